This design comes from an exercise in tuning for small area, a short achievable clock period and few clock cycles on the open sky130 flow, not from production work.
Where RTL was checked, it was by simulation tests only, not by an equivalence proof against the original.
The runs stand in the order in which they began. Some may have run side by side, so a run need not build on the results above it, and the first need not be the original design.
Some runs may be left out. An edit can pass the tests and still lose a function that they never use.
No functional check of the RTL was part of runs 4 and 7 to 9.

**run.sh**
```bash
#!/bin/bash
# synth_recipe.tcl (not shown) runs the flow's synth.tcl, then flattens the netlist and writes it again
# the make line also repeats each setting of config.mk as NAME=value (left out here)
make -C /OpenROAD-flow-scripts/flow DESIGN_CONFIG=/design/flow/config.mk WORK_HOME=/design/flow/orfs CLKGATE_MAP_FILE= SYNTH_SCRIPT=/design/flow/synth_recipe.tcl finish
```
**config.mk**
```make
export PLATFORM = sky130hd
export DESIGN_NAME = complex_divider
export DESIGN_NICKNAME = complex_divider
export VERILOG_FILES = /design/flow/design.v
export SDC_FILE = /design/flow/constraint.sdc
export NUM_CORES = 4
export LEC_CHECK = 0
export CAP_MARGIN = 20
export CORE_MARGIN = 2
export CORE_UTILIZATION = 40
export SLEW_MARGIN = 20
```
**constraint.sdc**
```tcl
create_clock -name core_clock -period 9.0 [get_ports {clk}]
set_input_delay 1.8000 -clock core_clock [delete_from_list [all_inputs] [get_ports {clk}]]
set_output_delay 1.8000 -clock core_clock [all_outputs]
set_load 0.01 [all_outputs]
```
**design.v**
```verilog
package cdiv_pkg;
  localparam int NUM_W  = 16;            
  localparam int DEN_W  = 8;             
  localparam int PROD_W = 26;            
  localparam int ITER   = 25;            
  localparam int DVD_W  = ITER;          
  localparam int DVS_W  = 16;            
  localparam int ITER_W = $clog2(ITER);
  localparam logic [NUM_W-1:0] SAT_MAX = 16'h7FFF;   
  localparam logic [NUM_W-1:0] SAT_MIN = 16'h8000;   
  typedef enum logic [1:0] {
    IDLE = 2'd0,
    MULT = 2'd1,
    DIV  = 2'd2,
    DONE = 2'd3
  } state_t;
endpackage
import cdiv_pkg::*;
module udiv_serial
(
  input  logic             clk,
  input  logic             rst_n,
  input  logic             start,
  input  logic             step,
  input  logic             last,
  input  logic [DVD_W-1:0] dividend,
  input  logic [DVS_W-1:0] divisor,
  output logic             busy,
  output logic             done,
  output logic [DVD_W-1:0] quotient
);
  logic [DVS_W-1:0] rem;
  logic [DVD_W-1:0] quo;
  logic [DVS_W-1:0] dvs;
  logic [DVS_W:0]   trial;
  logic             ge;
  logic [DVS_W-1:0] diff;
  assign trial    = {rem, quo[DVD_W-1]};
  assign ge       = trial >= {1'b0, dvs};
  assign diff     = trial[DVS_W-1:0] - dvs;
  assign quotient = quo;
  always_ff @(posedge clk or negedge rst_n) begin
    if (!rst_n) begin
      rem  <= '0;
      quo  <= '0;
      dvs  <= '0;
      busy <= 1'b0;
      done <= 1'b0;
    end else if (start) begin
      rem  <= '0;
      quo  <= dividend;
      dvs  <= divisor;
      busy <= 1'b1;
      done <= 1'b0;
    end else if (step && busy) begin
      rem <= ge ? diff : trial[DVS_W-1:0];
      quo <= {quo[DVD_W-2:0], ge};
      if (last) begin
        busy <= 1'b0;
        done <= 1'b1;
      end
    end
  end
endmodule
import cdiv_pkg::*;
module complex_divider
(
  input  logic             clk,
  input  logic             rst_n,
  input  logic             in_valid,
  output logic             in_ready,
  input  logic [NUM_W-1:0] num_real,
  input  logic [NUM_W-1:0] num_imag,
  input  logic [DEN_W-1:0] den_real,
  input  logic [DEN_W-1:0] den_imag,
  output logic             out_valid,
  input  logic             out_ready,
  output logic [NUM_W-1:0] quo_real,
  output logic [NUM_W-1:0] quo_imag,
  output logic             div_zero,
  output logic             sat
);
  function automatic logic [NUM_W:0] sign_sat(input logic [DVD_W-1:0] mag,
                                               input logic neg);
    logic [NUM_W:0] res;
    if (!neg) begin
      if (mag > DVD_W'(SAT_MAX)) res = {1'b1, SAT_MAX};
      else                       res = {1'b0, mag[NUM_W-1:0]};
    end else begin
      if (mag > DVD_W'(SAT_MIN)) res = {1'b1, SAT_MIN};
      else                       res = {1'b0, ~mag[NUM_W-1:0] + NUM_W'(1)};
    end
    sign_sat = res;
  endfunction
  cdiv_pkg::state_t state;
  cdiv_pkg::state_t state_nxt;
  logic [NUM_W-1:0]  nr_q, ni_q;
  logic [DEN_W-1:0]  dr_q, di_q;
  logic              p_neg, q_neg, dz_q;
  logic [ITER_W-1:0] iter;
  logic signed [PROD_W-1:0] nr_x, ni_x, dr_x, di_x, p, q;
  logic signed [DVS_W-1:0]  dr_s, di_s;
  logic [DVS_W-1:0]         d;
  logic [DVD_W-1:0]         p_abs, q_abs;
  logic                     dz_comb;
  assign nr_x = {{(PROD_W-NUM_W){nr_q[NUM_W-1]}}, nr_q};
  assign ni_x = {{(PROD_W-NUM_W){ni_q[NUM_W-1]}}, ni_q};
  assign dr_x = {{(PROD_W-DEN_W){dr_q[DEN_W-1]}}, dr_q};
  assign di_x = {{(PROD_W-DEN_W){di_q[DEN_W-1]}}, di_q};
  assign dr_s = {{(DVS_W-DEN_W){dr_q[DEN_W-1]}}, dr_q};
  assign di_s = {{(DVS_W-DEN_W){di_q[DEN_W-1]}}, di_q};
  assign p = nr_x * dr_x + ni_x * di_x;
  assign q = ni_x * dr_x - nr_x * di_x;
  assign d = dr_s * dr_s + di_s * di_s;
  assign p_abs   = p[PROD_W-1] ? (~p[DVD_W-1:0] + DVD_W'(1)) : p[DVD_W-1:0];
  assign q_abs   = q[PROD_W-1] ? (~q[DVD_W-1:0] + DVD_W'(1)) : q[DVD_W-1:0];
  assign dz_comb = (dr_q == '0) && (di_q == '0);
  logic             start, step, last;
  logic             re_busy, im_busy, re_done, im_done;
  logic [DVD_W-1:0] re_quo, im_quo;
  logic [NUM_W:0]   re_res, im_res;
  assign start  = (state == MULT) && !dz_comb;
  assign step   = (state == DIV) && re_busy && im_busy;
  assign last   = (iter == ITER_W'(ITER - 1));
  assign re_res = sign_sat(re_quo, p_neg);
  assign im_res = sign_sat(im_quo, q_neg);
  udiv_serial u_div_re (
    .clk(clk), .rst_n(rst_n), .start(start), .step(step), .last(last),
    .dividend(p_abs), .divisor(d),
    .busy(re_busy), .done(re_done), .quotient(re_quo)
  );
  udiv_serial u_div_im (
    .clk(clk), .rst_n(rst_n), .start(start), .step(step), .last(last),
    .dividend(q_abs), .divisor(d),
    .busy(im_busy), .done(im_done), .quotient(im_quo)
  );
  assign in_ready = (state == IDLE);
  always_ff @(posedge clk or negedge rst_n) begin
    if (!rst_n) state <= IDLE;
    else        state <= state_nxt;
  end
  always_comb begin
    state_nxt = state;
    case (state)
      IDLE: if (in_valid) state_nxt = MULT;
      MULT: state_nxt = dz_comb ? DONE : DIV;
      DIV:  if (step && last) state_nxt = DONE;
      DONE: if (out_valid && out_ready) state_nxt = IDLE;
      default: state_nxt = IDLE;
    endcase
  end
  always_ff @(posedge clk or negedge rst_n) begin
    if (!rst_n) begin
      nr_q      <= '0;
      ni_q      <= '0;
      dr_q      <= '0;
      di_q      <= '0;
      p_neg     <= 1'b0;
      q_neg     <= 1'b0;
      dz_q      <= 1'b0;
      iter      <= '0;
      out_valid <= 1'b0;
      quo_real  <= '0;
      quo_imag  <= '0;
      div_zero  <= 1'b0;
      sat       <= 1'b0;
    end else begin
      case (state)
        IDLE: if (in_valid) begin
          nr_q <= num_real;
          ni_q <= num_imag;
          dr_q <= den_real;
          di_q <= den_imag;
        end
        MULT: begin
          p_neg <= p[PROD_W-1];
          q_neg <= q[PROD_W-1];
          dz_q  <= dz_comb;
          iter  <= '0;
        end
        DIV: if (step) iter <= iter + ITER_W'(1);
        DONE: begin
          if (out_valid && out_ready) begin
            out_valid <= 1'b0;
          end else if (!out_valid && (dz_q || (re_done && im_done))) begin
            out_valid <= 1'b1;
            div_zero  <= dz_q;
            quo_real  <= dz_q ? '0 : re_res[NUM_W-1:0];
            quo_imag  <= dz_q ? '0 : im_res[NUM_W-1:0];
            sat       <= dz_q ? 1'b0 : (re_res[NUM_W] | im_res[NUM_W]);
          end
        end
        default: ;
      endcase
    end
  end
endmodule
```
==> results of run 1 <==
## cells in the mapped netlist, drive strengths merged, types with 25 or more instances
cell    number
nand3       44
nand2      478
or3         29
clkbuf     185
mux2        51
xor2        49
and3        72
and2       274
xnor2       89
ha         245
nand2b      42
a211oi      25
dfrtp      195
nand4       25
fa         622
inv        795
o21ai      125
nor3        71
a21oi      127
nor2       196
## stage by stage
stage | hold WS (ns) | utilization
after floorplan | 0.450 | -
after global placement | 0.465 | 0.425
final | 0.483 | 0.432
after global routing | 0.511 | 0.432
after detailed placement | 0.469 | 0.425
after CTS | 0.489 | 0.432
## critical path: cells and delay by family, from the launching register on
kind	cells	cell delay (ns)
xor gates and xnor gates	1	0.24
AOI/OAI and AO/OA	5	1.09
and+or+nand+nor	4	1.32
adders and majority gates	7	3.14
buffers and inverters	6	0.93
DFF	1	0.89
## registers in the layout, indices dropped and copies added, names as in the netlist, 2 cells and up
name / cells
u_div_im.quo: 25
ni_q: 16
quo_real: 16
u_div_re.quo: 25
di_q: 8
iter: 5
u_div_re.dvs: 16
state: 2
u_div_re.rem: 16
u_div_im.rem: 16
nr_q: 16
dr_q: 8
quo_imag: 16
## final timing paths
check,slack [ns],cells after the start,end
worst min register to register,0.48,2,quo_real[12]
min in group asynchronous,1.30,1,u_div_im.quo[4]
worst max-delay path,1.24,23,u_div_im.quo[22]
max in group asynchronous,6.30,2,u_div_re.quo[23]
worst min-delay path,0.48,2,quo_real[12]
worst max register to register,1.24,23,u_div_im.quo[22]
## kinds of logic (layout without fill, tap and decap cells)
logic type	count (synthesis)	after routing
AO/OA/AOI/OAI	475	475
adder cells (fa/ha/maj)	867	867
flip-flops	195	195
buffers and inverters	995	956
multiplexers	70	70
AND/OR/NAND/NOR	1307	1307
XOR/XNOR	138	138
## per-layer routing
layer	vias up	routed length (um)	share of wire	track usage
met4	0	1470	0.017	0.0427
met2	585	42000	0.47	0.340
li1	12502	-	-	-
met1	13572	41400	0.46	0.289
met5	-	0	0	0
met3	78	4090	0.046	0.0275
## final cells by class
class | count | area, um2 | area share
Inverter | 796 | 2990 | 0.0782
Sequential cell | 195 | 4880 | 0.128
Timing Repair Buffer | 128 | 1190 | 0.0313
Clock inverter | 14 | 175 | 0.00458
Tap cell | 1165 | 1460 | 0.0381
Multi-Input combinational cell | 2857 | 27100 | 0.709
Clock buffer | 18 | 439 | 0.0115
## cell usage in the layout (no fill, tap or decap), drive strengths merged, types with 16 or more instances in the layout
cell type / count
and3: 72
nand2b: 42
clkdlybuf4s50: 86
nand4: 25
and2: 274
ha: 245
nor2b: 16
mux2i: 19
dfrtp: 195
mux2: 51
nor2: 196
nand3: 44
fa: 622
inv: 802
nor4: 17
o21ai: 125
a31oi: 20
or3: 29
clkbuf: 18
xor2: 49
nand2: 478
o21a: 20
a21oi: 127
o211ai: 24
xnor2: 89
a211oi: 25
a21o: 16
nor3: 71
buf: 42
==> impl_metrics.ini, run 1 <==
[outcome]
outcome = timing/DRC/antenna clean

[sta]
rsz0062_at_grt = false
worstMarginPinSlew_ns = 1.15
fin_crit_sh = 0.862
skew_ns = 0.0278
hold_viol = 0
max_freq_mhz = 129
fin_crit_ns = 7.76
fin_setup_tns_ns = 0
slew_headroom = 0.231
setup_viol = 0
fin_ws_ns = 1.24
maxSlewViolCount = 0

[synth]
syn_inst = 4047
yosysSeqAreaShare = 0.137
yosysTopAreaCellShare = 0.349
synth.area.top_cells = fa_1 35%, dfrtp_1 14%, ha_1 8.6%
avgSynthCellArea_um2 = 8.82
synth_comb_area_leader = adder cells
synth_compound_area_frac = 0.0867
syn-num-nets = 4966
yosysUniqueCellTypes = 82
synth_mux_area_frac = 0.0214
syn_area_mm2 = 0.0357
ys_seq_elements = 195
synth_edf_count = 0
synth-xor-area-share = 0.0339
yosys.area_share.adder = 0.435
ys.flop_type = dfrtp_1
yosysWarnings = 2
async_flop_share = 1.00
synth-simple-area-share = 0.181
yosysTopAreaCell = fa_1

[finish]
finalNonFillerCells = 5173
final_area_mm2 = 0.0382
diodes = 0
final_nets = 4914
area_delta_synth_final_pct = 7.03
nFillCells = 8832
drive_above_1_share = 0.0419

[placed_design]
dp_cells = 5139
place_area_mm2 = 0.0376
globalplace.congestion = 0.868
dp_hpwl_mm = 70.5
dp_slack_ns = 1.33
portBuffers = 87

[floorplan]
ioPinCount = 88
placementRows = 109
dieArea_mm2 = 0.0917
die_y_um = 303
core-area_mm2 = 0.0884
fp.dieW_um = 303
start_util = 0.404

[clocking]
ctsHoldBuffers = 0
numCtsBuffers = 17
cts.path.max_buffers = 2
cts_root_buf = clkbuf_16
cts_resized = 0
cts.sinks = 195
post_cts_buffers = 0
cts_tree = built
htreeDepth = 4
clk_latency_ns = 0.53
clkTransAtPathRegs_ns = 0.10

[critical_path]
worstSetupPathType = reg -> reg
start_kind = flip-flop
crit_path_start = dr_q[5]
crit_arrival_ns = 8.16
worst-path-max-fanout = 23
cp_common_cell = fa_1
critPathSlowestCell = dfrtp_1
required_ns = 9.39
crit_path_end_kind = flip-flop
crit_chain = buf_4, and2_1, fa_1, inv_1, fa_1, fa_1, inv_1, fa_1, fa_1, inv_1, fa_1, inv_1, ha_1, a21oi_1, o21ai_0, or3_1, o21ai_1, o211ai_1, a41oi_1, xnor2_2, buf_4, or4_1, and3_1
max_stage_delay_ns = 0.89
r2r-start = dr_q[5]

[routing]
num_vias = 26737
via_per_inst = 5.17
initialDrtViolationCount = 1584
ant_nets = 0
wl_mm = 89.0
post_drt_wl_per_cell_um = 17.2
first_pass_iters = 7
drc = 0

[global_routing]
grt_pass1_wl_mm = 148
grt_use_total = 0.206
antenna_found_initial = 0
grt_overflow_total = 0
grt_max_degree = 88
grt_pass1_vias = 27519

[flow_run]
maxCapViolations = 0

[worst_hold_path]
hp-class = reg -> reg
min-delay-start = quo_real[12]
Testbench counts, summed over its fixed seeds: cycles 69,600.
Power of run 1 is not shown: default switching activity piles up to over one toggle a cycle in this logic, so the estimate is an artifact.
==> inputs of run 2 (changes only) <==
==> design.v (replaced) <==
package cdiv_pkg;
  localparam int NUM_W = 16;   
  localparam int DEN_W = 8;    
endpackage
import cdiv_pkg::*;
module complex_divider
(
  input  logic             clk,
  input  logic             rst_n,
  input  logic             in_valid,
  output logic             in_ready,
  input  logic [NUM_W-1:0] num_real,
  input  logic [NUM_W-1:0] num_imag,
  input  logic [DEN_W-1:0] den_real,
  input  logic [DEN_W-1:0] den_imag,
  output logic             out_valid,
  input  logic             out_ready,
  output logic [NUM_W-1:0] quo_real,
  output logic [NUM_W-1:0] quo_imag,
  output logic             div_zero,
  output logic             sat
);
  localparam logic [15:0] ROWREG = 16'hFFFF;
  logic adv;
  assign in_ready = adv;
  logic               v0;
  logic signed [15:0] nr, ni;
  logic signed [7:0]  dr, di;
  always_ff @(posedge clk or negedge rst_n) begin
    if (!rst_n)   v0 <= 1'b0;
    else if (adv) v0 <= in_valid;
  end
  always_ff @(posedge clk) begin
    if (adv) begin
      nr <= num_real;
      ni <= num_imag;
      dr <= den_real;
      di <= den_imag;
    end
  end
  logic signed [4:0]  drl, dil;
  logic signed [3:0]  drh, dih;
  logic signed [20:0] pl_c, ph_c, ql_c, qh_c;
  logic        [15:0] d_c;
  assign drl  = {1'b0, dr[3:0]};
  assign dil  = {1'b0, di[3:0]};
  assign drh  = dr[7:4];
  assign dih  = di[7:4];
  assign pl_c = nr * drl + ni * dil;
  assign ph_c = nr * drh + ni * dih;
  assign ql_c = ni * drl - nr * dil;
  assign qh_c = ni * drh - nr * dih;
  assign d_c  = 16'(dr * dr + di * di);
  logic signed [20:0] pl_q, ph_q, ql_q, qh_q;
  logic        [15:0] d1_q;
  logic               v1;
  always_ff @(posedge clk or negedge rst_n) begin
    if (!rst_n)   v1 <= 1'b0;
    else if (adv) v1 <= v0;
  end
  always_ff @(posedge clk) begin
    if (adv) begin
      pl_q <= pl_c;
      ph_q <= ph_c;
      ql_q <= ql_c;
      qh_q <= qh_c;
      d1_q <= d_c;
    end
  end
  logic signed [24:0] p_s, q_s;
  logic        [15:0] d_s;
  logic               v_s;
  always_ff @(posedge clk or negedge rst_n) begin
    if (!rst_n)   v_s <= 1'b0;
    else if (adv) v_s <= v1;
  end
  always_ff @(posedge clk) begin
    if (adv) begin
      p_s <= 25'(pl_q) + (25'(ph_q) <<< 4);
      q_s <= 25'(ql_q) + (25'(qh_q) <<< 4);
      d_s <= d1_q;
    end
  end
  logic [16:0][15:0] rr0, rr1;
  logic [16:0][15:0] zz0, zz1;
  logic [16:0]       sg0, sg1, ov0, ov1, vv;
  logic [16:0][15:0] dd;
  logic [23:0] pa, qa;
  assign pa = p_s[24] ? 24'(-p_s) : p_s[23:0];
  assign qa = q_s[24] ? 24'(-q_s) : q_s[23:0];
  assign rr0[0] = {8'd0, pa[23:16]};
  assign rr1[0] = {8'd0, qa[23:16]};
  assign zz0[0] = pa[15:0];
  assign zz1[0] = qa[15:0];
  assign sg0[0] = p_s[24];
  assign sg1[0] = q_s[24];
  assign ov0[0] = {8'd0, pa[23:16]} >= d_s;
  assign ov1[0] = {8'd0, qa[23:16]} >= d_s;
  assign dd[0]  = d_s;
  assign vv[0]  = v_s;
  genvar r;
  for (r = 0; r < 16; r++) begin : g_row
    localparam int RW = (r + 9 < 16) ? r + 9 : 16;   
    logic [RW-1:0] t0, t1;
    logic [16:0]   s0, s1;
    logic          b0, b1;
    logic [15:0]   n0, n1, m0, m1;
    assign t0 = {rr0[r][RW-2:0], zz0[r][15]};
    assign t1 = {rr1[r][RW-2:0], zz1[r][15]};
    assign s0 = 17'(t0) - {1'b0, dd[r]};
    assign s1 = 17'(t1) - {1'b0, dd[r]};
    assign b0 = ~s0[16];
    assign b1 = ~s1[16];
    assign n0 = b0 ? 16'(s0[RW-1:0]) : 16'(t0);
    assign n1 = b1 ? 16'(s1[RW-1:0]) : 16'(t1);
    assign m0 = {zz0[r][14:0], b0};
    assign m1 = {zz1[r][14:0], b1};
    if (ROWREG[r]) begin : g_reg
      localparam int OW = (RW < 15) ? RW : 15;       
      logic [OW-1:0] rq0, rq1;
      logic [15:0]   zq0, zq1, dq;
      logic          sq0, sq1, oq0, oq1, vq;
      always_ff @(posedge clk or negedge rst_n) begin
        if (!rst_n)   vq <= 1'b0;
        else if (adv) vq <= vv[r];
      end
      always_ff @(posedge clk) begin
        if (adv) begin
          rq0 <= n0[OW-1:0];
          rq1 <= n1[OW-1:0];
          zq0 <= m0;
          zq1 <= m1;
          sq0 <= sg0[r];
          sq1 <= sg1[r];
          oq0 <= ov0[r];
          oq1 <= ov1[r];
          dq  <= dd[r];
        end
      end
      assign rr0[r+1] = 16'(rq0);
      assign rr1[r+1] = 16'(rq1);
      assign zz0[r+1] = zq0;
      assign zz1[r+1] = zq1;
      assign sg0[r+1] = sq0;
      assign sg1[r+1] = sq1;
      assign ov0[r+1] = oq0;
      assign ov1[r+1] = oq1;
      assign dd[r+1]  = dq;
      assign vv[r+1]  = vq;
    end else begin : g_comb
      assign rr0[r+1] = n0;
      assign rr1[r+1] = n1;
      assign zz0[r+1] = m0;
      assign zz1[r+1] = m1;
      assign sg0[r+1] = sg0[r];
      assign sg1[r+1] = sg1[r];
      assign ov0[r+1] = ov0[r];
      assign ov1[r+1] = ov1[r];
      assign dd[r+1]  = dd[r];
      assign vv[r+1]  = vv[r];
    end
  end
  function automatic logic [16:0] sign_sat(input logic [15:0] mag,
                                           input logic ovf, input logic neg);
    logic [16:0] res;
    if (!neg) begin
      if (ovf || mag[15])                  res = {1'b1, 16'h7FFF};
      else                                 res = {1'b0, mag};
    end else begin
      if (ovf || (mag[15] && |mag[14:0]))  res = {1'b1, 16'h8000};
      else                                 res = {1'b0, 16'(-mag)};
    end
    sign_sat = res;
  endfunction
  logic [16:0] f0, f1;
  logic        fdz;
  logic [33:0] res_c;
  assign f0    = sign_sat(zz0[16], ov0[16], sg0[16]);
  assign f1    = sign_sat(zz1[16], ov1[16], sg1[16]);
  assign fdz   = (dd[16] == 16'd0);
  assign res_c = fdz ? {32'd0, 1'b1, 1'b0}
                     : {f0[15:0], f1[15:0], 1'b0, f0[16] | f1[16]};
  logic        arrive, take;
  logic [1:0]  cnt, cnt_nxt;
  logic [33:0] skid;
  assign arrive = adv && vv[16];
  assign take   = out_valid && out_ready;
  always_comb begin
    cnt_nxt = cnt;
    case ({arrive, take})
      2'b10:   cnt_nxt = cnt + 2'd1;
      2'b01:   cnt_nxt = cnt - 2'd1;
      default: cnt_nxt = cnt;
    endcase
  end
  always_ff @(posedge clk or negedge rst_n) begin
    if (!rst_n) begin
      cnt       <= 2'd0;
      out_valid <= 1'b0;
      adv       <= 1'b1;
    end else begin
      cnt       <= cnt_nxt;
      out_valid <= (cnt_nxt != 2'd0);
      adv       <= (cnt_nxt != 2'd2);
    end
  end
  logic head_load, head_from_skid, skid_load;
  assign head_from_skid = (cnt == 2'd2);
  assign head_load      = (cnt == 2'd0) || take;
  assign skid_load      = arrive && (cnt == 2'd1) && !take;
  always_ff @(posedge clk) begin
    if (head_load && (head_from_skid || arrive))
      {quo_real, quo_imag, div_zero, sat} <= head_from_skid ? skid : res_c;
    if (skid_load)
      skid <= res_c;
  end
endmodule
==> impl_metrics.ini, run 2 <==
[outcome]
outcome = timing/DRC/antenna clean

[routing]
initialDrtViolationCount = 2624
first_pass_iters = 5
via_per_inst = 5.02
ant_nets = 0
wl_mm = 196
drc = 0
num_vias = 56940
post_drt_wl_per_cell_um = 17.3

[clocking]
numCtsBuffers = 171
cts_resized = 0
clkTransAtPathRegs_ns = 0.06
ctsHoldBuffers = 0
cts_tree = built
clk_latency_ns = 0.82
cts.path.max_buffers = 3
post_cts_buffers = 0
cts_root_buf = clkbuf_16
cts.sinks = 1545
htreeDepth = 4

[placed_design]
dp_slack_ns = 2.30
globalplace.congestion = 0.849
dp_hpwl_mm = 146
portBuffers = 87
place_area_mm2 = 0.101

[critical_path]
crit_end = ql_q[20]
r2r_end = ql_q[20]
crit_path_end_kind = flip-flop
required_ns = 9.62
crit_arrival_ns = 7.27
worstSetupPathType = reg -> reg
r2r_slack_ns = 2.35
crit_path_start = di[1]
worst-path-max-fanout = 15
r2r_cells = 20
r2r-start = di[1]
start_kind = flip-flop

[synth]
synth_compound_area_frac = 0.0768
yosysTopAreaCellShare = 0.475
yosys-top-cells-count = 1,522 x edfxtp_1, 1,038 x inv_1, 804 x ha_1
yosysUniqueCellTypes = 81
async_flop_share = 0.0149
synth-xor-area-share = 0.0437
syn_area_mm2 = 0.0963
yosys.area_share.adder = 0.219
synth.most_common_cell = edfxtp_1
yosysWarnings = 1
yosysTopAreaCell = edfxtp_1
syn-num-nets = 9240
synth_mux_area_frac = 0.0430
yosysSeqAreaShare = 0.481
synth.area.top_cells = edfxtp_1 47%, fa_1 11%, ha_1 10%
ys_seq_elements = 1545
ys.flop_type = edfxtp_1
synth_edf_count = 1522
syn_inst = 7835
synth_comb_area_leader = adder cells
synth-simple-area-share = 0.0904
avgSynthCellArea_um2 = 12.3

[sta]
rsz0062_at_grt = false
worstMarginPinSlew_ns = 1.09
hold_viol = 0
maxSlewViolCount = 0
holdWs_ns = 0.393
setup_viol = 0
skew_ns = 0.0625
max_freq_mhz = 150
fin_setup_tns_ns = 0
fin_crit_ns = 6.65
fin_ws_ns = 2.35
slew_headroom = 0.265
fin_crit_sh = 0.739

[finish]
diodes = 0
area_delta_synth_final_pct = 11.1
mostFrequentLayoutCells = 1,522 x edfxtp_1, 1,037 x inv_1, 802 x ha_1
seqCellArea_mm2 = 0.0463
final_area_mm2 = 0.107
final_nets = 9418
drive_above_1_share = 0.0878
largestRegisters = g_row.g_reg.dq (256), g_row.g_reg.zq0 (256), g_row.g_reg.zq1 (256)
final_common_cell = edfxtp_1
nFillCells = 21635
multi_input_area_mm2 = 0.0457

[global_routing]
grt-busiest-layer = met2
grt_pass1_vias = 60495
grt.met3_usage = 0.0214
grt_pass1_wl_mm = 318
use_met2 = 0.302
grt_max_degree = 164
grt_use_total = 0.162
grt_overflow_total = 0
antenna_found_initial = 5
use_met1 = 0.188

[floorplan]
dieArea_mm2 = 0.245
core-area_mm2 = 0.240
fp.dieW_um = 495
start_util = 0.401
ioPinCount = 88
placementRows = 180
die_y_um = 495

[worst_hold_path]
hold_depth = 0
hp-class = reg -> reg

[flow_run]
maxCapViolations = 0
[run 2: how the worst min path moves through the flow]
stage / start / end
global route: g_row[4].g_reg.zq0[14] / g_row[5].g_reg.zq0[15]
finish: g_row[5].g_reg.zq1[14] / g_row[6].g_reg.zq1[15]
CTS: g_row[0].g_reg.zq1[13] / g_row[1].g_reg.zq1[14]
floorplan: d1_q[0] / d_s[0]
global placement: g_row[3].g_reg.zq0[5] / g_row[4].g_reg.zq0[6]
detailed placement: g_row[9].g_reg.zq0[1] / g_row[10].g_reg.zq0[2]
[run 2: critical path: stages (launching register included)]
cell and delay, ns:
edfxtp_1 0.97, buf_4 0.33, and2_1 0.17, fa_1 0.43, ha_1 0.31, inv_1 0.07, fa_1 0.43, fa_1 0.49
inv_1 0.05, fa_1 0.47, inv_1 0.04, ha_1 0.32, nor2b_1 0.15, o21ai_0 0.19, a21boi_0 0.15, o21ai_0 0.28
a211oi_1 0.15, a211oi_1 0.86, o21ai_0 0.23, and3_1 0.21, a211oi_1 0.17
[run 2: through the flow]
step,utilization,std cells
after floorplan,-,7835
after global placement,0.422,11023
after detailed placement,0.422,11023
after CTS,0.446,11331
after global routing,0.446,11333
final,0.446,11333
[run 2: cell families (layout without fill, tap and decap cells)]
| family | Yosys count | count (layout) |
|---|---|---|
| simple gates | 1745 | 1745 |
| flops | 1545 | 1545 |
| fa+ha+maj | 1353 | 1353 |
| buf+inv | 1190 | 1503 |
| compound gates | 1149 | 1149 |
| xor+xnor | 480 | 480 |
| mux | 373 | 373 |
[run 2: layout make-up]
type,count,area share
multi-input combinational,5100,0.427
timing repair buffer,156,0.0137
inverter,1039,0.0365
clock buffer,207,0.0414
tap,3185,0.0372
clock inverter,101,0.0115
sequential,1545,0.433
[run 2: metal layers]
metal / up-vias / part of all wire / wire (um)
met3: 397 / 0.031 / 6070
met1: 27997 / 0.41 / 79500
li1: 27667 / - / -
met5: - / 0.000056 / 11
met4: 2 / 0.032 / 6260
met2: 877 / 0.53 / 104000
Testbench counts for the RTL of run 2, summed over its fixed seeds: cycles 2,560.
Power of run 2 is left out for the same reason.
==> inputs of run 3 (changes only) <==
--- a/config.mk
+++ b/config.mk
@@ -8,4 +8,5 @@
 export CAP_MARGIN = 20
 export CORE_MARGIN = 2
 export CORE_UTILIZATION = 40
+export SETUP_SLACK_MARGIN = 5
 export SLEW_MARGIN = 20
==> impl_metrics.ini, run 3 <==
[critical_path]
worst-path-max-fanout = 7
start_kind = flip-flop
crit_path_start = dr[2]
crit_path_end_kind = flip-flop
r2r_end = d1_q[15]
r2r_slack_ns = 3.31
crit_end = d1_q[15]
r2r-start = dr[2]
worstSetupPathType = reg -> reg
crit_arrival_ns = 6.20
required_ns = 9.51
r2r_cells = 21

[sta]
setup_viol = 0
skew_ns = 0.0616
max_freq_mhz = 176
fin_setup_tns_ns = 0
slew_headroom = 0.271
fin_crit_ns = 5.69
holdWs_ns = 0.394
rsz0062_at_grt = true
worstMarginPinSlew_ns = 1.09
hold_viol = 0
fin_crit_sh = 0.632
maxSlewViolCount = 0

[floorplan]
core-area_mm2 = 0.240
start_util = 0.401
placementRows = 180
fp.dieW_um = 495
die_y_um = 495
dieArea_mm2 = 0.245
ioPinCount = 88

[clocking]
cts_root_buf = clkbuf_16
clk_latency_ns = 0.82
cts_tree = built
cts.path.max_buffers = 3
clkTransAtPathRegs_ns = 0.06
htreeDepth = 4
ctsHoldBuffers = 0
numCtsBuffers = 171
cts.sinks = 1545

[synth]
avgSynthCellArea_um2 = 12.3
syn-num-nets = 9240
yosysWarnings = 1
yosysTopAreaCellShare = 0.475
yosysSeqAreaShare = 0.481
synth_edf_count = 1522
ys.flop_type = edfxtp_1
syn_inst = 7835
synth.most_common_cell = edfxtp_1
syn_area_mm2 = 0.0963
ys_seq_elements = 1545
async_flop_share = 0.0149
yosysTopAreaCell = edfxtp_1
yosysUniqueCellTypes = 81
yosys-top-cells-count = 1,522 x edfxtp_1, 1,038 x inv_1, 804 x ha_1
synth.area.top_cells = edfxtp_1 47%, fa_1 11%, ha_1 10%

[outcome]
outcome = timing/DRC/antenna clean

[routing]
first_pass_iters = 7
ant_nets = 0
wl_mm = 212
post_drt_wl_per_cell_um = 18.2
initialDrtViolationCount = 2837
num_vias = 58953
drc = 0
via_per_inst = 5.07

[finish]
seqCellArea_mm2 = 0.0463
final_common_cell = edfxtp_1
final_area_mm2 = 0.113
nFillCells = 21090
drive_above_1_share = 0.164
largestRegisters = g_row.g_reg.dq (256), g_row.g_reg.zq0 (256), g_row.g_reg.zq1 (256)
final_nets = 9718
multi_input_area_mm2 = 0.0482
mostFrequentLayoutCells = 1,522 x edfxtp_1, 986 x inv_1, 732 x ha_1
area_delta_synth_final_pct = 17.2

[global_routing]
antenna_found_initial = 6
grt_pass1_wl_mm = 334
grt_overflow_total = 0
grt_use_total = 0.171
grt_pass1_vias = 62280
grt_max_degree = 164

[placed_design]
dp_hpwl_mm = 146
portBuffers = 87
globalplace.congestion = 0.849
place_area_mm2 = 0.101

[flow_run]
maxCapViolations = 0

[worst_hold_path]
hp-class = reg -> reg
## run 3: final cells by class
cell class / count / share of cell area
multi-input combinational: 5101 / 0.427
timing repair buffer: 455 / 0.0426
inverter: 1039 / 0.0347
clock inverter: 101 / 0.0109
antenna: 3 / 0.0000665
clock buffer: 207 / 0.0392
tap: 3185 / 0.0353
sequential: 1545 / 0.410
## run 3: metrics by stage
stage | worst slack [ns] | util | std cells
2_1_floorplan | -1.67 | - | 7835
3_3_place_gp | 2.35 | 0.422 | 11023
3_5_place_dp | 2.30 | 0.422 | 11023
4_1_cts | 3.26 | 0.463 | 11557
5_1_grt | 3.13 | 0.471 | 11633
6_report | 3.31 | 0.471 | 11636
## run 3: how the worst min path moves through the flow
stage,start,endpoint,slack (ns),cells past startpoint
final,g_row[5].g_reg.zq1[14],g_row[6].g_reg.zq1[15],0.39,0
after global placement,g_row[3].g_reg.zq0[5],g_row[4].g_reg.zq0[6],0.40,0
after CTS,g_row[0].g_reg.zq1[13],g_row[1].g_reg.zq1[14],0.39,0
after detailed placement,g_row[9].g_reg.zq0[1],g_row[10].g_reg.zq0[2],0.40,0
after global routing,g_row[4].g_reg.zq0[14],g_row[5].g_reg.zq0[15],0.40,0
after floorplan,d1_q[0],d_s[0],0.40,0
## run 3: routing by layer
layer / GRT usage / up-vias / wire, um / share of wire
li1: - / 28269 / - / -
met1: 0.198 / 29138 / 83500 / 0.39
met2: 0.317 / 1075 / 111000 / 0.53
met3: 0.0239 / 471 / 7680 / 0.036
met4: 0.0677 / 0 / 8850 / 0.042
met5: 0 / - / 0 / 0
## run 3: cells by family after synthesis
group,Yosys count,synth area share
AO/OA/AOI/OAI,1149,0.0768
XOR/XNOR,480,0.0437
adder cells (fa/ha/maj),1353,0.219
buffers and inverters,1190,0.0467
flip-flops,1545,0.481
multiplexers,373,0.0430
AND/OR/NAND/NOR,1745,0.0904
## run 3: worst max-delay path: stages (launching register included)
cell and delay [ns]:
edfxtp_1 0.43, buf_6 0.16, buf_12 0.14, buf_6 0.12
and2_4 0.16, fa_1 0.50, inv_2 0.05, fa_2 0.46
fa_1 0.50, inv_2 0.04, fa_1 0.50, fa_1 0.56
inv_2 0.04, fa_1 0.48, inv_2 0.05, ha_4 0.23
a21oi_4 0.14, nor2b_2 0.06, o2111ai_1 0.17, nand3_1 0.12
o41a_1 0.33, xnor2_1 0.14
## run 3: timing repair
item                       CTS  global route
setup endpoints to repair  301           360
setup buffers              214            68
pin swaps                  180           192
cloned                      12             6
resized for setup          418           253
Power of run 3 is left out for the same reason.
==> run 4: too many edits to list; what changed since run 3 <==
design.v: 217 -> 2330 lines; modules unchanged: 0
  cdiv_products: new, 2109 lines, shown in part
  complex_divider: edited, 212 -> 216 lines
==> module cdiv_products as of run 4, first 54 of 2109 lines <==
module cdiv_products (
  input  logic [15:0] nr, ni,
  input  logic [7:0]  dr, di,
  output logic [24:0] p_s, p_c, q_s, q_c,
  output logic [15:0] d_s, d_c
);
  logic p_w0;
  logic p_w1;
  logic p_w2;
  assign p_w0 = dr[0] ^ 1'b0;
  assign p_w1 = (dr[1] & ~dr[0] & ~1'b0) | (~dr[1] & dr[0] & 1'b0);
  assign p_w2 = dr[1];
  logic p_w3;
  assign p_w3 = ((p_w0 & nr[0]) | (p_w1 & 1'b0)) ^ p_w2;
  logic p_w4;
  assign p_w4 = ((p_w0 & nr[1]) | (p_w1 & nr[0])) ^ p_w2;
  logic p_w5;
  assign p_w5 = ((p_w0 & nr[2]) | (p_w1 & nr[1])) ^ p_w2;
  logic p_w6;
  assign p_w6 = ((p_w0 & nr[3]) | (p_w1 & nr[2])) ^ p_w2;
  logic p_w7;
  assign p_w7 = ((p_w0 & nr[4]) | (p_w1 & nr[3])) ^ p_w2;
  logic p_w8;
  assign p_w8 = ((p_w0 & nr[5]) | (p_w1 & nr[4])) ^ p_w2;
  logic p_w9;
  assign p_w9 = ((p_w0 & nr[6]) | (p_w1 & nr[5])) ^ p_w2;
  logic p_w10;
  assign p_w10 = ((p_w0 & nr[7]) | (p_w1 & nr[6])) ^ p_w2;
  logic p_w11;
  assign p_w11 = ((p_w0 & nr[8]) | (p_w1 & nr[7])) ^ p_w2;
  logic p_w12;
  assign p_w12 = ((p_w0 & nr[9]) | (p_w1 & nr[8])) ^ p_w2;
  logic p_w13;
  assign p_w13 = ((p_w0 & nr[10]) | (p_w1 & nr[9])) ^ p_w2;
  logic p_w14;
  assign p_w14 = ((p_w0 & nr[11]) | (p_w1 & nr[10])) ^ p_w2;
  logic p_w15;
  assign p_w15 = ((p_w0 & nr[12]) | (p_w1 & nr[11])) ^ p_w2;
  logic p_w16;
  assign p_w16 = ((p_w0 & nr[13]) | (p_w1 & nr[12])) ^ p_w2;
  logic p_w17;
  assign p_w17 = ((p_w0 & nr[14]) | (p_w1 & nr[13])) ^ p_w2;
  logic p_w18;
  assign p_w18 = ((p_w0 & nr[15]) | (p_w1 & nr[14])) ^ p_w2;
  logic p_w19;
  assign p_w19 = ((p_w0 & nr[15]) | (p_w1 & nr[15])) ^ p_w2;
  logic p_w20;
  assign p_w20 = ~p_w19;
  logic p_w21;
  logic p_w22;
  logic p_w23;
  assign p_w21 = dr[2] ^ dr[1];
  assign p_w22 = (dr[3] & ~dr[2] & ~dr[1]) | (~dr[3] & dr[2] & dr[1]);
  assign p_w23 = dr[3];
==> module complex_divider as of run 4 <==
module complex_divider
(
  input  logic             clk,
  input  logic             rst_n,
  input  logic             in_valid,
  output logic             in_ready,
  input  logic [NUM_W-1:0] num_real,
  input  logic [NUM_W-1:0] num_imag,
  input  logic [DEN_W-1:0] den_real,
  input  logic [DEN_W-1:0] den_imag,
  output logic             out_valid,
  input  logic             out_ready,
  output logic [NUM_W-1:0] quo_real,
  output logic [NUM_W-1:0] quo_imag,
  output logic             div_zero,
  output logic             sat
);
  localparam logic [14:0] ROWREG = 15'b111_1111_1111_1111;
  logic adv, adv_in;
  assign in_ready = adv_in;
  logic        v0;
  logic [15:0] nr, ni;
  logic [7:0]  dr, di;
  always_ff @(posedge clk or negedge rst_n) begin
    if (!rst_n)   v0 <= 1'b0;
    else if (adv) v0 <= in_valid;
  end
  always_ff @(posedge clk) begin
    if (adv) begin
      nr <= num_real;
      ni <= num_imag;
      dr <= den_real;
      di <= den_imag;
    end
  end
  logic [24:0] ps_c, pc_c, qs_c, qc_c;
  logic [15:0] ds_c, dc_c;
  cdiv_products u_prod (
    .nr(nr), .ni(ni), .dr(dr), .di(di),
    .p_s(ps_c), .p_c(pc_c), .q_s(qs_c), .q_c(qc_c), .d_s(ds_c), .d_c(dc_c)
  );
  logic        v1;
  logic [24:0] ps1, pc1, qs1, qc1;
  logic [15:0] ds1, dc1;
  always_ff @(posedge clk or negedge rst_n) begin
    if (!rst_n)   v1 <= 1'b0;
    else if (adv) v1 <= v0;
  end
  always_ff @(posedge clk) begin
    if (adv) begin
      ps1 <= ps_c;
      pc1 <= pc_c;
      qs1 <= qs_c;
      qc1 <= qc_c;
      ds1 <= ds_c;
      dc1 <= dc_c;
    end
  end
  logic [24:0] p_c, q_c;
  logic [15:0] d_c;
  assign p_c = ps1 + pc1;
  assign q_c = qs1 + qc1;
  assign d_c = ds1 + dc1;
  logic        v2, sp2, sq2;
  logic [23:0] pa2, qa2;
  logic [15:0] d2;
  always_ff @(posedge clk or negedge rst_n) begin
    if (!rst_n)   v2 <= 1'b0;
    else if (adv) v2 <= v1;
  end
  always_ff @(posedge clk) begin
    if (adv) begin
      sp2 <= p_c[24];
      sq2 <= q_c[24];
      pa2 <= p_c[24] ? 24'(-p_c) : p_c[23:0];
      qa2 <= q_c[24] ? 24'(-q_c) : q_c[23:0];
      d2  <= d_c;
    end
  end
  logic [16:0][15:0] rr0, rr1;
  logic [16:0][15:0] zz0, zz1;
  logic [16:0]       sg0, sg1, ov0, ov1, vv;
  logic [16:0][15:0] dd;
  assign rr0[0] = {8'd0, pa2[23:16]};
  assign rr1[0] = {8'd0, qa2[23:16]};
  assign zz0[0] = pa2[15:0];
  assign zz1[0] = qa2[15:0];
  assign sg0[0] = sp2;
  assign sg1[0] = sq2;
  assign ov0[0] = {8'd0, pa2[23:16]} >= d2;
  assign ov1[0] = {8'd0, qa2[23:16]} >= d2;
  assign dd[0]  = d2;
  assign vv[0]  = v2;
  genvar r;
  for (r = 0; r < 16; r++) begin : g_row
    localparam int RW = (r + 9 < 16) ? r + 9 : 16;   
    logic [RW-1:0] t0, t1;
    logic [16:0]   s0, s1;
    logic          b0, b1;
    logic [15:0]   n0, n1, m0, m1;
    assign t0 = {rr0[r][RW-2:0], zz0[r][15]};
    assign t1 = {rr1[r][RW-2:0], zz1[r][15]};
    assign s0 = 17'(t0) - {1'b0, dd[r]};
    assign s1 = 17'(t1) - {1'b0, dd[r]};
    assign b0 = ~s0[16];
    assign b1 = ~s1[16];
    assign n0 = b0 ? 16'(s0[RW-1:0]) : 16'(t0);
    assign n1 = b1 ? 16'(s1[RW-1:0]) : 16'(t1);
    assign m0 = {zz0[r][14:0], b0};
    assign m1 = {zz1[r][14:0], b1};
    if (r < 15 && ROWREG[r]) begin : g_reg
      localparam int OW = (RW < 15) ? RW : 15;       
      logic [OW-1:0] rq0, rq1;
      logic [15:0]   zq0, zq1, dq;
      logic          sq0, sq1, oq0, oq1, vq;
      always_ff @(posedge clk or negedge rst_n) begin
        if (!rst_n)   vq <= 1'b0;
        else if (adv) vq <= vv[r];
      end
      always_ff @(posedge clk) begin
        if (adv) begin
          rq0 <= n0[OW-1:0];
          rq1 <= n1[OW-1:0];
          zq0 <= m0;
          zq1 <= m1;
          sq0 <= sg0[r];
          sq1 <= sg1[r];
          oq0 <= ov0[r];
          oq1 <= ov1[r];
          dq  <= dd[r];
        end
      end
      assign rr0[r+1] = 16'(rq0);
      assign rr1[r+1] = 16'(rq1);
      assign zz0[r+1] = zq0;
      assign zz1[r+1] = zq1;
      assign sg0[r+1] = sq0;
      assign sg1[r+1] = sq1;
      assign ov0[r+1] = oq0;
      assign ov1[r+1] = oq1;
      assign dd[r+1]  = dq;
      assign vv[r+1]  = vq;
    end else begin : g_comb
      assign rr0[r+1] = n0;
      assign rr1[r+1] = n1;
      assign zz0[r+1] = m0;
      assign zz1[r+1] = m1;
      assign sg0[r+1] = sg0[r];
      assign sg1[r+1] = sg1[r];
      assign ov0[r+1] = ov0[r];
      assign ov1[r+1] = ov1[r];
      assign dd[r+1]  = dd[r];
      assign vv[r+1]  = vv[r];
    end
  end
  function automatic logic [16:0] sign_sat(input logic [14:0] hi,
                                           input logic lo, input logic ovf,
                                           input logic neg);
    logic [16:0] res;
    logic [14:0] nhi;
    nhi = -hi;
    if (!neg) begin
      if (ovf || hi[14])                        res = {1'b1, 16'h7FFF};
      else                                      res = {1'b0, hi, lo};
    end else begin
      if (ovf || (hi[14] && (|hi[13:0] || lo))) res = {1'b1, 16'h8000};
      else if (lo)                              res = {1'b0, ~hi, 1'b1};
      else                                      res = {1'b0, nhi, 1'b0};
    end
    sign_sat = res;
  endfunction
  logic [16:0] f0, f1;
  logic        fdz;
  logic [33:0] res_c;
  assign f0    = sign_sat(zz0[15][14:0], zz0[16][0], ov0[16], sg0[16]);
  assign f1    = sign_sat(zz1[15][14:0], zz1[16][0], ov1[16], sg1[16]);
  assign fdz   = (dd[16] == 16'd0);
  assign res_c = fdz ? {32'd0, 1'b1, 1'b0}
                     : {f0[15:0], f1[15:0], 1'b0, f0[16] | f1[16]};
  logic        arrive, take;
  logic [1:0]  cnt, cnt_nxt;
  logic [33:0] skid;
  assign arrive = adv && vv[16];
  assign take   = out_valid && out_ready;
  always_comb begin
    cnt_nxt = cnt;
    case ({arrive, take})
      2'b10:   cnt_nxt = cnt + 2'd1;
      2'b01:   cnt_nxt = cnt - 2'd1;
      default: cnt_nxt = cnt;
    endcase
  end
  always_ff @(posedge clk or negedge rst_n) begin
    if (!rst_n) begin
      cnt       <= 2'd0;
      out_valid <= 1'b0;
      adv       <= 1'b1;
      adv_in    <= 1'b1;
    end else begin
      cnt       <= cnt_nxt;
      out_valid <= (cnt_nxt != 2'd0);
      adv       <= (cnt_nxt != 2'd2);
      adv_in    <= (cnt_nxt != 2'd2);
    end
  end
  logic head_load, head_from_skid, skid_load;
  assign head_from_skid = (cnt == 2'd2);
  assign head_load      = (cnt == 2'd0) || take;
  assign skid_load      = arrive && (cnt == 2'd1) && !take;
  always_ff @(posedge clk) begin
    if (head_load && (head_from_skid || arrive))
      {quo_real, quo_imag, div_zero, sat} <= head_from_skid ? skid : res_c;
    if (skid_load)
      skid <= res_c;
  end
endmodule
==> impl_metrics.ini, run 4 <==
[outcome]
outcome = timing/DRC/antenna clean

[global_routing]
antenna_found_initial = 2
grt_pass1_wl_mm = 315
grt_use_total = 0.177
grt_max_degree = 174
grt_overflow_total = 0
grt_pass1_vias = 57113

[synth]
yosys-top-cells-count = 1,497 x edfxtp_1, 739 x inv_1, 608 x ha_1
yosysUniqueCellTypes = 79
synth.area.top_cells = edfxtp_1 51%, ha_1 8.7%, fa_1 6.1%
synth-xor-area-share = 0.0658
ys_seq_elements = 1519
yosysTopAreaCell = edfxtp_1
synth_compound_area_frac = 0.0907
synth.most_common_cell = edfxtp_1
avgSynthCellArea_um2 = 12.2
syn-num-nets = 8124
synth_edf_count = 1497
synth-simple-area-share = 0.0826
syn_area_mm2 = 0.0878
yosysTopAreaCellShare = 0.512
async_flop_share = 0.0145
synth_comb_area_leader = adder cells
yosysSeqAreaShare = 0.518
yosys.area_share.adder = 0.147
syn_inst = 7198
ys.flop_type = edfxtp_1
yosysWarnings = 1
synth_mux_area_frac = 0.0547

[critical_path]
worst-path-max-fanout = 5
critical_path_buf_inv_count = 6
start_kind = flip-flop
critPathSlowestCell = fa_2
required_ns = 9.57
crit_path_end_kind = flip-flop
worstSetupPathType = reg -> reg
r2r-start = di[3]
max_stage_delay_ns = 0.54
crit_family = adder cells
crit_arrival_ns = 4.69
crit_chain = buf_6, or3_4, o21ai_4, buf_12, buf_16, buf_6, buf_6, a21oi_4, xor2_2, fa_2, fa_2, fa_2, inv_2, fa_2
cp_common_cell = fa_2
crit_path_start = di[3]
r2r_slack_ns = 4.88

[worst_hold_path]
min-delay-start = g_row[3].g_reg.zq0[2]
hp-class = reg -> reg

[floorplan]
placementRows = 171
start_util = 0.403
ioPinCount = 88
dieArea_mm2 = 0.223
fp.dieW_um = 472
die_y_um = 472
core-area_mm2 = 0.218

[routing]
via_per_inst = 5.26
initialDrtViolationCount = 3728
first_pass_iters = 6
wl_mm = 202
post_drt_wl_per_cell_um = 19.3
ant_nets = 0
drc = 0
num_vias = 55248

[clocking]
clkTransAtPathRegs_ns = 0.06
numCtsBuffers = 165
cts.sinks = 1519
cts_tree = built
clk_latency_ns = 0.83
ctsHoldBuffers = 0
cts_root_buf = clkbuf_16
cts.path.max_buffers = 3
htreeDepth = 4

[sta]
hold_viol = 0
setup_viol = 0
worstMarginPinSlew_ns = 1.16
skew_ns = 0.0533
fin_ws_ns = 4.88
fin_crit_ns = 4.12
max_freq_mhz = 243
maxSlewViolCount = 0
slew_headroom = 0.221
fin_crit_sh = 0.458
rsz0062_at_grt = true
holdWs_ns = 0.375

[finish]
seqCellArea_mm2 = 0.0455
nFillCells = 19174
drive_above_1_share = 0.155
finalNonFillerCells = 10500
area_delta_synth_final_pct = 16.1
final_area_mm2 = 0.102
multi_input_area_mm2 = 0.0402
diodes = 0
final_common_cell = edfxtp_1
largestRegisters = g_row.g_reg.dq (240), g_row.g_reg.zq0 (240), g_row.g_reg.zq1 (240)
mostFrequentLayoutCells = 1,497 x edfxtp_1, 711 x inv_1, 593 x ha_1
final_nets = 8438

[flow_run]
maxCapViolations = 0

[placed_design]
globalplace.congestion = 0.847
dp_hpwl_mm = 134
dp_cells = 10015
place_area_mm2 = 0.0923
dp_slack_ns = 3.92
portBuffers = 87
-- run 4: worst paths after layout --
check / end / depth (start not counted)
min: g_row[4].g_reg.zq0[3] / 0
max: pc1[12] / 14
min reg2reg: g_row[4].g_reg.zq0[3] / 0
max reg2reg: pc1[12] / 14
max in group asynchronous: g_row[5].g_reg.vq / 1
min in group asynchronous: v0 / 1
-- run 4: metrics by stage --
stage,TNS (ns),utilization
6_report,0,0.468
5_1_grt,0,0.468
4_1_cts,0,0.460
3_5_place_dp,0,0.424
3_3_place_gp,0,0.424
2_1_floorplan,-826.70,-
-- run 4: layout make-up --
class                           instances  area share
Multi-Input combinational cell       4738       0.395
Inverter                              741      0.0276
Tap cell                             2854      0.0350
Timing Repair Buffer                  346      0.0403
Sequential cell                      1519       0.447
Timing Repair inverter                  1   0.0000859
Clock buffer                          188      0.0416
Clock inverter                        113      0.0141
-- run 4: cell families after synthesis --
group / count (synthesis)
and+or+nand+nor: 1486
DFF: 1519
muxes: 433
buffers and inverters: 943
adders and majority gates: 874
xor gates and xnor gates: 659
AOI/OAI and AO/OA: 1284
-- run 4: what timing repair did --
item	in CTS	in global routing
pin swaps	49	146
endpoints found under the hold margin	0	0
endpoints found under the setup margin	206	412
setup buffers	82	76
cloned	20	6
resized for setup	169	285
-- run 4: worst reg2reg max path, stage by stage (launching register included) --
cell,delay (ns)
edfxtp_1,0.52
buf_6,0.19
or3_4,0.38
o21ai_4,0.08
buf_12,0.14
buf_16,0.14
buf_6,0.11
buf_6,0.09
a21oi_4,0.07
xor2_2,0.26
fa_2,0.49
fa_2,0.40
fa_2,0.54
inv_2,0.04
fa_2,0.44
-- run 4: per-layer routing --
| layer | part of all wire | track usage | vias up |
|---|---|---|---|
| li1 | - | - | 26305 |
| met4 | 0.050 | 0.0771 | 0 |
| met3 | 0.049 | 0.0287 | 539 |
| met2 | 0.50 | 0.318 | 1415 |
| met1 | 0.40 | 0.208 | 26989 |
| met5 | 0 | 0 | - |
Power of run 4 is left out for the same reason.
==> run 5: too many edits to list; what changed since run 4 <==
design.v: 2330 -> 2288 lines; modules unchanged: 0
  cdiv_products: edited, 2109 -> 2015 lines, shown in part
  cdiv_booth: new, 12 lines
  complex_divider: edited, 216 -> 256 lines
==> module cdiv_products, changes in run 5, first 43 of 3118 lines <==
@@ -1,2109 +1,2015 @@
 module cdiv_products (
   input  logic [15:0] nr, ni,
   input  logic [7:0]  dr, di,
+  input  logic [3:0]  dr_one, dr_two, dr_neg,   
+  input  logic [3:0]  di_one, di_two, di_neg,   
   output logic [24:0] p_s, p_c, q_s, q_c,
   output logic [15:0] d_s, d_c
 );
   logic p_w0;
+  assign p_w0 = dr_neg[0];
   logic p_w1;
+  assign p_w1 = ((dr_one[0] & nr[0]) | (dr_two[0] & 1'b0)) ^ p_w0;
   logic p_w2;
-  assign p_w0 = dr[0] ^ 1'b0;
-  assign p_w1 = (dr[1] & ~dr[0] & ~1'b0) | (~dr[1] & dr[0] & 1'b0);
-  assign p_w2 = dr[1];
+  assign p_w2 = ((dr_one[0] & nr[1]) | (dr_two[0] & nr[0])) ^ p_w0;
   logic p_w3;
-  assign p_w3 = ((p_w0 & nr[0]) | (p_w1 & 1'b0)) ^ p_w2;
+  assign p_w3 = ((dr_one[0] & nr[2]) | (dr_two[0] & nr[1])) ^ p_w0;
   logic p_w4;
-  assign p_w4 = ((p_w0 & nr[1]) | (p_w1 & nr[0])) ^ p_w2;
+  assign p_w4 = ((dr_one[0] & nr[3]) | (dr_two[0] & nr[2])) ^ p_w0;
   logic p_w5;
-  assign p_w5 = ((p_w0 & nr[2]) | (p_w1 & nr[1])) ^ p_w2;
+  assign p_w5 = ((dr_one[0] & nr[4]) | (dr_two[0] & nr[3])) ^ p_w0;
   logic p_w6;
-  assign p_w6 = ((p_w0 & nr[3]) | (p_w1 & nr[2])) ^ p_w2;
+  assign p_w6 = ((dr_one[0] & nr[5]) | (dr_two[0] & nr[4])) ^ p_w0;
   logic p_w7;
-  assign p_w7 = ((p_w0 & nr[4]) | (p_w1 & nr[3])) ^ p_w2;
+  assign p_w7 = ((dr_one[0] & nr[6]) | (dr_two[0] & nr[5])) ^ p_w0;
   logic p_w8;
-  assign p_w8 = ((p_w0 & nr[5]) | (p_w1 & nr[4])) ^ p_w2;
+  assign p_w8 = ((dr_one[0] & nr[7]) | (dr_two[0] & nr[6])) ^ p_w0;
   logic p_w9;
-  assign p_w9 = ((p_w0 & nr[6]) | (p_w1 & nr[5])) ^ p_w2;
+  assign p_w9 = ((dr_one[0] & nr[8]) | (dr_two[0] & nr[7])) ^ p_w0;
   logic p_w10;
-  assign p_w10 = ((p_w0 & nr[7]) | (p_w1 & nr[6])) ^ p_w2;
+  assign p_w10 = ((dr_one[0] & nr[9]) | (dr_two[0] & nr[8])) ^ p_w0;
   logic p_w11;
==> module cdiv_booth as of run 5 <==
module cdiv_booth (
  input  logic [7:0] y,
  output logic [3:0] one, two, neg
);
  logic [8:0] x;
  assign x = {y, 1'b0};
  for (genvar j = 0; j < 4; j++) begin : g_dig
    assign one[j] = x[2*j+1] ^ x[2*j];
    assign two[j] = (x[2*j+2] & ~x[2*j+1] & ~x[2*j]) | (~x[2*j+2] & x[2*j+1] & x[2*j]);
    assign neg[j] = x[2*j+2];
  end
endmodule
==> module complex_divider as of run 5 <==
module complex_divider
(
  input  logic             clk,
  input  logic             rst_n,
  input  logic             in_valid,
  output logic             in_ready,
  input  logic [NUM_W-1:0] num_real,
  input  logic [NUM_W-1:0] num_imag,
  input  logic [DEN_W-1:0] den_real,
  input  logic [DEN_W-1:0] den_imag,
  output logic             out_valid,
  input  logic             out_ready,
  output logic [NUM_W-1:0] quo_real,
  output logic [NUM_W-1:0] quo_imag,
  output logic             div_zero,
  output logic             sat
);
  logic adv, adv_in;
  assign in_ready = adv_in;
  logic        v0;
  logic [15:0] nr, ni;
  logic [7:0]  dr, di;
  logic [3:0]  dr_one, dr_two, dr_neg, di_one, di_two, di_neg;
  logic [3:0]  er_one, er_two, er_neg, ei_one, ei_two, ei_neg;
  cdiv_booth u_br (.y(den_real), .one(er_one), .two(er_two), .neg(er_neg));
  cdiv_booth u_bi (.y(den_imag), .one(ei_one), .two(ei_two), .neg(ei_neg));
  always_ff @(posedge clk or negedge rst_n) begin
    if (!rst_n)   v0 <= 1'b0;
    else if (adv) v0 <= in_valid;
  end
  always_ff @(posedge clk) begin
    if (adv) begin
      nr     <= num_real;
      ni     <= num_imag;
      dr     <= den_real;
      di     <= den_imag;
      dr_one <= er_one;
      dr_two <= er_two;
      dr_neg <= er_neg;
      di_one <= ei_one;
      di_two <= ei_two;
      di_neg <= ei_neg;
    end
  end
  logic [24:0] ps_c, pc_c, qs_c, qc_c;
  logic [15:0] ds_c, dc_c;
  cdiv_products u_prod (
    .nr(nr), .ni(ni), .dr(dr), .di(di),
    .dr_one(dr_one), .dr_two(dr_two), .dr_neg(dr_neg),
    .di_one(di_one), .di_two(di_two), .di_neg(di_neg),
    .p_s(ps_c), .p_c(pc_c), .q_s(qs_c), .q_c(qc_c), .d_s(ds_c), .d_c(dc_c)
  );
  logic        v1;
  logic [24:0] ps1, pc1, qs1, qc1;
  logic [15:0] ds1, dc1;
  always_ff @(posedge clk or negedge rst_n) begin
    if (!rst_n)   v1 <= 1'b0;
    else if (adv) v1 <= v0;
  end
  always_ff @(posedge clk) begin
    if (adv) begin
      ps1 <= ps_c;
      pc1 <= pc_c;
      qs1 <= qs_c;
      qc1 <= qc_c;
      ds1 <= ds_c;
      dc1 <= dc_c;
    end
  end
  logic [24:0] p_c, q_c;
  logic [15:0] d_c;
  assign p_c  = ps1 + pc1;
  assign q_c  = qs1 + qc1;
  assign d_c  = ds1 + dc1;
  logic        v2, sp2, sq2;
  logic [23:0] pa2, qa2;
  logic [15:0] d2;
  always_ff @(posedge clk or negedge rst_n) begin
    if (!rst_n)   v2 <= 1'b0;
    else if (adv) v2 <= v1;
  end
  always_ff @(posedge clk) begin
    if (adv) begin
      sp2 <= p_c[24];
      sq2 <= q_c[24];
      pa2 <= p_c[24] ? 24'(-p_c) : p_c[23:0];
      qa2 <= q_c[24] ? 24'(-q_c) : q_c[23:0];
      d2  <= d_c;
    end
  end
  logic [8:0][15:0] rr0, rr1;
  logic [8:0][15:0] zz0, zz1;
  logic [8:0]       sg0, sg1, ov0, ov1, vv;
  logic [8:0][15:0] dd;
  logic [8:0][16:0] dd3;
  assign rr0[0] = {8'd0, pa2[23:16]};
  assign rr1[0] = {8'd0, qa2[23:16]};
  assign zz0[0] = pa2[15:0];
  assign zz1[0] = qa2[15:0];
  assign sg0[0] = sp2;
  assign sg1[0] = sq2;
  assign ov0[0] = {8'd0, pa2[23:16]} >= d2;
  assign ov1[0] = {8'd0, qa2[23:16]} >= d2;
  assign dd[0]  = d2;
  assign dd3[0] = (d2[15:9] == 7'd0) ? 17'(3 * d2[8:0]) : 17'h1FFFF;
  assign vv[0]  = v2;
  function automatic logic [17:0] r4_step(input logic [16:0] t,
                                          input logic [15:0] d,
                                          input logic [16:0] d3);
    logic [17:0] e1, e2, e3;
    logic [1:0]  q;
    logic [15:0] n;
    e1 = {1'b0, t} - {2'b0, d};
    e2 = {1'b0, t} - {1'b0, d, 1'b0};
    e3 = {1'b0, t} - {1'b0, d3};
    if (!e3[17])      begin q = 2'd3; n = e3[15:0]; end
    else if (!e2[17]) begin q = 2'd2; n = e2[15:0]; end
    else if (!e1[17]) begin q = 2'd1; n = e1[15:0]; end
    else              begin q = 2'd0; n = t[15:0];  end
    r4_step = {q, n};
  endfunction
  genvar k;
  for (k = 0; k < 8; k++) begin : g_row
    localparam int TW = (10 + 2*k < 17) ? 10 + 2*k : 17;   
    localparam int OW = (TW < 15) ? TW : 15;               
    logic [TW-1:0] t0, t1;
    logic [17:0]   x0, x1;
    logic [15:0]   m0, m1;
    assign t0 = {rr0[k][TW-3:0], zz0[k][15:14]};
    assign t1 = {rr1[k][TW-3:0], zz1[k][15:14]};
    assign x0 = r4_step(17'(t0), dd[k], dd3[k]);
    assign x1 = r4_step(17'(t1), dd[k], dd3[k]);
    logic [17:0]   e0, e1;
    logic          lnz0, lnz1;
    assign e0   = {1'b0, 17'(t0)} - {2'b0, dd[k]};
    assign e1   = {1'b0, 17'(t1)} - {2'b0, dd[k]};
    assign lnz0 = ~e0[17];
    assign lnz1 = ~e1[17];
    assign m0 = {zz0[k][13:0], x0[17:16]};
    assign m1 = {zz1[k][13:0], x1[17:16]};
    if (k < 7) begin : g_reg
      logic [OW-1:0] rq0, rq1;
      logic [15:0]   zq0, zq1, dq;
      logic [16:0]   d3q;
      logic          sq0, sq1, oq0, oq1, vq;
      always_ff @(posedge clk or negedge rst_n) begin
        if (!rst_n)   vq <= 1'b0;
        else if (adv) vq <= vv[k];
      end
      always_ff @(posedge clk) begin
        if (adv) begin
          rq0 <= x0[OW-1:0];
          rq1 <= x1[OW-1:0];
          zq0 <= m0;
          zq1 <= m1;
          sq0 <= sg0[k];
          sq1 <= sg1[k];
          oq0 <= ov0[k];
          oq1 <= ov1[k];
          dq  <= dd[k];
          d3q <= (k == 0) ? 17'(3 * dd[k]) : dd3[k];
        end
      end
      assign rr0[k+1] = 16'(rq0);
      assign rr1[k+1] = 16'(rq1);
      assign zz0[k+1] = zq0;
      assign zz1[k+1] = zq1;
      assign sg0[k+1] = sq0;
      assign sg1[k+1] = sq1;
      assign ov0[k+1] = oq0;
      assign ov1[k+1] = oq1;
      assign dd[k+1]  = dq;
      assign dd3[k+1] = d3q;
      assign vv[k+1]  = vq;
    end else begin : g_last
      assign rr0[k+1] = x0[15:0];
      assign rr1[k+1] = x1[15:0];
      assign zz0[k+1] = m0;
      assign zz1[k+1] = m1;
      assign sg0[k+1] = sg0[k];
      assign sg1[k+1] = sg1[k];
      assign ov0[k+1] = ov0[k];
      assign ov1[k+1] = ov1[k];
      assign dd[k+1]  = dd[k];
      assign dd3[k+1] = dd3[k];
      assign vv[k+1]  = vv[k];
    end
  end
  function automatic logic [16:0] sign_sat(input logic [13:0] hi,
                                           input logic [1:0] lo,
                                           input logic lo_nz,
                                           input logic ovf, input logic neg);
    logic [16:0] res;
    logic [13:0] nhi;
    logic        sat_p, sat_n0, sat_n1;
    nhi    = -hi;
    sat_p  = ovf | hi[13];
    sat_n0 = ovf | (hi[13] & (|hi[12:0]));
    sat_n1 = ovf | hi[13];
    if (!neg) begin
      if (sat_p)       res = {1'b1, 16'h7FFF};
      else             res = {1'b0, hi, lo};
    end else if (!lo_nz) begin
      if (sat_n0)      res = {1'b1, 16'h8000};
      else             res = {1'b0, nhi, 2'b00};
    end else begin
      if (sat_n1)      res = {1'b1, 16'h8000};
      else             res = {1'b0, ~hi, 2'(-lo)};
    end
    sign_sat = res;
  endfunction
  logic [16:0] f0, f1;
  logic        fdz;
  logic [33:0] res_c;
  assign f0    = sign_sat(zz0[7][13:0], zz0[8][1:0], g_row[7].lnz0, ov0[8], sg0[8]);
  assign f1    = sign_sat(zz1[7][13:0], zz1[8][1:0], g_row[7].lnz1, ov1[8], sg1[8]);
  assign fdz   = (dd[8] == 16'd0);
  assign res_c = fdz ? {32'd0, 1'b1, 1'b0}
                     : {f0[15:0], f1[15:0], 1'b0, f0[16] | f1[16]};
  logic        arrive, take;
  logic [1:0]  cnt, cnt_nxt;
  logic [33:0] skid;
  assign arrive = adv && vv[8];
  assign take   = out_valid && out_ready;
  always_comb begin
    cnt_nxt = cnt;
    case ({arrive, take})
      2'b10:   cnt_nxt = cnt + 2'd1;
      2'b01:   cnt_nxt = cnt - 2'd1;
      default: cnt_nxt = cnt;
    endcase
  end
  always_ff @(posedge clk or negedge rst_n) begin
    if (!rst_n) begin
      cnt       <= 2'd0;
      out_valid <= 1'b0;
      adv       <= 1'b1;
      adv_in    <= 1'b1;
    end else begin
      cnt       <= cnt_nxt;
      out_valid <= (cnt_nxt != 2'd0);
      adv       <= (cnt_nxt != 2'd2);
      adv_in    <= (cnt_nxt != 2'd2);
    end
  end
  logic head_load, head_from_skid, skid_load;
  assign head_from_skid = (cnt == 2'd2);
  assign head_load      = (cnt == 2'd0) || take;
  assign skid_load      = arrive && (cnt == 2'd1) && !take;
  always_ff @(posedge clk) begin
    if (head_load && (head_from_skid || arrive))
      {quo_real, quo_imag, div_zero, sat} <= head_from_skid ? skid : res_c;
    if (skid_load)
      skid <= res_c;
  end
endmodule
--- a/config.mk
+++ b/config.mk
@@ -7,6 +7,6 @@
 export LEC_CHECK = 0
 export CAP_MARGIN = 20
 export CORE_MARGIN = 2
-export CORE_UTILIZATION = 40
+export CORE_UTILIZATION = 65
 export SETUP_SLACK_MARGIN = 5
 export SLEW_MARGIN = 20
==> impl_metrics.ini, run 5 <==
[routing]
initialDrtViolationCount = 5484
first_pass_iters = 6
post_drt_wl_per_cell_um = 22.6
ant_nets = 0
via_per_inst = 6.29
wl_mm = 217
drc = 0
num_vias = 60536

[finish]
mostFrequentLayoutCells = 991 x edfxtp_1, 841 x ha_1, 756 x inv_1
area_delta_synth_final_pct = 10.0
nFillCells = 8861
drive_above_1_share = 0.0749
multi_input_area_mm2 = 0.0470
final_area_mm2 = 0.0882
final_common_cell = edfxtp_1
final_nets = 9086
seqCellArea_mm2 = 0.0301

[synth]
synth_edf_count = 991
yosys.area_share.adder = 0.202
synth.area.top_cells = edfxtp_1 37%, ha_1 13%, fa_1 7.0%
synth-simple-area-share = 0.0959
async_flop_share = 0.0139
synth_mux_area_frac = 0.0261
yosysUniqueCellTypes = 86
synth.most_common_cell = edfxtp_1
yosysTopAreaCell = edfxtp_1
ys_seq_elements = 1005
synth-xor-area-share = 0.0911
ys.flop_type = edfxtp_1
synth_compound_area_frac = 0.159
synth_comb_area_leader = adder cells
avgSynthCellArea_um2 = 10.3
syn-num-nets = 8992
yosys-top-cells-count = 991 x edfxtp_1, 850 x ha_1, 764 x inv_1
syn_area_mm2 = 0.0802
yosysSeqAreaShare = 0.376
yosysTopAreaCellShare = 0.371
syn_inst = 7811
yosysWarnings = 1

[critical_path]
worstSetupPathType = reg -> reg
cp_common_cell = or3_4
crit_arrival_ns = 4.42
worst-path-max-fanout = 3
crit_family = simple AND/OR/NAND/NOR gates
crit_chain = inv_2, ha_4, or3b_4, or3_4, or3_4, or3_4, or3_4, a2111oi_2, nand3_1, a221oi_2, a21oi_1
critical_path_buf_inv_count = 1
start_kind = flip-flop
critPathSlowestCell = edfxtp_1
crit_path_end_kind = flip-flop
max_stage_delay_ns = 0.52
required_ns = 9.47

[floorplan]
ioPinCount = 88
dieArea_mm2 = 0.126
core-area_mm2 = 0.122
fp.dieW_um = 355
placementRows = 128
start_util = 0.657
die_y_um = 355

[sta]
fin_crit_ns = 3.95
max_freq_mhz = 253
slew_headroom = 0.195
skew_ns = 0.0581
fin_crit_sh = 0.439
rsz0062_at_grt = true
hold_viol = 0
fin_setup_tns_ns = 0
maxSlewViolCount = 0
setup_viol = 0
worstMarginPinSlew_ns = 1.21

[global_routing]
grt_max_degree = 186
grt_pass1_wl_mm = 336
antenna_found_initial = 3
grt_use_total = 0.340
grt_overflow_total = 0
grt_pass1_vias = 60643

[clocking]
cts.path.max_buffers = 3
clkTransAtPathRegs_ns = 0.06
cts_tree = built
cts_root_buf = clkbuf_16
cts.sinks = 1005
htreeDepth = 3
numCtsBuffers = 106
ctsHoldBuffers = 0
clk_latency_ns = 0.74

[placed_design]
globalplace.congestion = 0.941
portBuffers = 87
dp_hpwl_mm = 161
place_area_mm2 = 0.0827

[worst_hold_path]
hp-class = reg -> reg

[flow_run]
maxCapViolations = 0

[outcome]
outcome = timing/DRC/antenna clean
[run 5: cell count changes in the layout (fill, tap and decap cells not counted), sizes merged, moves of 74 or more]
| cell | before | now |
|---|---|---|
| a21o | 96 | 196 |
| a22oi | 72 | 285 |
| clkbuf | 194 | 120 |
| edfxtp | 1497 | 991 |
| ha | 608 | 850 |
| mux2 | 371 | 41 |
| mux2i | 62 | 163 |
| nand2 | 322 | 464 |
| nand2b | 36 | 120 |
| nor2b | 320 | 127 |
| o21ai | 307 | 508 |
| xnor2 | 472 | 579 |
[run 5: worst reg2reg max path, delay by kind of cell (launching register included)]
kind            cells  cell delay (ns)
compound gates      3             0.92
simple gates        6             1.99
flops               1             0.52
buf+inv             1             0.12
fa+ha+maj           1             0.13
[run 5: kinds of logic after synthesis]
group,Yosys count
AND/OR/NAND/NOR,1624
adder cells (fa/ha/maj),1129
flip-flops,1005
multiplexers,204
AO/OA/AOI/OAI,1948
XOR/XNOR,834
buffers and inverters,1067
[run 5: through the flow]
stage	cells	worst slack [ns]	util	hold WS, ns
global placement	9306	4.27	0.678	0.401
detailed placement	9307	4.22	0.678	0.405
finish	9623	5.05	0.723	0.386
global route	9622	4.86	0.723	0.399
floorplan	7811	0.892	-	0.400
CTS	9535	5.00	0.712	0.392
[run 5: final cells by class]
cell class,instances,area share
Sequential cell,1005,0.341
Multi-Input combinational cell,5740,0.532
Clock inverter,80,0.0108
Antenna cell,1,0.0000284
Timing Repair Buffer,282,0.0287
Tap cell,1625,0.0230
Inverter,770,0.0330
Clock buffer,120,0.0309
[run 5: path summary, 6_finish.rpt]
check	start	end	slack (ns)	cells after the start
max in group asynchronous	rst_n	v2	7.16	1
worst max-delay path	g_row[6].g_reg.zq1[0]	sat	5.05	11
worst min-delay path	qa2[8]	g_row[0].g_reg.zq1[10]	0.39	0
worst max register to register	g_row[6].g_reg.zq1[0]	sat	5.05	11
worst min register to register	qa2[8]	g_row[0].g_reg.zq1[10]	0.39	0
min in group asynchronous	rst_n	cnt[0]	1.44	1
[run 5: layer usage]
layer	GRT usage	routed length [um]	part of all wire
met1	0.431	87000	0.40
met2	0.576	104000	0.48
met3	0.0485	15200	0.070
met4	0.163	11000	0.051
met5	0.00113	0	0
[run 5: what timing repair did]
item / in CTS / in global routing
gates cloned: 0 / 5
resized for setup: 67 / 174
pin swaps: 5 / 32
setup buffers: 28 / 81
endpoints found under the setup margin: 283 / 371
Testbench counts for the RTL of run 5, summed over its fixed seeds: cycles 2,488.
Power of run 5 is left out for the same reason.
==> inputs of run 6 (changes only) <==
--- a/config.mk
+++ b/config.mk
@@ -7,6 +7,6 @@
 export LEC_CHECK = 0
 export CAP_MARGIN = 20
 export CORE_MARGIN = 2
-export CORE_UTILIZATION = 65
+export CORE_UTILIZATION = 40
 export SETUP_SLACK_MARGIN = 5
 export SLEW_MARGIN = 20
==> impl_metrics.ini, run 6 <==
[synth]
yosysUniqueCellTypes = 86
yosysWarnings = 1
yosysTopAreaCellShare = 0.371
yosysTopAreaCell = edfxtp_1
syn-num-nets = 8992
async_flop_share = 0.0139
ys.flop_type = edfxtp_1
synth_edf_count = 991
avgSynthCellArea_um2 = 10.3
syn_area_mm2 = 0.0802
synth.most_common_cell = edfxtp_1
yosysSeqAreaShare = 0.376
syn_inst = 7811
yosys-top-cells-count = 991 x edfxtp_1, 850 x ha_1, 764 x inv_1
ys_seq_elements = 1005
synth.area.top_cells = edfxtp_1 37%, ha_1 13%, fa_1 7.0%

[routing]
num_vias = 59297
initialDrtViolationCount = 4670
wl_mm = 227
post_drt_wl_per_cell_um = 21.2
ant_nets = 0
via_per_inst = 5.56
first_pass_iters = 9
drc = 0

[sta]
max_freq_mhz = 253
setup_viol = 0
fin_crit_sh = 0.438
slew_headroom = 0.310
fin_setup_tns_ns = 0
hold_viol = 0
rsz0062_at_grt = true
fin_crit_ns = 3.94
worstMarginPinSlew_ns = 1.03
holdWs_ns = 0.388
skew_ns = 0.0763
maxSlewViolCount = 0

[clocking]
cts_root_buf = clkbuf_16
htreeDepth = 3
cts.path.max_buffers = 3
cts_tree = built
numCtsBuffers = 114
clk_latency_ns = 0.79
ctsHoldBuffers = 0
cts.sinks = 1005
clkTransAtPathRegs_ns = 0.07

[placed_design]
dp_hpwl_mm = 169
globalplace.congestion = 0.912
portBuffers = 87

[floorplan]
dieArea_mm2 = 0.204
ioPinCount = 88
start_util = 0.402
fp.dieW_um = 452
core-area_mm2 = 0.199
placementRows = 164
die_y_um = 452

[outcome]
outcome = timing/DRC/antenna clean

[finish]
final_common_cell = edfxtp_1
drive_above_1_share = 0.0736
nFillCells = 18717
area_delta_synth_final_pct = 12.1
final_util = 0.451
mostFrequentLayoutCells = 991 x edfxtp_1, 843 x ha_1, 755 x inv_1
final_nets = 9099
diodes = 0

[critical_path]
crit_arrival_ns = 4.49
start_kind = flip-flop
worstSetupPathType = reg -> reg
crit_path_end_kind = flip-flop
worst-path-max-fanout = 16
required_ns = 9.54

[flow_run]
maxCapViolations = 0

[global_routing]
antenna_found_initial = 5
grt_pass1_vias = 59024
grt_max_degree = 150
grt_pass1_wl_mm = 346
grt_use_total = 0.217
grt_overflow_total = 0

[worst_hold_path]
hp-class = reg -> reg
## run 6: cell count changes in the layout (fill, tap and decap cells not counted), moves of 5 or more
cell / previous run / this run
a21oi_2: 16 / 9
clkbuf_16: 107 / 115
buf_12: 6 / 12
bufinv_16: 14 / 19
o21ai_1: 30 / 44
o21ai_0: 464 / 453
a21oi_1: 346 / 353
clkinv_1: 16 / 22
## run 6: worst paths after layout
path / depth (start not counted) / from / slack, ns / to
max: 11 / ni[3] / 5.06 / qc1[6]
min: 0 / g_row[4].g_reg.oq1 / 0.39 / g_row[5].g_reg.oq1
max reg2reg: 11 / ni[3] / 5.06 / qc1[6]
min reg2reg: 0 / g_row[4].g_reg.oq1 / 0.39 / g_row[5].g_reg.oq1
max in group asynchronous: 1 / rst_n / 7.20 / cnt[0]
min in group asynchronous: 1 / rst_n / 1.41 / v0
## run 6: cell type report
type	count	area [um2]	area share
Sequential cell	1005	30100	0.335
Tap cell	2656	3320	0.0370
Multi-Input combinational cell	5740	46900	0.522
Timing Repair Buffer	287	2650	0.0294
Clock inverter	82	1090	0.0121
Clock buffer	128	2930	0.0325
Inverter	770	2910	0.0323
## run 6: what timing repair did
item	CTS	global route
endpoints found under the setup margin	301	324
cloned	2	3
setup buffers	37	79
pin swaps	6	23
gates resized for setup	74	165
## run 6: cell families (layout without fill, tap and decap cells)
| group | count (synthesis) | after routing | share of synthesized area |
|---|---|---|---|
| adder cells (fa/ha/maj) | 1129 | 1129 | 0.202 |
| flip-flops | 1005 | 1005 | 0.376 |
| AO/OA/AOI/OAI | 1948 | 1949 | 0.159 |
| multiplexers | 204 | 204 | 0.0261 |
| XOR/XNOR | 834 | 834 | 0.0911 |
| buffers and inverters | 1067 | 1267 | 0.0501 |
| AND/OR/NAND/NOR | 1624 | 1624 | 0.0959 |
## run 6: layer usage
layer | part of all wire | routed length (um) | GRT usage | vias up
li1 | - | - | - | 28288
met4 | 0.036 | 8140 | 0.0751 | 0
met5 | 0 | 0 | 0 | -
met1 | 0.44 | 98800 | 0.286 | 28711
met2 | 0.47 | 107000 | 0.364 | 1868
met3 | 0.054 | 12300 | 0.0293 | 430
## run 6: through the flow
stage	setup WS [ns]	area, um2	cells
4_1_cts	4.99	88700	10585
5_1_grt	4.92	89900	10668
3_3_place_gp	4.11	84000	10336
3_5_place_dp	4.16	84100	10336
6_report	5.06	89900	10668
2_1_floorplan	0.892	80300	7811
## run 6: critical path: stages, from the launching register on
cell and delay [ns]:
edfxtp_1 0.87, a22oi_1 0.22, xnor2_1 0.18, ha_1 0.28, inv_1 0.05, fa_1 0.53
inv_1 0.05, fa_1 0.49, inv_1 0.05, fa_1 0.47, inv_1 0.05, fa_1 0.44
Power of run 6 is left out for the same reason.
==> run 7: too many edits to list; what changed since run 6 <==
design.v: 2288 -> 2338 lines; modules unchanged: 1
  cdiv_products: edited, 2015 -> 2039 lines, shown in part
  complex_divider: edited, 256 -> 282 lines
==> module cdiv_products, changes in run 7, first 51 of 1873 lines <==
@@ -312,486 +312,494 @@
   assign p_w151 = ~p_w150;
   logic p_w152;
   logic p_w153;
-  assign p_w152 = p_w7 ^ p_w24;
-  assign p_w153 = p_w7 & p_w24;
+  assign p_w152 = p_w76 ^ p_w0;
+  assign p_w153 = p_w76 & p_w0;
   logic p_w154;
   logic p_w155;
-  assign p_w154 = p_w5 ^ p_w22 ^ p_w39;
-  assign p_w155 = (p_w5 & p_w22) | (p_w5 & p_w39) | (p_w22 & p_w39);
+  assign p_w154 = p_w95 ^ p_w19;
+  assign p_w155 = p_w95 & p_w19;
   logic p_w156;
   logic p_w157;
-  assign p_w156 = p_w6 ^ p_w23;
-  assign p_w157 = p_w6 & p_w23;
+  assign p_w156 = p_w114 ^ p_w38;
+  assign p_w157 = p_w114 & p_w38;
   logic p_w158;
   logic p_w159;
-  assign p_w158 = p_w152 ^ p_w41 ^ p_w58;
-  assign p_w159 = (p_w152 & p_w41) | (p_w152 & p_w58) | (p_w41 & p_w58);
+  assign p_w158 = p_w133 ^ p_w57;
+  assign p_w159 = p_w133 & p_w57;
   logic p_w160;
   logic p_w161;
-  assign p_w160 = p_w57 ^ p_w83 ^ p_w100;
-  assign p_w161 = (p_w57 & p_w83) | (p_w57 & p_w100) | (p_w83 & p_w100);
+  assign p_w160 = p_w5 ^ p_w22;
+  assign p_w161 = p_w5 & p_w22;
   logic p_w162;
   logic p_w163;
-  assign p_w162 = p_w153 ^ p_w8 ^ p_w25;
-  assign p_w163 = (p_w153 & p_w8) | (p_w153 & p_w25) | (p_w8 & p_w25);
+  assign p_w162 = p_w6 ^ p_w23 ^ p_w40;
+  assign p_w163 = (p_w6 & p_w23) | (p_w6 & p_w40) | (p_w23 & p_w40);
   logic p_w164;
   logic p_w165;
-  assign p_w164 = p_w42 ^ p_w59 ^ p_w84;
-  assign p_w165 = (p_w42 & p_w59) | (p_w42 & p_w84) | (p_w59 & p_w84);
+  assign p_w164 = p_w7 ^ p_w24 ^ p_w41;
+  assign p_w165 = (p_w7 & p_w24) | (p_w7 & p_w41) | (p_w24 & p_w41);
   logic p_w166;
   logic p_w167;
-  assign p_w166 = p_w101 ^ p_w118;
-  assign p_w167 = p_w101 & p_w118;
+  assign p_w166 = p_w58 ^ p_w83 ^ p_w100;
+  assign p_w167 = (p_w58 & p_w83) | (p_w58 & p_w100) | (p_w83 & p_w100);
   logic p_w168;
==> module complex_divider, changes in run 7 <==
@@ -71,10 +71,13 @@
   logic [15:0] d_c;
   assign p_c  = ps1 + pc1;
   assign q_c  = qs1 + qc1;
+  logic [16:0] d3_c;
   assign d_c  = ds1 + dc1;
+  assign d3_c = {d_c, 1'b0} + 17'(d_c);
   logic        v2, sp2, sq2;
   logic [23:0] pa2, qa2;
   logic [15:0] d2;
+  logic [16:0] d32;
   always_ff @(posedge clk or negedge rst_n) begin
     if (!rst_n)   v2 <= 1'b0;
     else if (adv) v2 <= v1;
@@ -86,6 +89,7 @@
       pa2 <= p_c[24] ? 24'(-p_c) : p_c[23:0];
       qa2 <= q_c[24] ? 24'(-q_c) : q_c[23:0];
       d2  <= d_c;
+      d32 <= d3_c;
     end
   end
   logic [8:0][15:0] rr0, rr1;
@@ -102,17 +106,39 @@
   assign ov0[0] = {8'd0, pa2[23:16]} >= d2;
   assign ov1[0] = {8'd0, qa2[23:16]} >= d2;
   assign dd[0]  = d2;
-  assign dd3[0] = (d2[15:9] == 7'd0) ? 17'(3 * d2[8:0]) : 17'h1FFFF;
+  assign dd3[0] = d32;
   assign vv[0]  = v2;
+  function automatic logic [17:0] sub18(input logic [17:0] a,
+                                        input logic [17:0] b);
+    logic [17:0] g, p, gg, pp, gn, pn;
+    g  = a & ~b;
+    p  = ~(a ^ b);
+    gg = g;
+    pp = p;
+    gg[0] = g[0] | p[0];   
+    for (int l = 0; l < 5; l++) begin
+      gn = gg;
+      pn = pp;
+      for (int i = 0; i < 18; i++) begin
+        if (((i >> l) & 1) == 1) begin
+          gn[i] = gg[i] | (pp[i] & gg[((i >> l) << l) - 1]);
+          pn[i] = pp[i] & pp[((i >> l) << l) - 1];
+        end
+      end
+      gg = gn;
+      pp = pn;
+    end
+    sub18 = p ^ {gg[16:0], 1'b1};
+  endfunction
   function automatic logic [17:0] r4_step(input logic [16:0] t,
                                           input logic [15:0] d,
                                           input logic [16:0] d3);
     logic [17:0] e1, e2, e3;
     logic [1:0]  q;
     logic [15:0] n;
-    e1 = {1'b0, t} - {2'b0, d};
-    e2 = {1'b0, t} - {1'b0, d, 1'b0};
-    e3 = {1'b0, t} - {1'b0, d3};
+    e1 = sub18({1'b0, t}, {2'b0, d});
+    e2 = sub18({1'b0, t}, {1'b0, d, 1'b0});
+    e3 = sub18({1'b0, t}, {1'b0, d3});
     if (!e3[17])      begin q = 2'd3; n = e3[15:0]; end
     else if (!e2[17]) begin q = 2'd2; n = e2[15:0]; end
     else if (!e1[17]) begin q = 2'd1; n = e1[15:0]; end
@@ -132,8 +158,8 @@
     assign x1 = r4_step(17'(t1), dd[k], dd3[k]);
     logic [17:0]   e0, e1;
     logic          lnz0, lnz1;
-    assign e0   = {1'b0, 17'(t0)} - {2'b0, dd[k]};
-    assign e1   = {1'b0, 17'(t1)} - {2'b0, dd[k]};
+    assign e0   = sub18({1'b0, 17'(t0)}, {2'b0, dd[k]});
+    assign e1   = sub18({1'b0, 17'(t1)}, {2'b0, dd[k]});
     assign lnz0 = ~e0[17];
     assign lnz1 = ~e1[17];
     assign m0 = {zz0[k][13:0], x0[17:16]};
@@ -158,7 +184,7 @@
           oq0 <= ov0[k];
           oq1 <= ov1[k];
           dq  <= dd[k];
-          d3q <= (k == 0) ? 17'(3 * dd[k]) : dd3[k];
+          d3q <= dd3[k];
         end
       end
       assign rr0[k+1] = 16'(rq0);
--- a/config.mk
+++ b/config.mk
@@ -7,6 +7,6 @@
 export LEC_CHECK = 0
 export CAP_MARGIN = 20
 export CORE_MARGIN = 2
-export CORE_UTILIZATION = 40
+export CORE_UTILIZATION = 65
 export SETUP_SLACK_MARGIN = 5
 export SLEW_MARGIN = 20
==> impl_metrics.ini, run 7 <==
[routing]
num_vias = 57046
via_per_inst = 6.33
initialDrtViolationCount = 5246
wl_mm = 210
wl_met1_mm = 82.6
ant_nets = 0
first_pass_iters = 6
post_drt_wl_per_cell_um = 23.3
drc = 0
wl_met3_mm = 14.0
dr_wl_met2_mm = 102
top_layer = met5

[global_routing]
grt_use_total = 0.337
grt_pass1_wl_mm = 327
antenna_found_initial = 2
grt_max_degree = 168
grt_overflow_total = 0
grt_pass1_vias = 57997

[sta]
max_freq_mhz = 252
fin_setup_tns_ns = 0
rsz0062_at_grt = true
maxSlewViolCount = 0
worstMarginPinSlew_ns = 1.08
setup_viol = 0
fin_crit_sh = 0.440
slew_headroom = 0.272
hold_viol = 0
skew_ns = 0.0416
fin_crit_ns = 3.96

[synth]
yosysTopAreaCellShare = 0.381
syn-num-nets = 8534
yosys-top-cells-count = 1,007 x edfxtp_1, 812 x ha_1, 769 x inv_1
synth_edf_count = 1007
ys.flop_type = edfxtp_1
yosysSeqAreaShare = 0.385
syn_inst = 7269
avgSynthCellArea_um2 = 10.9
synth.most_common_cell = edfxtp_1
async_flop_share = 0.0137
yosysWarnings = 1
yosysUniqueCellTypes = 104
syn_area_mm2 = 0.0794
synth.area.top_cells = edfxtp_1 38%, ha_1 13%, fa_1 10%
ys_seq_elements = 1021
yosysTopAreaCell = edfxtp_1

[critical_path]
crit_path_start = dc1[0]
r2r_slack_ns = 5.04
crit_path_end_kind = flip-flop
start_kind = flip-flop
worstSetupPathType = reg -> reg
r2r_end = d32[16]
required_ns = 9.48
r2r-start = dc1[0]
worst-path-max-fanout = 4
crit_end = d32[16]
r2r_cells = 17
crit_arrival_ns = 4.44

[flow_run]
maxCapViolations = 0

[worst_hold_path]
min-delay-start = g_row[0].g_reg.sq1
hp-class = reg -> reg

[clocking]
clk_latency_ns = 0.76
numCtsBuffers = 108
cts.path.max_buffers = 3
cts_root_buf = clkbuf_16
cts.sinks = 1021
cts_tree = built
htreeDepth = 3
clkTransAtPathRegs_ns = 0.06

[finish]
seqCellArea_mm2 = 0.0306
area_delta_synth_final_pct = 9.09
nFillCells = 8946
mostFrequentLayoutCells = 1,007 x edfxtp_1, 807 x ha_1, 764 x inv_1
final_common_cell = edfxtp_1
drive_above_1_share = 0.0733
final_nets = 8550
multi_input_area_mm2 = 0.0455

[placed_design]
dp_hpwl_mm = 157
portBuffers = 87
globalplace.congestion = 0.973

[floorplan]
ioPinCount = 88
start_util = 0.653
placementRows = 128
die_y_um = 354
fp.dieW_um = 354
dieArea_mm2 = 0.125
core-area_mm2 = 0.122

[outcome]
outcome = timing/DRC/antenna clean
[run 7: cell count changes after synthesis, sizes merged, moves of 51 or more]
| cell | before | now |
|---|---|---|
| nand2 | 464 | 299 |
| o21ai | 508 | 367 |
| fa | 279 | 401 |
| nor2 | 450 | 337 |
| mux2i | 163 | 94 |
| xor2 | 255 | 194 |
| a21boi | 85 | 34 |
[run 7: worst max-delay path, cell delays in order (launching register included)]
cell      delay, ns
edfxtp_1       0.40
buf_4          0.18
ha_2           0.20
fa_2           0.43
a21o_1         0.20
a21oi_2        0.18
xnor2_2        0.12
ha_1           0.39
nand2_1        0.09
o211a_1        0.23
nor2_1         0.16
o41a_1         0.26
nand4b_1       0.14
a31oi_2        0.26
o211ai_1       0.14
a21oi_1        0.16
nor2_1         0.06
xnor2_1        0.12
[run 7: stage by stage]
step                 util  setup WS (ns)  cell area (um2)  hold WS [ns]  cells
finish              0.713           5.04            86600         0.383   9005
global route        0.713           4.80            86600         0.387   9003
CTS                 0.708           4.76            86100         0.378   8982
detailed placement  0.674           4.45            82000         0.405   8766
global placement    0.674           4.51            82000         0.400   8766
floorplan               -           1.25            79500         0.400   7269
[run 7: final cells by class]
| class | instances | share of cell area |
|---|---|---|
| repair buffers | 202 | 0.0210 |
| clock buffers | 120 | 0.0320 |
| well taps | 1625 | 0.0235 |
| diodes | 2 | 0.0000578 |
| inverters | 777 | 0.0339 |
| multi-input cells | 5175 | 0.525 |
| flip-flops and latches | 1021 | 0.353 |
| clock inverters | 83 | 0.0113 |
[run 7: how the worst min path moves through the flow]
| stage | slack (ns) | to | cells after the start |
|---|---|---|---|
| 6_report | 0.38 | g_row[1].g_reg.sq1 | 0 |
| 5_1_grt | 0.39 | g_row[1].g_reg.zq0[9] | 0 |
| 4_1_cts | 0.38 | g_row[1].g_reg.zq0[9] | 0 |
| 3_5_place_dp | 0.40 | g_row[0].g_reg.sq1 | 0 |
| 3_3_place_gp | 0.40 | g_row[3].g_reg.sq1 | 0 |
| 2_1_floorplan | 0.40 | g_row[0].g_reg.sq0 | 0 |
[run 7: cells by family after synthesis]
family	count (synthesis)	share of synthesized area
adders and majority gates	1213	0.229
muxes	143	0.0188
buffers and inverters	1073	0.0509
and+or+nand+nor	1269	0.0792
xor gates and xnor gates	745	0.0822
DFF	1021	0.385
AOI/OAI and AO/OA	1805	0.155
[run 7: repair_timing]
action | in CTS | in global routing
setup endpoints to repair | 220 | 436
pin swaps | 10 | 24
resized for setup | 51 | 111
hold buffers | 0 | 0
setup buffers | 13 | 21
cloned | 0 | 0
[run 7: routing by layer]
metal / global-route usage / up-vias
met5: 0 / -
met4: 0.169 / 2
met3: 0.0453 / 582
met2: 0.575 / 2195
met1: 0.424 / 27979
li1: - / 26288
Power of run 7 is left out for the same reason.
==> inputs of run 8 (changes only) <==
--- a/design.v
+++ b/design.v
@@ -2312,17 +2312,28 @@
       default: cnt_nxt = cnt;
     endcase
   end
+  logic [1:0] cnt_i, cnt_i_nxt;
+  always_comb begin
+    cnt_i_nxt = cnt_i;
+    case ({arrive, take})
+      2'b10:   cnt_i_nxt = cnt_i + 2'd1;
+      2'b01:   cnt_i_nxt = cnt_i - 2'd1;
+      default: cnt_i_nxt = cnt_i;
+    endcase
+  end
   always_ff @(posedge clk or negedge rst_n) begin
     if (!rst_n) begin
       cnt       <= 2'd0;
+      cnt_i     <= 2'd0;
       out_valid <= 1'b0;
       adv       <= 1'b1;
       adv_in    <= 1'b1;
     end else begin
       cnt       <= cnt_nxt;
+      cnt_i     <= cnt_i_nxt;
       out_valid <= (cnt_nxt != 2'd0);
       adv       <= (cnt_nxt != 2'd2);
-      adv_in    <= (cnt_nxt != 2'd2);
+      adv_in    <= (cnt_i_nxt != 2'd2);
     end
   end
   logic head_load, head_from_skid, skid_load;
==> impl_metrics.ini, run 8 <==
[synth]
synth.area.top_cells = edfxtp_1 38%, ha_1 13%, fa_1 10%
synth_mux_area_frac = 0.0299
syn_area_mm2 = 0.0798
synth-xor-area-share = 0.0832
ys.flop_type = edfxtp_1
avgSynthCellArea_um2 = 10.9
yosysTopAreaCellShare = 0.379
synth.most_common_cell = edfxtp_1
async_flop_share = 0.0166
ys_seq_elements = 1024
syn_inst = 7317
synth_compound_area_frac = 0.145
yosys-top-cells-count = 1,007 x edfxtp_1, 812 x ha_1, 784 x inv_1
synth_comb_area_leader = adder cells
yosysSeqAreaShare = 0.384
syn-num-nets = 8582
yosysUniqueCellTypes = 95
yosysWarnings = 1
yosys.area_share.adder = 0.228
synth_edf_count = 1007
synth-simple-area-share = 0.0786
yosysTopAreaCell = edfxtp_1

[routing]
first_pass_iters = 6
num_vias = 57789
via_per_inst = 6.36
initialDrtViolationCount = 5300
wl_mm = 213
ant_nets = 0
drc = 0
post_drt_wl_per_cell_um = 23.5

[finish]
multi_input_area_mm2 = 0.0458
diodes = 0
final_common_cell = edfxtp_1
area_delta_synth_final_pct = 9.45
drive_above_1_share = 0.0809
mostFrequentLayoutCells = 1,007 x edfxtp_1, 810 x ha_1, 778 x inv_1
seqCellArea_mm2 = 0.0307
final_nets = 8628
nFillCells = 8695

[critical_path]
crit_family = compound AO/OA/AOI/OAI gates
r2r-start = g_row[5].g_reg.dq[2]
required_ns = 9.45
crit_arrival_ns = 4.39
worst-path-max-fanout = 14
critPathSlowestCell = edfxtp_1
r2r_end = g_row[6].g_reg.rq1[4]
max_stage_delay_ns = 0.49
start_kind = flip-flop
worstSetupPathType = reg -> reg
critical_path_buf_inv_count = 2
crit_chain = clkinvlp_4, ha_1, nor2b_1, o21a_1, o21ai_1, a32oi_1, a41o_1, a211o_1, a311oi_2, buf_6, mux2_2, mux2i_1, o21ai_0
r2r_slack_ns = 5.07
crit_path_end_kind = flip-flop
r2r_cells = 13

[sta]
setup_viol = 0
maxSlewViolCount = 0
max_freq_mhz = 254
hold_viol = 0
fin_crit_sh = 0.437
rsz0062_at_grt = true
fin_crit_ns = 3.93
fin_ws_ns = 5.07
slew_headroom = 0.260
worstMarginPinSlew_ns = 1.11
skew_ns = 0.0546
fin_setup_tns_ns = 0

[global_routing]
grt_overflow_total = 0
grt_pass1_wl_mm = 329
grt_max_degree = 178
grt_pass1_vias = 57688
antenna_found_initial = 2
grt_use_total = 0.339

[clocking]
cts_root_buf = clkbuf_16
numCtsBuffers = 109
cts.sinks = 1024
clk_latency_ns = 0.75
clkTransAtPathRegs_ns = 0.06
cts_tree = built
htreeDepth = 3
cts.path.max_buffers = 3
ctsHoldBuffers = 0

[outcome]
outcome = timing/DRC/antenna clean

[floorplan]
ioPinCount = 88
fp.dieW_um = 354
die_y_um = 354
core-area_mm2 = 0.122
start_util = 0.655
dieArea_mm2 = 0.126
placementRows = 128

[worst_hold_path]
min-delay-start = g_row[1].g_reg.zq1[10]
hold_path_end = g_row[2].g_reg.zq1[12]
hp-class = reg -> reg
hold_depth = 0

[placed_design]
dp_slack_ns = 4.48
dp_hpwl_mm = 157
portBuffers = 87
globalplace.congestion = 0.959

[flow_run]
maxCapViolations = 0
run 8: changes by cell type after synthesis, sizes merged, moves of 13 or more:
cell,change
nand2,+90
mux2,+47
mux2i,+36
a21oi,-31
o21a,-31
a21boi,+29
nor2,-27
a21o,-24
nor3,+20
and2,+16
inv,+15
or3,-14
nor2b,-13
run 8: worst max-delay path by stage:
stage	end	slack [ns]	cells after the start	from
after floorplan	skid[0]	1.62	3	adv
after global placement	d32[16]	4.57	16	dc1[0]
after detailed placement	g_row[4].g_reg.rq1[8]	4.48	12	g_row[3].g_reg.dq[2]
after CTS	g_row[4].g_reg.rq1[8]	4.98	12	g_row[3].g_reg.dq[2]
after global routing	d32[16]	4.87	16	dc1[0]
final	g_row[6].g_reg.rq1[4]	5.07	13	g_row[5].g_reg.dq[2]
run 8: repair_timing:
item	in CTS	in global routing
pin swaps	9	20
endpoints found under the setup margin	227	239
cloned	0	3
resized for setup	59	112
setup buffers	11	51
run 8: metal layers:
metal,routed length (um),track usage,vias to the layer above
met2,102000,0.561,2584
met4,12500,0.177,0
met5,0,0,-
met1,83000,0.433,28167
li1,-,-,26380
met3,16200,0.0528,658
run 8: logic make-up after synthesis:
group           after synthesis
buf+inv                    1079
compound gates             1715
fa+ha+maj                  1213
flops                      1024
mux                         226
xor+xnor                    757
simple gates               1303
run 8: worst reg2reg max path: cells and delay by family (launching register included):
kind	cells	cell delay, ns
fa+ha+maj	1	0.34
simple gates	1	0.13
flops	1	0.49
mux	2	0.52
buf+inv	2	0.46
compound gates	7	1.71
run 8: area by class of cell:
type,instances,area share
multi-input combinational,5217,0.525
sequential,1024,0.351
inverter,792,0.0343
clock buffer,125,0.0319
timing repair buffer,219,0.0235
tap,1625,0.0233
clock inverter,79,0.0106
run 8: stage by stage:
stage	area, um2	util	std cells	hold WS [ns]
after floorplan	79800	-	7317	0.400
after global placement	82200	0.676	8812	0.400
after detailed placement	82300	0.676	8812	0.405
after CTS	86300	0.709	9027	0.412
after global routing	87300	0.717	9081	0.415
final	87300	0.717	9081	0.404
Power of run 8 is left out for the same reason.
==> inputs of run 9 (changes only) <==
==> flow/run.sh (new file) <==
#!/bin/bash
set -euo pipefail
MARGIN=5.5
sed -e "s/SETUP_SLACK_MARGIN=[0-9.]*/SETUP_SLACK_MARGIN=${MARGIN}/" standard.sh > standard_margin.sh
grep -q "SETUP_SLACK_MARGIN=${MARGIN}" standard_margin.sh
bash standard_margin.sh > make_finish.log 2>&1
==> standard.sh (new file) <==
#!/bin/bash
# synth_recipe.tcl (not shown) runs the flow's synth.tcl, then flattens the netlist and writes it again
# the make line also repeats each setting of config.mk as NAME=value (left out here)
make -C /OpenROAD-flow-scripts/flow DESIGN_CONFIG=/design/flow/config.mk WORK_HOME=/design/flow/orfs CLKGATE_MAP_FILE= SYNTH_SCRIPT=/design/flow/synth_recipe.tcl "${@:-finish}"
removed: run.sh
==> impl_metrics.ini, run 9 <==
[synth]
yosysSeqAreaShare = 0.384
yosysUniqueCellTypes = 95
syn-num-nets = 8582
synth-simple-area-share = 0.0786
synth_comb_area_leader = adder cells
yosys.area_share.adder = 0.228
synth.area.top_cells = edfxtp_1 38%, ha_1 13%, fa_1 10%
async_flop_share = 0.0166
syn_inst = 7317
avgSynthCellArea_um2 = 10.9
ys_seq_elements = 1024
synth_mux_area_frac = 0.0299
synth-xor-area-share = 0.0832
synth_edf_count = 1007
synth_compound_area_frac = 0.145
synth.most_common_cell = edfxtp_1
syn_area_mm2 = 0.0798
yosysWarnings = 1
yosysTopAreaCellShare = 0.379
yosysTopAreaCell = edfxtp_1
yosys-top-cells-count = 1,007 x edfxtp_1, 812 x ha_1, 784 x inv_1
ys.flop_type = edfxtp_1

[global_routing]
grt_pass1_wl_mm = 346
grt_max_degree = 176
grt_use_total = 0.358
antenna_found_initial = 2
grt_pass1_vias = 60180
grt_overflow_total = 0

[worst_hold_path]
hp-class = reg -> reg

[placed_design]
portBuffers = 87
dp_hpwl_mm = 158
globalplace.congestion = 0.954
dp_slack_ns = 4.35

[sta]
fin_ws_ns = 5.13
fin_crit_sh = 0.430
fin_setup_tns_ns = 0
worstMarginPinSlew_ns = 1.26
rsz0062_at_grt = true
fin_crit_ns = 3.87
slew_headroom = 0.153
setup_viol = 0
hold_viol = 0
max_freq_mhz = 258
skew_ns = 0.0707
maxSlewViolCount = 0

[clocking]
cts_root_buf = clkbuf_16
numCtsBuffers = 108
htreeDepth = 3
clkTransAtPathRegs_ns = 0.07
clk_latency_ns = 0.80
cts.path.max_buffers = 3
cts_tree = built
cts.sinks = 1024
ctsHoldBuffers = 0

[critical_path]
required_ns = 9.47
max_stage_delay_ns = 0.48
start_kind = flip-flop
crit_path_end_kind = flip-flop
crit_family = compound AO/OA/AOI/OAI gates
critical_path_buf_inv_count = 5
worstSetupPathType = reg -> reg
crit_arrival_ns = 4.33
crit_chain = buf_6, buf_6, ha_4, fa_2, a211oi_2, buf_4, o21ai_4, a41oi_2, xor2_2, o211ai_1, or3_4, nor3_4, buf_4, buf_6, a21oi_1, xnor2_1
worst-path-max-fanout = 4
critPathSlowestCell = or3_4
cp_common_cell = buf_6

[finish]
final_nets = 9051
area_delta_synth_final_pct = 18.8
drive_above_1_share = 0.184
mostFrequentLayoutCells = 1,007 x edfxtp_1, 771 x ha_1, 756 x inv_1
final_common_cell = edfxtp_1
nFillCells = 7653
final_util = 0.779

[floorplan]
fp.dieW_um = 354
start_util = 0.655
ioPinCount = 88
die_y_um = 354
dieArea_mm2 = 0.126
core-area_mm2 = 0.122
placementRows = 128

[outcome]
outcome = timing/DRC/antenna clean

[flow_run]
maxCapViolations = 0

[routing]
post_drt_wl_per_cell_um = 25.0
ant_nets = 0
drc = 0
first_pass_iters = 9
num_vias = 61115
via_per_inst = 6.43
wl_mm = 238
initialDrtViolationCount = 6176
run 9: what timing repair did:
item                                    in CTS  in global routing
pin swaps                                  116                261
setup buffers                              231                206
cloned                                      18                 26
resized for setup                          391                660
endpoints found under the setup margin     379                357
run 9: through the flow:
step	instances	area [um2]	hold WS, ns
finish	9506	94800	0.378
global route	9505	94800	0.393
CTS	9273	90200	0.381
detailed placement	8820	82400	0.405
global placement	8820	82400	0.401
floorplan	7317	79900	0.400
run 9: layer usage:
metal / GRT usage / vias to the layer above / share of wire / wire, um
met5: 0 / - / 0.000046 / 11
met4: 0.205 / 2 / 0.075 / 17900
met3: 0.0547 / 1019 / 0.087 / 20700
met2: 0.583 / 3193 / 0.47 / 111000
met1: 0.459 / 29657 / 0.37 / 88600
li1: - / 27244 / - / -
run 9: path summary, 6_finish.rpt:
check	end	cells after the start	slack [ns]	startpoint
max	pa2[17]	16	5.13	dc1[0]
min	g_row[0].g_reg.sq0	0	0.38	sp2
max in group asynchronous	g_row[3].g_reg.vq	1	7.06	rst_n
min reg2reg	g_row[0].g_reg.sq0	0	0.38	sp2
min in group asynchronous	out_valid	1	1.46	rst_n
max reg2reg	pa2[17]	16	5.13	dc1[0]
run 9: kinds of logic (layout without fill, tap and decap cells):
logic type	count (synthesis)	in the layout
multiplexers	226	226
AND/OR/NAND/NOR	1303	1304
buffers and inverters	1079	1632
other	0	1
adder cells (fa/ha/maj)	1213	1213
flip-flops	1024	1024
XOR/XNOR	757	757
AO/OA/AOI/OAI	1715	1724
run 9: layout make-up:
class / instances / area, um2 / share of cell area
well taps: 1625 / 2030 / 0.0215
repair buffers: 633 / 6650 / 0.0702
flip-flops and latches: 1024 / 30700 / 0.324
clock inverters: 87 / 1160 / 0.0123
inverters: 792 / 3030 / 0.0320
clock buffers: 117 / 2740 / 0.0289
repair inverters: 3 / 33.8 / 0.000356
diodes: 1 / 2.50 / 0.0000264
multi-input cells: 5224 / 48400 / 0.511
Power of run 9 is left out for the same reason.
==> inputs of run 10 (changes only) <==
--- a/design.v
+++ b/design.v
@@ -2127,13 +2127,13 @@
   logic [15:0] d_c;
   assign p_c  = ps1 + pc1;
   assign q_c  = qs1 + qc1;
-  logic [16:0] d3_c;
-  assign d_c  = ds1 + dc1;
-  assign d3_c = {d_c, 1'b0} + 17'(d_c);
+  logic [10:0] d3s_c;
+  assign d_c   = ds1 + dc1;
+  assign d3s_c = {1'b0, d_c[8:0], 1'b0} + 11'(d_c[8:0]);
   logic        v2, sp2, sq2;
   logic [23:0] pa2, qa2;
   logic [15:0] d2;
-  logic [16:0] d32;
+  logic [10:0] d3s2;
   always_ff @(posedge clk or negedge rst_n) begin
     if (!rst_n)   v2 <= 1'b0;
     else if (adv) v2 <= v1;
@@ -2144,8 +2144,8 @@
       sq2 <= q_c[24];
       pa2 <= p_c[24] ? 24'(-p_c) : p_c[23:0];
       qa2 <= q_c[24] ? 24'(-q_c) : q_c[23:0];
-      d2  <= d_c;
-      d32 <= d3_c;
+      d2   <= d_c;
+      d3s2 <= d3s_c;
     end
   end
   logic [8:0][15:0] rr0, rr1;
@@ -2162,7 +2162,7 @@
   assign ov0[0] = {8'd0, pa2[23:16]} >= d2;
   assign ov1[0] = {8'd0, qa2[23:16]} >= d2;
   assign dd[0]  = d2;
-  assign dd3[0] = d32;
+  assign dd3[0] = (d2[15:9] == 7'd0) ? 17'(d3s2) : 17'h1FFFF;
   assign vv[0]  = v2;
   function automatic logic [17:0] sub18(input logic [17:0] a,
                                         input logic [17:0] b);
@@ -2240,7 +2240,7 @@
           oq0 <= ov0[k];
           oq1 <= ov1[k];
           dq  <= dd[k];
-          d3q <= dd3[k];
+          d3q <= (k == 0) ? {dd[k], 1'b0} + 17'(dd[k]) : dd3[k];
         end
       end
       assign rr0[k+1] = 16'(rq0);
==> run.sh (new file) <==
#!/bin/bash
# synth_recipe.tcl (not shown) runs the flow's synth.tcl, then flattens the netlist and writes it again
# the make line also repeats each setting of config.mk as NAME=value (left out here)
make -C /OpenROAD-flow-scripts/flow DESIGN_CONFIG=/design/flow/config.mk WORK_HOME=/design/flow/orfs CLKGATE_MAP_FILE= SYNTH_SCRIPT=/design/flow/synth_recipe.tcl finish
--- a/config.mk
+++ b/config.mk
@@ -8,5 +8,6 @@
 export CAP_MARGIN = 20
 export CORE_MARGIN = 2
 export CORE_UTILIZATION = 65
+export CTS_BUF_LIST = sky130_fd_sc_hd__clkbuf_4 sky130_fd_sc_hd__clkbuf_8
 export SETUP_SLACK_MARGIN = 5
 export SLEW_MARGIN = 20
removed: flow/run.sh
removed: standard.sh
==> impl_metrics.ini, run 10 <==
[floorplan]
start_util = 0.655
dieArea_mm2 = 0.126
ioPinCount = 88
placementRows = 128
die_y_um = 354
core-area_mm2 = 0.122
fp.dieW_um = 354

[synth]
synth_edf_count = 1001
yosysUniqueCellTypes = 101
yosysSeqAreaShare = 0.382
avgSynthCellArea_um2 = 11.0
yosysTopAreaCell = edfxtp_1
syn_inst = 7229
synth.area.top_cells = edfxtp_1 38%, ha_1 13%, fa_1 10%
yosys-top-cells-count = 1,001 x edfxtp_1, 832 x ha_1, 771 x inv_1
syn_area_mm2 = 0.0798
synth.most_common_cell = edfxtp_1
ys_seq_elements = 1018
yosysTopAreaCellShare = 0.377
async_flop_share = 0.0167
syn-num-nets = 8515
ys.flop_type = edfxtp_1
yosysWarnings = 1

[critical_path]
crit_path_start = g_row[4].g_reg.dq[2]
r2r-start = g_row[4].g_reg.dq[2]
required_ns = 9.67
start_kind = flip-flop
critPathSlowestCell = edfxtp_1
crit_chain = inv_2, ha_1, nor2b_1, o21ai_0, a21boi_0, o311ai_2, a21oi_2, a211o_1, o211ai_1, buf_6, mux2_2, mux2_2, mux2_2
worstSetupPathType = reg -> reg
crit_arrival_ns = 4.59
cp_common_cell = mux2_2
worst-path-max-fanout = 20
max_stage_delay_ns = 0.49
crit_path_end_kind = flip-flop

[global_routing]
grt_pass1_wl_mm = 327
antenna_found_initial = 8
grt_max_degree = 169
grt_pass1_vias = 57364
grt_overflow_total = 0
grt_use_total = 0.338

[placed_design]
globalplace.congestion = 0.957
dp_cells = 8737
dp_hpwl_mm = 156
portBuffers = 87

[clocking]
cts_tree = built
clkTransAtPathRegs_ns = 0.06
clk_latency_ns = 0.94
cts_root_buf = clkbuf_8
cts.path.max_buffers = 3
htreeDepth = 4
numCtsBuffers = 168
cts.sinks = 1018

[sta]
slew_headroom = 0.294
rsz0062_at_grt = false
fin_crit_sh = 0.436
fin_setup_tns_ns = 0
maxSlewViolCount = 0
hold_viol = 0
worstMarginPinSlew_ns = 1.06
setup_viol = 0
skew_ns = 0.0394
fin_crit_ns = 3.92
max_freq_mhz = 255

[routing]
initialDrtViolationCount = 5236
post_drt_wl_per_cell_um = 23.3
num_vias = 57398
drc = 0
first_pass_iters = 6
ant_nets = 0
via_per_inst = 6.31
wl_mm = 212

[finish]
mostFrequentLayoutCells = 1,001 x edfxtp_1, 831 x ha_1, 759 x inv_1
drive_above_1_share = 0.0977
area_delta_synth_final_pct = 9.02
finalNonFillerCells = 9102
final_common_cell = edfxtp_1
final_nets = 8619

[worst_hold_path]
min-delay-start = g_row[0].g_reg.sq1
hp-class = reg -> reg

[flow_run]
maxCapViolations = 0

[outcome]
outcome = timing/DRC/antenna clean
run 10: cell count changes after synthesis, moves of 21 or more:
cell | before | now
nand2_1 | 388 | 290
o21ai_0 | 350 | 308
o21a_1 | 62 | 92
mux2i_1 | 130 | 101
or2_2 | 47 | 72
nor2b_1 | 77 | 101
a31o_2 | 3 | 26
a21o_1 | 130 | 152
or3_1 | 46 | 68
a21oi_1 | 297 | 276
run 10: metrics by stage:
step / utilization / hold slack (ns) / setup slack (ns) / cell area, um2
finish: 0.714 / 0.409 / 5.08 / 87000
global placement: 0.676 / 0.401 / 4.21 / 82400
CTS: 0.708 / 0.398 / 4.99 / 86300
floorplan: - / 0.400 / 1.50 / 79900
detailed placement: 0.676 / 0.405 / 4.18 / 82400
global route: 0.714 / 0.404 / 4.92 / 87000
run 10: cell type report:
class / count / area (um2)
Antenna cell: 5 / 12.5
Clock buffer: 209 / 2660
Clock inverter: 100 / 911
Fill cell: 8864 / 34900
Inverter: 778 / 2940
Multi-Input combinational cell: 5157 / 46000
Sequential cell: 1018 / 30500
Tap cell: 1625 / 2030
Timing Repair Buffer: 210 / 1910
run 10: logic make-up (layout without fill, tap and decap cells):
logic type	after synthesis	in the layout	share of synthesized area
AND/OR/NAND/NOR	1235	1235	0.0775
buffers and inverters	1057	1297	0.0500
XOR/XNOR	748	748	0.0821
flip-flops	1018	1018	0.382
multiplexers	200	200	0.0266
other	0	5	0
adder cells (fa/ha/maj)	1234	1234	0.231
AO/OA/AOI/OAI	1737	1740	0.150
run 10: path summary, 6_finish.rpt:
check | slack, ns | cells after the start | to
max reg2reg | 5.08 | 13 | g_row[5].g_reg.rq1[2]
max in group asynchronous | 7.22 | 1 | g_row[3].g_reg.vq
min reg2reg | 0.41 | 0 | g_row[1].g_reg.sq1
min in group asynchronous | 1.31 | 1 | out_valid
max | 5.08 | 13 | g_row[5].g_reg.rq1[2]
min | 0.41 | 0 | g_row[1].g_reg.sq1
run 10: critical path, delay by kind of cell (launching register included):
family	cells	cell delay [ns]
AO/OA/AOI/OAI	6	1.43
multiplexers	3	0.90
flip-flops	1	0.49
buffers and inverters	2	0.44
adder cells (fa/ha/maj)	1	0.26
AND/OR/NAND/NOR	1	0.13
run 10: per-layer routing:
layer  share of wire  global-route usage  wire length (um)  vias to the layer above
li1                -                   -                 -                    26359
met1            0.40               0.440             85300                    27955
met2            0.47               0.555             99800                     2512
met3           0.079              0.0594             16800                      568
met4           0.048               0.155             10200                        4
met5         0.00011                   0                24                        -
run 10: repair_timing:
item                       4_1_cts  5_1_grt
hold endpoints to repair         0        0
pin swaps                        3       14
setup endpoints to repair      152      219
gates resized for setup         59      114
hold buffers                     0        0
setup buffers                   10       36
gates cloned                     1        3
Testbench counts for the RTL of run 10, summed over its fixed seeds: cycles 2,488.
Power of run 10 is left out for the same reason.
==> inputs of run 11 (changes only) <==
--- a/config.mk
+++ b/config.mk
@@ -8,6 +8,5 @@
 export CAP_MARGIN = 20
 export CORE_MARGIN = 2
 export CORE_UTILIZATION = 65
-export CTS_BUF_LIST = sky130_fd_sc_hd__clkbuf_4 sky130_fd_sc_hd__clkbuf_8
 export SETUP_SLACK_MARGIN = 5
 export SLEW_MARGIN = 20
==> impl_metrics.ini, run 11 <==
[outcome]
outcome = timing/DRC/antenna clean

[clocking]
cts.path.max_buffers = 3
htreeDepth = 3
cts_root_buf = clkbuf_16
clkTransAtPathRegs_ns = 0.06
cts.sinks = 1018
ctsHoldBuffers = 0
clk_latency_ns = 0.74
numCtsBuffers = 106
cts_tree = built

[floorplan]
fp.dieW_um = 354
dieArea_mm2 = 0.126
ioPinCount = 88
start_util = 0.655
placementRows = 128
die_y_um = 354
core-area_mm2 = 0.122

[synth]
yosysWarnings = 1
ys_seq_elements = 1018
synth_edf_count = 1001
yosysUniqueCellTypes = 101
yosysTopAreaCellShare = 0.377
yosysSeqAreaShare = 0.382
synth.most_common_cell = edfxtp_1
avgSynthCellArea_um2 = 11.0
syn_inst = 7229
syn-num-nets = 8515
ys.flop_type = edfxtp_1
async_flop_share = 0.0167
yosysTopAreaCell = edfxtp_1
synth.area.top_cells = edfxtp_1 38%, ha_1 13%, fa_1 10%
syn_area_mm2 = 0.0798
yosys-top-cells-count = 1,001 x edfxtp_1, 832 x ha_1, 771 x inv_1

[routing]
ant_nets = 0
via_per_inst = 6.35
initialDrtViolationCount = 5210
post_drt_wl_per_cell_um = 23.6
first_pass_iters = 8
wl_mm = 212
drc = 0
num_vias = 56999

[global_routing]
grt_max_degree = 169
antenna_found_initial = 7
grt_pass1_vias = 56824
grt_use_total = 0.336
grt_pass1_wl_mm = 326
grt_overflow_total = 0

[finish]
mostFrequentLayoutCells = 1,001 x edfxtp_1, 830 x ha_1, 764 x inv_1
final_nets = 8547
final_common_cell = edfxtp_1
area_delta_synth_final_pct = 8.98
drive_above_1_share = 0.0845

[critical_path]
max_stage_delay_ns = 0.56
critical_path_buf_inv_count = 1
required_ns = 9.46
crit_chain = ha_1, fa_1, inv_1, a21o_1, a21o_1, a21o_1, a31o_2, a41o_1, o311a_1, o31a_2, nor2_1, a222oi_1
r2r_slack_ns = 5.08
crit_path_end_kind = flip-flop
worst-path-max-fanout = 14
crit_arrival_ns = 4.38
cp_common_cell = a21o_1
worstSetupPathType = reg -> reg
critPathSlowestCell = a222oi_1
start_kind = flip-flop
crit_family = compound AO/OA/AOI/OAI gates

[placed_design]
globalplace.congestion = 0.957
portBuffers = 87
dp_hpwl_mm = 156

[flow_run]
maxCapViolations = 0

[sta]
fin_setup_tns_ns = 0
skew_ns = 0.0378
maxSlewViolCount = 0
hold_viol = 0
max_freq_mhz = 255
setup_viol = 0
worstMarginPinSlew_ns = 1.06
fin_crit_ns = 3.92
fin_crit_sh = 0.435
slew_headroom = 0.291
rsz0062_at_grt = true

[worst_hold_path]
hp-class = reg -> reg
[run 11: cell count changes in the layout (fill, tap and decap cells not counted), moves of 7 or more]
cell	previous run	this run
buf_4	104	93
inv_12	7	0
clkbuf_4	36	1
clkbuf_8	176	4
clkbuf_1	0	20
clkbuf_16	0	107
clkinv_1	49	10
[run 11: cell families (layout without fill, tap and decap cells)]
kind of cell             Yosys count  in the layout  synth area share
AO/OA/AOI/OAI                   1737           1740             0.150
AND/OR/NAND/NOR                 1235           1235            0.0775
adder cells (fa/ha/maj)         1234           1234             0.231
buffers and inverters           1057           1173            0.0500
flip-flops                      1018           1018             0.382
XOR/XNOR                         748            748            0.0821
multiplexers                     200            200            0.0266
other                              0              2                 0
[run 11: timing repair]
item / CTS / global route
setup buffers: 8 / 27
gates resized for setup: 58 / 112
endpoints found under the setup margin: 144 / 223
pin swaps: 4 / 15
gates cloned: 1 / 4
[run 11: final cells by class]
type                    instances  area, um2
clock inverters                65        817
multi-input cells            5157      46000
repair buffers                200       1840
diodes                          2       5.00
fillers                      8832      34900
clock buffers                 130       2790
inverters                     778       2940
flip-flops and latches       1018      30500
well taps                    1625       2030
[run 11: stage by stage]
stage / utilization / hold slack, ns / area [um2] / setup slack, ns / std cells
after floorplan: - / 0.400 / 79900 / 1.50 / 7229
after global placement: 0.676 / 0.401 / 82400 / 4.21 / 8737
after detailed placement: 0.676 / 0.405 / 82400 / 4.18 / 8737
after CTS: 0.708 / 0.394 / 86300 / 5.00 / 8941
after global routing: 0.714 / 0.413 / 87000 / 4.88 / 8973
final: 0.714 / 0.404 / 87000 / 5.08 / 8975
[run 11: worst paths after layout]
check	from	endpoint	cells past startpoint
max	g_row[1].g_reg.dq[0]	g_row[2].g_reg.rq1[9]	12
min	g_row[4].g_reg.oq0	g_row[5].g_reg.oq0	0
max reg2reg	g_row[1].g_reg.dq[0]	g_row[2].g_reg.rq1[9]	12
min reg2reg	g_row[4].g_reg.oq0	g_row[5].g_reg.oq0	0
max in group asynchronous	rst_n	g_row[3].g_reg.vq	1
min in group asynchronous	rst_n	out_valid	1
[run 11: layer usage]
layer / global-route usage / part of all wire
met1: 0.439 / 0.40
met2: 0.556 / 0.47
met3: 0.0531 / 0.079
met4: 0.150 / 0.047
met5: 0 / 0.00013
Power of run 11 is left out for the same reason.
==> inputs of run 12 (changes only) <==
--- a/config.mk
+++ b/config.mk
@@ -5,8 +5,8 @@
 export SDC_FILE = /design/flow/constraint.sdc
 export NUM_CORES = 4
 export LEC_CHECK = 0
-export CAP_MARGIN = 20
+export CAP_MARGIN = 5
 export CORE_MARGIN = 2
 export CORE_UTILIZATION = 65
 export SETUP_SLACK_MARGIN = 5
-export SLEW_MARGIN = 20
+export SLEW_MARGIN = 5
==> impl_metrics.ini, run 12 <==
[finish]
mostFrequentLayoutCells = 1,001 x edfxtp_1, 830 x ha_1, 764 x inv_1
final_common_cell = edfxtp_1
drive_above_1_share = 0.0847
final_nets = 8546
nFillCells = 8831
area_delta_synth_final_pct = 8.97

[floorplan]
start_util = 0.655
die_y_um = 354
fp.dieW_um = 354
placementRows = 128
dieArea_mm2 = 0.126
core-area_mm2 = 0.122
ioPinCount = 88

[global_routing]
grt_max_degree = 169
antenna_found_initial = 7
grt_overflow_total = 0
grt_pass1_vias = 56824
grt_use_total = 0.336
grt_pass1_wl_mm = 326

[critical_path]
required_ns = 9.54
crit_path_end_kind = flip-flop
start_kind = flip-flop
crit_arrival_ns = 4.45
worst-path-max-fanout = 14
worstSetupPathType = reg -> reg

[sta]
max_freq_mhz = 256
fin_crit_ns = 3.91
worstMarginPinSlew_ns = 1.12
rsz0062_at_grt = true
setup_viol = 0
fin_crit_sh = 0.434
hold_viol = 0
fin_setup_tns_ns = 0
slew_headroom = 0.253
skew_ns = 0.0404
maxSlewViolCount = 0

[clocking]
cts.path.max_buffers = 3
cts.sinks = 1018
htreeDepth = 3
cts_tree = built
cts_root_buf = clkbuf_16
ctsHoldBuffers = 0
clkTransAtPathRegs_ns = 0.06
clk_latency_ns = 0.74
numCtsBuffers = 106

[synth]
yosysSeqAreaShare = 0.382
synth_compound_area_frac = 0.150
synth.area.top_cells = edfxtp_1 38%, ha_1 13%, fa_1 10%
avgSynthCellArea_um2 = 11.0
syn-num-nets = 8515
synth_edf_count = 1001
async_flop_share = 0.0167
yosys-top-cells-count = 1,001 x edfxtp_1, 832 x ha_1, 771 x inv_1
yosysUniqueCellTypes = 101
ys_seq_elements = 1018
yosysTopAreaCell = edfxtp_1
yosysWarnings = 1
synth-xor-area-share = 0.0821
yosysTopAreaCellShare = 0.377
synth-simple-area-share = 0.0775
ys.flop_type = edfxtp_1
synth.most_common_cell = edfxtp_1
synth_mux_area_frac = 0.0266
yosys.area_share.adder = 0.231
syn_area_mm2 = 0.0798
syn_inst = 7229
synth_comb_area_leader = adder cells

[routing]
first_pass_iters = 8
top_layer = met5
ant_nets = 0
wl_mm = 212
wl_met1_mm = 84.4
dr_wl_met2_mm = 100
drc = 0
post_drt_wl_per_cell_um = 23.6
initialDrtViolationCount = 5164
num_vias = 56925
wl_met3_mm = 16.9
via_per_inst = 6.34

[flow_run]
maxCapViolations = 0

[placed_design]
portBuffers = 87
dp_hpwl_mm = 156
globalplace.congestion = 0.957

[outcome]
outcome = timing/DRC/antenna clean

[worst_hold_path]
hp-class = reg -> reg
[run 12: cell counts after synthesis]
No cell type changed its count.
[run 12: area by class of cell]
cell class	count	area, um2	area share
multi-input cells	5157	46100	0.530
flip-flops and latches	1018	30500	0.351
inverters	778	2940	0.0338
clock buffers	130	2790	0.0321
well taps	1625	2030	0.0234
repair buffers	199	1820	0.0210
clock inverters	65	817	0.00940
diodes	1	2.50	0.0000288
[run 12: final timing paths]
check	startpoint	endpoint	slack [ns]	cells past startpoint
hold / removal	g_row[2].g_reg.sq0	g_row[3].g_reg.sq0	0.40	0
setup reg to reg	g_row[1].g_reg.dq[0]	g_row[2].g_reg.rq1[1]	5.09	13
hold reg to reg	g_row[2].g_reg.sq0	g_row[3].g_reg.sq0	0.40	0
max in group asynchronous	rst_n	g_row[3].g_reg.vq	7.03	1
min in group asynchronous	rst_n	out_valid	1.50	1
setup / recovery	g_row[1].g_reg.dq[0]	g_row[2].g_reg.rq1[1]	5.09	13
[run 12: per-layer routing]
layer,GRT usage,vias up
met5,0,-
met4,0.150,4
met3,0.0531,524
met2,0.556,2404
met1,0.439,27821
li1,-,26172
[run 12: cells by family (layout without fill, tap and decap cells)]
kind of cell               Yosys count  count (layout)
AOI/OAI and AO/OA                 1737            1740
and+or+nand+nor                   1235            1235
adders and majority gates         1234            1234
buffers and inverters             1057            1172
DFF                               1018            1018
xor gates and xnor gates           748             748
muxes                              200             200
other                                0               1
[run 12: repair_timing]
| item | CTS | global route |
|---|---|---|
| gates cloned | 1 | 4 |
| pin swaps | 4 | 15 |
| setup buffers | 8 | 27 |
| endpoints found under the setup margin | 144 | 225 |
| resized for setup | 58 | 114 |
[run 12: worst max-delay path: stages (launching register included)]
cell and delay [ns]:
edfxtp_1 0.44, ha_1 0.24, fa_1 0.18, inv_1 0.07, a21o_1 0.19, a21o_1 0.20, a21o_1 0.20, a31o_2 0.27
a41o_1 0.34, o311a_1 0.40, o31a_2 0.45, nor2_2 0.27, inv_1 0.20, o221ai_1 0.26
[run 12: through the flow]
stage / cells / hold WS (ns) / worst slack (ns) / util / instance area (um2)
6_report: 8973 / 0.403 / 5.09 / 0.714 / 87000
5_1_grt: 8972 / 0.413 / 4.88 / 0.713 / 87000
4_1_cts: 8941 / 0.394 / 5.00 / 0.708 / 86300
3_5_place_dp: 8737 / 0.405 / 4.18 / 0.676 / 82400
3_3_place_gp: 8737 / 0.401 / 4.21 / 0.676 / 82400
2_1_floorplan: 7229 / 0.400 / 1.50 / - / 79900
Power of run 12 is left out for the same reason.

==> re-timing with driven ports <==
In the flow no input, the clock included, has a driving cell. The finished layouts below were timed again as built, in two steps.
Step 1 (the two cells are an assumption about what drives the block):
set clk [get_ports {clk}]
set_driving_cell -lib_cell sky130_fd_sc_hd__clkbuf_16 $clk
set_driving_cell -lib_cell sky130_fd_sc_hd__buf_2 [delete_from_list [all_inputs] $clk]
Step 2 times the ports against the registers' clock, not the clock port: input delays grow and output delays shrink by t, the midpoint of the rising clock arrivals with the driver on.
a / b / c = ideal ports / drivers / drivers and shift; a / b = the first two.
run	t (ns)	setup slack, ns	worst setup path at the end	worst slew at a driven data input, ns
run 1	0.578	1.238 / 1.238 / 1.238	register to register	0.05
run 2	0.891	2.346 / 2.346 / 2.346	register to register	0.07
run 3	0.891	3.311 / 3.311 / 3.311	register to register	0.07
run 4	0.891	4.877 / 4.877 / 4.877	register to register	0.07
run 5	0.799	5.052 / 5.052 / 5.052	register to register	0.05
run 6	0.850	5.055 / 5.043 / 5.055	register to register	0.04
run 7	0.811	5.037 / 5.037 / 5.037	register to register	0.05
run 8	0.796	5.066 / 5.066 / 5.066	register to register	0.04
run 9	0.844	5.131 / 5.131 / 5.131	register to register	0.06
run 10	0.989	5.079 / 5.079 / 5.079	register to register	0.05
run 11	0.792	5.084 / 5.084 / 5.084	register to register	0.05
run 12	0.792	5.092 / 5.092 / 5.092	register to register	0.05
After both steps setup and hold are still met in every run listed.
